This is an optimization exercise on Yosys and OpenROAD, whose aim is small area, not a production implementation. RTL that was checked went through simulation tests only; none was proved equivalent to the original. Order is by start time. A run may have started before the one above it ended, and the first run may already hold edits. Some runs may be left out. An edit can pass the tests and still lose a function that they never use. The RTL of runs 1 and 2 was laid out without a check of its function. Power is estimated from default activity; no workload was simulated.

$ cat design/flow/config.mk
export PLATFORM = sky130hd
export DESIGN_NAME = writeback_regfile
export DESIGN_NICKNAME = writeback_regfile
export VERILOG_FILES = /design/flow/design.v
export SDC_FILE = /design/flow/constraint.sdc
export NUM_CORES = 4
export LEC_CHECK = 0
export CAP_MARGIN = 20
export CORE_MARGIN = 2
export CORE_UTILIZATION = 40
export SLEW_MARGIN = 20
$ cat design/flow/constraint.sdc
create_clock -name core_clock -period 7.0 [get_ports {clk}]
set_input_delay 1.4000 -clock core_clock [delete_from_list [all_inputs] [get_ports {clk}]]
set_output_delay 1.4000 -clock core_clock [all_outputs]
set_load 0.01 [all_outputs]
$ cat design/flow/design.v
module writeback_regfile #(
    parameter int unsigned DATA_WIDTH          = 32,
    parameter int unsigned ADDRESS_WIDTH       = 32,
    parameter int unsigned REG_FILE_ADDR_WIDTH = 5
) (
    input  logic                           clk,
    input  logic                           rst,
    input  logic                           regwritew,
    input  logic [2:0]                     resultsrcw,
    input  logic [DATA_WIDTH-1:0]          aluresultw,
    input  logic [DATA_WIDTH-1:0]          readdataw,
    input  logic [REG_FILE_ADDR_WIDTH-1:0] rdw,
    input  logic [DATA_WIDTH-1:0]          pcplus4w,
    input  logic [DATA_WIDTH-1:0]          immextw,
    input  logic [ADDRESS_WIDTH-1:0]       pctargetw,
    input  logic [REG_FILE_ADDR_WIDTH-1:0] rs1d,
    input  logic [REG_FILE_ADDR_WIDTH-1:0] rs2d,
    output logic [DATA_WIDTH-1:0]          rd1d,
    output logic [DATA_WIDTH-1:0]          rd2d,
    output logic [DATA_WIDTH-1:0]          resultw,
    output logic [DATA_WIDTH-1:0]          a0,
    output logic [31:0]                    retirecount
);
    localparam int unsigned DEPTH = 2 ** REG_FILE_ADDR_WIDTH;
    logic [DATA_WIDTH-1:0] regs_q [DEPTH];
    logic [31:0]           retirecount_q;
    logic [31:0]           retirecount_d;
    logic [DATA_WIDTH-1:0] pctarget_ext;
    logic                  wr_en;
    if (ADDRESS_WIDTH >= DATA_WIDTH) begin : g_pct_trunc
        assign pctarget_ext = pctargetw[DATA_WIDTH-1:0];
    end else begin : g_pct_zext
        assign pctarget_ext = {{(DATA_WIDTH - ADDRESS_WIDTH){1'b0}}, pctargetw};
    end
    assign wr_en = regwritew && (rdw != '0);
    always_comb begin
        resultw = '0;
        case (resultsrcw)
            3'b000:  resultw = aluresultw;
            3'b001:  resultw = readdataw;
            3'b010:  resultw = pcplus4w;
            3'b011:  resultw = immextw;
            3'b100:  resultw = pctarget_ext;
            default: resultw = '0;
        endcase
    end
    always_comb begin
        retirecount_d = retirecount_q;
        if (wr_en) begin
            retirecount_d = retirecount_q + 32'd1;
        end
    end
    always_ff @(posedge clk) begin
        if (rst) begin
            for (int i = 0; i < DEPTH; i++) begin
                regs_q[i] <= '0;
            end
            retirecount_q <= '0;
        end else begin
            if (wr_en) begin
                regs_q[rdw] <= resultw;
            end
            retirecount_q <= retirecount_d;
        end
    end
    always_comb begin
        rd1d = regs_q[rs1d];
        rd2d = regs_q[rs2d];
        if (wr_en && (rs1d == rdw)) begin
            rd1d = resultw;
        end
        if (wr_en && (rs2d == rdw)) begin
            rd2d = resultw;
        end
    end
    assign a0          = regs_q[REG_FILE_ADDR_WIDTH'(10)];
    assign retirecount = retirecount_q;
endmodule
$ cat design/flow/run.sh
#!/bin/bash
# synth_recipe.tcl (not shown) runs the flow's synth.tcl, then flattens the netlist and writes it again
# the make line also repeats each setting of config.mk as NAME=value (left out here)
make -C /OpenROAD-flow-scripts/flow DESIGN_CONFIG=/design/flow/config.mk WORK_HOME=/design/flow/orfs CLKGATE_MAP_FILE= SYNTH_SCRIPT=/design/flow/synth_recipe.tcl finish
==> impl_metrics.csv, run 1 <==
group,metric,value,unit
setup_path,cp.required,5.60,ns
routing,drt_iter0_markers,4507,
sta,tns,0,ns
sta,maxSlewViolCount,0,
synth,async_flop_share,0,%
die,core.rowCount,138,
grt,gr-total-overflow,0,
clocking,ctsHoldBuffers,0,
status,status,"complete, no violations",
sta,setup_viol_count_final,0,
synth,synth_comb_area_leader,"multiplexers",
routing,vias_per_cell,6.07,
clocking,clock_insertion_delay_worst_skew,0.74,ns
setup_path,worst-path-buf-inv,3,
routing,finalWirelength,210000,microns
clocking,cts_tree,"done",
hold_path,hold_class,"reg2reg",
synth,synth_top_area_share,54.0,%
setup_path,crit_chain,"clkdlybuf4s50_1, nor2b_4, buf_4, a22oi_1, a21oi_1, or4_1, mux2i_1, clkdlybuf4s50_1",
grt,grt_pass1_wl,298000,microns
clocking,clkTransAtPathRegs,0.06,ns
synth,synth_area_leaders,"edfxtp_1 (54%), mux2i_1 (19%), a22oi_1 (7.6%), nor2_1 (6.7%), a21oi_1 (2.4%)",
setup_path,critical_path.most_common_cell,"clkdlybuf4s50_1",
sta,hold_violations,0,
grt,grt_pass1_vias,42600,
setup_path,critical_path_class,"in2out",
sta,skew,0.0247,ns
die,initial_core_util,40.3,%
grt,antenna_found_initial,8,
sta,post-route-min-period,6.48,ns
clocking,postCtsSetupBuffers,0,
synth,synth_edf_count,1024,
synth,avgSynthCellArea,11.6,sq um
setup_path,r2r-start,"retirecount_q[0]",
sta,rsz0062_at_grt,"no",
power,powerDensity,237,nW/um^2
final_layout,post-route-util,46.6,%
clocking,htree_levels,3,
final_layout,final_cell_mix,"mux2i_1 (1089), edfxtp_1 (1024), nor2_1 (1012)",
routing,firstDrtPassIters,6,
grt,grt_use_met1,35.6,%
power,p_sw,0.00424,W
setup_path,path_delay_family,"buffers and inverters",
synth,ys_ff_latch,1056,
setup_path,start_kind,"primary input",
setup_path,cp_max_fo,32,
power,power_frac_seq,47.7,%
setup_path,crit_slowest_cell,"clkdlybuf4s50_1",
grt,grt_most_used_layer,"met2",
clocking,cts_inserted_buffers,113,
synth,synth-simple-area-share,9.31,%
synth,synth_fa_ha_area_share,0.0220,%
setup_path,slowest_delay,0.88,ns
synth,ys_seq_area_share,55.1,%
sta,relSlewSlack,25.4,%
sta,worstMarginPinSlew,1.12,ns
grt,grtUsageTotal,28.0,%
synth,postSynthCellCount,4907,
setup_path,end_kind,"primary output",
die,core,141000,sq um
run,max_cap_violations,0,
final_layout,syn_to_final_growth,15.8,%
clocking,cts_sinks,1056,
routing,drc,0,
placement,place_congestion,0.954,
power,ir_worst_vdd,0.000214,V
setup_path,cp-startpoint,"rs1d[3]",
synth,ys_types,47,
sta,finalCritPeriodShare,92.5,%
die,die-height,381,microns
routing,wl_per_cell,29.7,microns
placement,portBuffers,340,
setup_path,worstPathArrival,5.08,ns
final_layout,drive_above_1_share,8.96,%
power,switching_share,27.1,%
routing,ant_nets,0,
grt,grt_max_degree,82,
synth,yosysWarnings,1,
final_layout,nets,5256,
clocking,clock_path_buffers,3,
placement,hpwl,139000,microns
power,clkPwrFrac,37.2,%
hold_path,min_from,"retirecount_q[31]",
synth,synth_compound_area_share,10.7,%
die,num_io_pins,341,
grt,gr-usage-met2,45.2,%
clocking,root_buffer,"clkbuf_16",
synth,yosysTopAreaCell,"edfxtp_1",
power,power_frac_comb,15.1,%
synth,ys.flop_type,"edfxtp_1",
synth,synth_area,56900,sq um
final_layout,layout_commonest_cell,"mux2i_1",
die,die_area,145000,sq um
sta,fmax,154,MHz
power,power_leakage,24.9,nW
synth,synth-xor-area-share,0.415,%
grt,met3_usage,3.76,%
clocking,cts_resized,0,
die,die_w,381,microns
routing,num_vias,42900,
power,intPower,0.0114,W
synth,muxShareOfSynthArea,19.8,%
==> state kept, by name (all words and copies together), names as in the netlist <==
signal	cells
regs_q	1024
retirecount_q	32
==> per-layer routing <==
layer  vias to the layer above  wire (microns)  part of all wire (%)
li1                      18600               -                     -
met1                     21600           81200                    39
met2                      2179           98400                    47
met3                       540           14800                   7.0
met4                         4           15300                   7.3
met5                         -              23                 0.011
==> worst register-to-register path: stages, from the launching register on <==
cell and delay [ns]:
dfxtp_1 0.40, ha_1 0.19, inv_1 0.07, a2111oi_4 0.73
nand4_2 0.36, or4_1 0.48, a21oi_1 0.15
==> synthesized netlist by cell type (3+ instances only) <==
cell      number
nand2_1       51
nand4_1       11
nand2b_1      39
and2_1         4
and3b_1        3
or2_2          5
nand3_1        7
clkbuf_1     269
nor3b_1        3
or3_1         13
nor2b_1       11
buf_2        143
nor4b_2        3
buf_4         86
a21oi_1      271
inv_1         36
nor3_1         3
buf_1         15
xnor2_1        9
edfxtp_1    1024
and3_1         4
mux2_2        31
buf_6          5
o22a_1        31
o21ai_0       12
a22oi_1      574
mux2i_1     1089
dfxtp_1       32
nor2_1      1017
xor2_1        18
or4_1         66
nand4_2        3
==> power by group through the flow <==
stage                     logic, W  registers [W]  clock network (W)
after floorplan            0.00130        0.00753                  0
after CTS                  0.00233        0.00745            0.00586
after global routing       0.00245        0.00749            0.00610
after global placement     0.00231        0.00756                  0
final                      0.00236        0.00745            0.00581
after detailed placement   0.00232        0.00758                  0
==> cell families (layout without fill, tap and decap cells) <==
family,Yosys count,in the layout
other,1,34
buffers and inverters,559,787
DFF,1056,1056
xor gates and xnor gates,27,27
adders and majority gates,1,1
and+or+nand+nor,1249,1249
muxes,1121,1121
AOI/OAI and AO/OA,893,893
==> per-stage QoR <==
step                worst slack [ns]  cell area [sq um]  power (W)  hold WS, ns  instances
floorplan                       2.57              57000    0.00883        0.496       4938
global placement               0.249              62300    0.00987        0.473       6846
detailed placement             0.593              62400    0.00990        0.490       6849
CTS                            0.577              65900     0.0156        0.501       7056
global route                   0.393              65900     0.0160        0.525       7057
finish                         0.523              65900     0.0156        0.511       7058
==> cell type report <==
cell class	instances	area [sq um]
repair buffers	542	5270
diodes	2	5.00
multi-input cells	3323	23200
flip-flops and latches	1056	31400
fillers	12800	75500
clock inverters	66	420
clock buffers	141	3060
well taps	1890	2360
inverters	38	143
==> worst paths after layout <==
kind / slack [ns] / cells after the start / to
worst max-delay path: 0.52 / 8 / rd1d[28]
worst min-delay path: 0.51 / 2 / retirecount_q[31]
worst max register to register: 4.57 / 6 / retirecount_q[20]
worst min register to register: 0.51 / 2 / retirecount_q[31]
==> run 2: changes to the inputs <==
==> design/flow/design.v (replaced) <==
module writeback_regfile #(
    parameter int unsigned DATA_WIDTH          = 32,
    parameter int unsigned ADDRESS_WIDTH       = 32,
    parameter int unsigned REG_FILE_ADDR_WIDTH = 5
) (
    input  logic                           clk,
    input  logic                           rst,
    input  logic                           regwritew,
    input  logic [2:0]                     resultsrcw,
    input  logic [DATA_WIDTH-1:0]          aluresultw,
    input  logic [DATA_WIDTH-1:0]          readdataw,
    input  logic [REG_FILE_ADDR_WIDTH-1:0] rdw,
    input  logic [DATA_WIDTH-1:0]          pcplus4w,
    input  logic [DATA_WIDTH-1:0]          immextw,
    input  logic [ADDRESS_WIDTH-1:0]       pctargetw,
    input  logic [REG_FILE_ADDR_WIDTH-1:0] rs1d,
    input  logic [REG_FILE_ADDR_WIDTH-1:0] rs2d,
    output logic [DATA_WIDTH-1:0]          rd1d,
    output logic [DATA_WIDTH-1:0]          rd2d,
    output logic [DATA_WIDTH-1:0]          resultw,
    output logic [DATA_WIDTH-1:0]          a0,
    output logic [31:0]                    retirecount
);
    localparam int unsigned NREG = 32;
    logic [NREG-1:1][DATA_WIDTH-1:0] regs_q;
    logic [31:0]                     retirecount_q;
    logic [DATA_WIDTH-1:0]           pctarget_ext;
    logic [DATA_WIDTH-1:0]           wdata;
    logic                            wr_en;
    logic                            byp1, byp2;
    logic [NREG-1:1]                 sel1, sel2;
    logic [4:0]                      rsel;
    if (ADDRESS_WIDTH >= DATA_WIDTH) begin : g_pct_trunc
        assign pctarget_ext = pctargetw[DATA_WIDTH-1:0];
    end else begin : g_pct_zext
        assign pctarget_ext = {{(DATA_WIDTH - ADDRESS_WIDTH){1'b0}}, pctargetw};
    end
    assign wr_en = regwritew && (rdw != '0);
    always_comb begin
        for (int k = 0; k < 5; k++) rsel[k] = (resultsrcw == 3'(k));
    end
    for (genvar b = 0; b < DATA_WIDTH; b++) begin : g_res
        logic ya, yb;
        wbr_aoi222 u_a (.a1(rsel[0]), .a2(aluresultw[b]),
                        .b1(rsel[1]), .b2(readdataw[b]),
                        .c1(rsel[2]), .c2(pcplus4w[b]), .y(ya));
        wbr_aoi22  u_b (.a1(rsel[3]), .a2(immextw[b]),
                        .b1(rsel[4]), .b2(pctarget_ext[b]), .y(yb));
        wbr_nand2  u_r (.a(ya), .b(yb), .y(resultw[b]));
        wbr_aoi21  u_w (.a1(ya), .a2(yb), .b(rst), .y(wdata[b]));
    end
    for (genvar i = 1; i < NREG; i++) begin : g_reg
        always_ff @(posedge clk) begin
            if (rst || (regwritew && (rdw == REG_FILE_ADDR_WIDTH'(i)))) begin
                regs_q[i] <= wdata;
            end
        end
    end
    always_ff @(posedge clk) begin
        if (rst) begin
            retirecount_q <= '0;
        end else if (wr_en) begin
            retirecount_q <= retirecount_q + 32'd1;
        end
    end
    assign byp1 = wr_en && (rs1d == rdw);
    assign byp2 = wr_en && (rs2d == rdw);
    always_comb begin
        for (int i = 1; i < NREG; i++) begin
            sel1[i] = !byp1 && (rs1d == REG_FILE_ADDR_WIDTH'(i));
            sel2[i] = !byp2 && (rs2d == REG_FILE_ADDR_WIDTH'(i));
        end
    end
    for (genvar b = 0; b < DATA_WIDTH; b++) begin : g_rd
        logic [NREG-1:1] col;
        for (genvar i = 1; i < NREG; i++) begin : g_col
            assign col[i] = regs_q[i][b];
        end
        wbr_read32 u_p1 (.sel(sel1), .d(col), .bsel(byp1), .bd(resultw[b]), .y(rd1d[b]));
        wbr_read32 u_p2 (.sel(sel2), .d(col), .bsel(byp2), .bd(resultw[b]), .y(rd2d[b]));
    end
    assign a0          = regs_q[10];
    assign retirecount = retirecount_q;
endmodule
module wbr_read32 (
    input  logic [31:1] sel,
    input  logic [31:1] d,
    input  logic        bsel,
    input  logic        bd,
    output logic        y
);
    logic [10:0] n;
    logic [2:0]  m;
    for (genvar k = 0; k < 10; k++) begin : g_a
        wbr_aoi222 u (.a1(sel[3*k+1]), .a2(d[3*k+1]),
                      .b1(sel[3*k+2]), .b2(d[3*k+2]),
                      .c1(sel[3*k+3]), .c2(d[3*k+3]), .y(n[k]));
    end
    wbr_aoi22 u_l (.a1(sel[31]), .a2(d[31]), .b1(bsel), .b2(bd), .y(n[10]));
    wbr_nand4 u_m0 (.a(n[0]), .b(n[1]), .c(n[2]),  .d(n[3]), .y(m[0]));
    wbr_nand4 u_m1 (.a(n[4]), .b(n[5]), .c(n[6]),  .d(n[7]), .y(m[1]));
    wbr_nand3 u_m2 (.a(n[8]), .b(n[9]), .c(n[10]), .y(m[2]));
    wbr_or3   u_o  (.a(m[0]), .b(m[1]), .c(m[2]), .y(y));
endmodule
module wbr_aoi222 (input logic a1, a2, b1, b2, c1, c2, output logic y);
    assign y = !((a1 && a2) || (b1 && b2) || (c1 && c2));
endmodule
module wbr_aoi22 (input logic a1, a2, b1, b2, output logic y);
    assign y = !((a1 && a2) || (b1 && b2));
endmodule
module wbr_aoi21 (input logic a1, a2, b, output logic y);
    assign y = !((a1 && a2) || b);
endmodule
module wbr_nand2 (input logic a, b, output logic y);
    assign y = !(a && b);
endmodule
module wbr_nand3 (input logic a, b, c, output logic y);
    assign y = !(a && b && c);
endmodule
module wbr_nand4 (input logic a, b, c, d, output logic y);
    assign y = !(a && b && c && d);
endmodule
module wbr_or3 (input logic a, b, c, output logic y);
    assign y = a || b || c;
endmodule
--- a/design/flow/config.mk
+++ b/design/flow/config.mk
@@ -11 +11,2 @@
 export SLEW_MARGIN = 20
+export SYNTH_HIERARCHICAL = 1
==> run 2 against run 1 <==
  * Now fails the layout checks on negative setup slack
  * Cell area is 19% lower
  * Combinational power shrank 33%
  * Total power down 5.0%
  * Largest cell class unchanged
==> impl_metrics.csv, run 2 <==
group,metric,value,unit
clocking,cts_tree,"done",
grt,grt_pass1_vias,33300,
synth,synth_area_leaders,"edfxtp_1 (70%), a222oi_1 (16%), a22oi_2 (2.8%), nand4_1 (2.0%), dfxtp_1 (1.5%)",
sta,hold_violations,0,
sta,relSlewSlack,13.5,%
grt,antenna_found_initial,7,
die,die_area,109000,sq um
routing,finalWirelength,183000,microns
clocking,clock_insertion_delay_worst_skew,0.67,ns
placement,place_congestion,0.941,
sta,worstMarginPinSlew,1.30,ns
setup_path,cp_max_fo,17,
synth,async_flop_share,0,%
synth,ys_seq_area_share,71.3,%
final_layout,layout_commonest_cell,"edfxtp_1",
power,ir_worst_vdd,0.000243,V
synth,synth_edf_count,992,
setup_path,cp.required,5.60,ns
status,status,"finished with violations",
sta,post-route-min-period,7.03,ns
final_layout,final_cell_mix,"edfxtp_1 (992), a222oi_1 (672), clkdlybuf4s50_1 (339)",
routing,wl_per_cell,40.1,microns
clocking,htree_levels,3,
clocking,cts_inserted_buffers,105,
sta,tns,-0.0659,ns
synth,avgSynthCellArea,17.1,sq um
setup_path,crit_slowest_cell,"nor4b_4",
placement,place_inst,4368,
die,initial_core_util,40.5,%
die,core,106000,sq um
synth,ys.flop_type,"edfxtp_1",
synth,yosysTopAreaCell,"edfxtp_1",
power,power_leakage,17.1,nW
sta,rsz0062_at_grt,"no",
routing,vias_per_cell,7.63,
routing,firstDrtPassIters,14,
sta,finalCritPeriodShare,100,%
final_layout,top_register,"regs_q",
routing,num_vias,34800,
synth,ys_ff_latch,1024,
die,core.rowCount,119,
clocking,root_buffer,"clkbuf_16",
placement,hpwl,120000,microns
hold_path,hold_class,"reg2reg",
setup_path,start_kind,"primary input",
synth,synth_area,42700,sq um
final_layout,largest_reg_flops,992,
setup_path,worstPathArrival,5.63,ns
clocking,clock_path_buffers,3,
sta,fmax,142,MHz
grt,grt_pass1_wl,250000,microns
die,die-height,331,microns
routing,ant_nets,0,
routing,drt_iter0_markers,8224,
setup_path,critical_path_class,"in2out",
synth,synth_common_cells,"edfxtp_1 (992), a222oi_1 (672), nand4_1 (139)",
setup_path,slowest_delay,0.96,ns
die,die_w,331,microns
synth,ys_types,50,
sta,fin_hold_ws,0.518,ns
synth,synth_top_area_share,69.8,%
final_layout,finalNonFillerCells,4564,
grt,grtUsageTotal,32.5,%
die,num_io_pins,341,
final_layout,drive_above_1_share,18.6,%
sta,maxSlewViolCount,0,
placement,portBuffers,340,
run,max_cap_violations,0,
status,check.faults,"negative setup slack",
setup_path,crit_chain,"clkdlybuf4s50_1, or3_1, o21ai_4, nor3_4, buf_12, buf_4, nor4b_4, buf_4, a222oi_1, nand4_1, or3_1, clkdlybuf4s50_1",
grt,grt_max_degree,46,
sta,skew,0.00620,ns
final_layout,largestRegisters,"regs_q: 992 flops, retirecount_q: 32 flops",
grt,gr-total-overflow,0,
clocking,ctsHoldBuffers,0,
clocking,clkTransAtPathRegs,0.06,ns
clocking,cts_sinks,1024,
sta,setup_viol_count_final,4,
setup_path,end_kind,"primary output",
synth,synth_most_common_cell,"edfxtp_1",
final_layout,nets,3269,
sta,finalWorstSetupSlack,-0.0269,ns
synth,yosysWarnings,7,
power,powerDensity,277,nW/um^2
final_layout,syn_to_final_growth,25.3,%
routing,drc,0,
synth,postSynthCellCount,2495,
run 2: timing repair:
item	in CTS	in global routing
gates cloned	0	0
pin swaps	1	5
setup endpoints to repair	1	49
setup buffers	0	3
resized for setup	0	8
run 2: cell families (layout without fill, tap and decap cells):
logic type | count (synthesis) | in the layout | share of synthesized area [%]
adder cells (fa/ha/maj) | 1 | 1 | 0.0293
other | 0 | 3 | 0
AO/OA/AOI/OAI | 881 | 881 | 20.4
multiplexers | 3 | 3 | 0.0762
AND/OR/NAND/NOR | 498 | 498 | 6.84
flip-flops | 1024 | 1024 | 71.3
buffers and inverters | 71 | 746 | 1.02
XOR/XNOR | 17 | 17 | 0.349
run 2: where the power goes:
| group | switching (W) | internal (W) |
|---|---|---|
| clock network | 0.00240 | 0.00319 |
| logic | 0.00102 | 0.000564 |
| registers | 0.000311 | 0.00736 |
| total | 0.00373 | 0.0111 |
run 2: per-stage QoR:
| stage | worst slack [ns] | instance area (sq um) | total power (W) | util, % |
|---|---|---|---|---|
| 2_1_floorplan | 0.00395 | 42700 | 0.00830 | - |
| 3_3_place_gp | 0.0502 | 49900 | 0.00925 | 47.3 |
| 3_5_place_dp | 0.00951 | 50000 | 0.00931 | 47.4 |
| 4_1_cts | 0.0131 | 53400 | 0.0148 | 50.6 |
| 5_1_grt | 0.0173 | 53500 | 0.0152 | 50.7 |
| 6_report | -0.0269 | 53500 | 0.0148 | 50.7 |
run 2: area by class of cell:
cell class / count / area (sq um)
antenna: 3 / 7.51
clock buffer: 129 / 2740
clock inverter: 61 / 651
fill: 8649 / 52100
inverter: 5 / 18.8
multi-input combinational: 1400 / 12600
sequential: 1024 / 30400
tap: 1391 / 1740
timing repair buffer: 551 / 5330
run 2: worst paths after layout:
path                     startpoint           endpoint  slack [ns]  cells past startpoint
setup / recovery             rdw[1]           rd1d[24]       -0.03                     12
hold / removal    retirecount_q[30]  retirecount_q[30]        0.52                      2
setup reg to reg   retirecount_q[0]  retirecount_q[26]        4.73                      5
hold reg to reg   retirecount_q[30]  retirecount_q[30]        0.52                      2
run 2: routing by layer:
layer	track usage, %	wire length, microns	vias up
li1	-	-	13400
met1	43.3	64700	17400
met2	47.3	77900	3463
met3	11.2	29700	627
met4	16.2	10500	8
met5	0.696	92	-
run 2: per-module statistics from Yosys (local to each module, per instance), a selection:
module | cells | area (sq um) | flops+latches
wbr_aoi222 | 1 | 10.0 | 0
wbr_nand3 | 1 | 5.00 | 0
wbr_nand4 | 1 | 6.26 | 0
wbr_aoi22 | 1 | 12.5 | 0
wbr_aoi21 | 1 | 8.76 | 0
wbr_or3 | 1 | 6.26 | 0
wbr_nand2 | 1 | 3.75 | 0
writeback_regfile | 1407 | 32900 | 1024
run 2: critical path: cells and delay by family:
family	cells	cell delay, ns
AND/OR/NAND/NOR	5	1.92
AO/OA/AOI/OAI	2	0.39
buffers and inverters	5	1.87
==> run 3: changes to the inputs <==
--- a/design/flow/design.v
+++ b/design/flow/design.v
@@ -30,3 +30,3 @@
     logic                            byp1, byp2;
-    logic [NREG-1:1]                 sel1, sel2;
+    logic [NREG-1:1]                 wen, dec1, dec2, sel1, sel2;
     logic [4:0]                      rsel;
@@ -39,3 +39,7 @@
     always_comb begin
-        for (int k = 0; k < 5; k++) rsel[k] = (resultsrcw == 3'(k));
+        rsel[0] = (resultsrcw == 3'd0);
+        rsel[1] = (resultsrcw == 3'd1);
+        rsel[2] = (resultsrcw == 3'd2);
+        rsel[3] = !resultsrcw[2] && resultsrcw[1];
+        rsel[4] = (resultsrcw == 3'd4);
     end
@@ -46,10 +50,10 @@
                         .c1(rsel[2]), .c2(pcplus4w[b]), .y(ya));
-        wbr_aoi22  u_b (.a1(rsel[3]), .a2(immextw[b]),
+        wbr_aoi32  u_b (.a1(rsel[3]), .a2(resultsrcw[0]), .a3(immextw[b]),
                         .b1(rsel[4]), .b2(pctarget_ext[b]), .y(yb));
         wbr_nand2  u_r (.a(ya), .b(yb), .y(resultw[b]));
-        wbr_aoi21  u_w (.a1(ya), .a2(yb), .b(rst), .y(wdata[b]));
     end
+    assign wdata = rst ? '0 : resultw;
     for (genvar i = 1; i < NREG; i++) begin : g_reg
         always_ff @(posedge clk) begin
-            if (rst || (regwritew && (rdw == REG_FILE_ADDR_WIDTH'(i)))) begin
+            if (rst || wen[i]) begin
                 regs_q[i] <= wdata;
@@ -65,10 +69,13 @@
     end
+    always_comb begin
+        for (int i = 1; i < NREG; i++) begin
+            wen[i]  = regwritew && (rdw == REG_FILE_ADDR_WIDTH'(i));
+            dec1[i] = (rs1d == REG_FILE_ADDR_WIDTH'(i));
+            dec2[i] = (rs2d == REG_FILE_ADDR_WIDTH'(i));
+            sel1[i] = dec1[i] && !wen[i];
+            sel2[i] = dec2[i] && !wen[i];
+        end
+    end
     assign byp1 = wr_en && (rs1d == rdw);
     assign byp2 = wr_en && (rs2d == rdw);
-    always_comb begin
-        for (int i = 1; i < NREG; i++) begin
-            sel1[i] = !byp1 && (rs1d == REG_FILE_ADDR_WIDTH'(i));
-            sel2[i] = !byp2 && (rs2d == REG_FILE_ADDR_WIDTH'(i));
-        end
-    end
     for (genvar b = 0; b < DATA_WIDTH; b++) begin : g_rd
@@ -78,4 +85,6 @@
         end
-        wbr_read32 u_p1 (.sel(sel1), .d(col), .bsel(byp1), .bd(resultw[b]), .y(rd1d[b]));
-        wbr_read32 u_p2 (.sel(sel2), .d(col), .bsel(byp2), .bd(resultw[b]), .y(rd2d[b]));
+        wbr_read32 u_p1 (.sel(sel1[NREG-2:1]), .dec31(dec1[NREG-1]), .nwen31(!wen[NREG-1]),
+                         .d(col), .bsel(byp1), .bd(resultw[b]), .y(rd1d[b]));
+        wbr_read32 u_p2 (.sel(sel2[NREG-2:1]), .dec31(dec2[NREG-1]), .nwen31(!wen[NREG-1]),
+                         .d(col), .bsel(byp2), .bd(resultw[b]), .y(rd2d[b]));
     end
@@ -85,3 +94,5 @@
 module wbr_read32 (
-    input  logic [31:1] sel,
+    input  logic [30:1] sel,
+    input  logic        dec31,
+    input  logic        nwen31,
     input  logic [31:1] d,
@@ -98,3 +109,3 @@
     end
-    wbr_aoi22 u_l (.a1(sel[31]), .a2(d[31]), .b1(bsel), .b2(bd), .y(n[10]));
+    wbr_aoi32 u_l (.a1(dec31), .a2(nwen31), .a3(d[31]), .b1(bsel), .b2(bd), .y(n[10]));
     wbr_nand4 u_m0 (.a(n[0]), .b(n[1]), .c(n[2]),  .d(n[3]), .y(m[0]));
@@ -107,7 +118,4 @@
 endmodule
-module wbr_aoi22 (input logic a1, a2, b1, b2, output logic y);
-    assign y = !((a1 && a2) || (b1 && b2));
-endmodule
-module wbr_aoi21 (input logic a1, a2, b, output logic y);
-    assign y = !((a1 && a2) || b);
+module wbr_aoi32 (input logic a1, a2, a3, b1, b2, output logic y);
+    assign y = !((a1 && a2 && a3) || (b1 && b2));
 endmodule
==> run 3 against run 2 <==
  * Now clean on timing, DRC and antenna
  * Combinational power fell by 3%
  * Global-route usage fell by 0.16 points
  * Critical path depth fell by 2
  * Synthesized cell count rose by 0.64%
  * Cell area fell by 2.4%
  * Non-clock buffer count fell by 50
  * Flip-flop and latch count did not move
  * Sequential share of layout area rose by 1.4 points
  * Worst hold slack got worse by 0.013 ns
  * Critical endpoint is now rd2d[24]
==> impl_metrics.csv, run 3 <==
group,metric,value,unit
grt,grtUsageTotal,32.4,%
setup_path,reg2reg_slack,4.72,ns
routing,firstDrtPassIters,17,
placement,portBuffers,340,
routing,wl_met1,59200,microns
hold_path,min_from,"retirecount_q[29]",
setup_path,r2r-start,"retirecount_q[17]",
setup_path,end_kind,"primary output",
synth,yosysWarnings,7,
final_layout,finalNonFillerCells,4531,
final_layout,drive_above_1_share,14.4,%
clocking,ctsHoldBuffers,0,
routing,drc,0,
final_layout,largest_reg_flops,992,
sta,worstMarginPinSlew,1.15,ns
synth,synth_most_common_cell,"edfxtp_1",
setup_path,path_delay_family,"simple AND/OR/NAND/NOR gates",
sta,tns,0,ns
sta,rsz0062_at_grt,"no",
setup_path,start_kind,"primary input",
clocking,root_buffer,"clkbuf_16",
grt,antenna_found_initial,9,
synth,postSynthCellCount,2511,
final_layout,syn_to_final_growth,23.7,%
placement,place_inst,4338,
setup_path,crit_chain,"clkdlybuf4s50_1, nor2b_1, nand4_1, and3_1, buf_4, buf_4, a222oi_1, nand4_1, or3_1, clkdlybuf4s50_1",
routing,routed-wl-met3,33000,microns
synth,ys_types,45,
clocking,cts_sinks,1024,
setup_path,crit_slowest_cell,"and3_1",
run,max_cap_violations,0,
grt,gr-total-overflow,0,
routing,finalWirelength,182000,microns
sta,relSlewSlack,22.8,%
synth,synth_area,42200,sq um
clocking,clkTransAtPathRegs,0.06,ns
synth,ys_seq_area_share,72.1,%
hold_path,whs_endpoint,"retirecount_q[29]",
final_layout,largestRegisters,"regs_q: 992 flops, retirecount_q: 32 flops",
synth,yosysTopAreaCell,"edfxtp_1",
power,ir_worst_vdd,0.000239,V
grt,grt_pass1_vias,33700,
setup_path,cp.required,5.60,ns
routing,vias_per_cell,7.67,
final_layout,nets,3236,
synth,synth_area_leaders,"edfxtp_1 (71%), a222oi_1 (16%), nand4_1 (2.1%), a32oi_1 (2.0%), dfxtp_1 (1.5%)",
placement,hpwl,108000,microns
setup_path,worst-path-buf-inv,4,
status,status,"complete, no violations",
sta,hold_violations,0,
setup_path,worstPathArrival,5.48,ns
setup_path,slowest_delay,0.56,ns
routing,met2_length,78100,microns
synth,synth_top_area_share,70.6,%
placement,place_congestion,0.959,
clocking,clock_path_buffers,3,
routing,wl_per_cell,40.2,microns
clocking,postCtsSetupBuffers,0,
sta,maxSlewViolCount,0,
setup_path,cp_max_fo,13,
routing,drt_iter0_markers,9277,
synth,ys.flop_type,"edfxtp_1",
synth,synth_common_cells,"edfxtp_1 (992), a222oi_1 (672), nand4_1 (144)",
setup_path,r2r-end,"retirecount_q[28]",
hold_path,hold_depth,2,
grt,grt_pass1_wl,248000,microns
power,power_leakage,16.8,nW
clocking,cts_inserted_buffers,104,
die,core.rowCount,119,
setup_path,reg2reg_depth,5,
final_layout,final_cell_mix,"edfxtp_1 (992), a222oi_1 (672), clkdlybuf4s50_1 (338)",
synth,async_flop_share,0,%
die,num_io_pins,341,
synth,synth_edf_count,992,
final_layout,top_register,"regs_q",
clocking,clock_insertion_delay_worst_skew,0.67,ns
sta,post-route-min-period,6.88,ns
final_layout,layout_commonest_cell,"edfxtp_1",
sta,fmax,145,MHz
routing,num_vias,34800,
routing,highest-signal-layer,"met5",
final_layout,fillers,8697,
routing,ant_nets,0,
setup_path,critical_path_class,"in2out",
synth,ys_ff_latch,1024,
die,core,105000,sq um
die,die_w,329,microns
die,initial_core_util,40.2,%
hold_path,hold_class,"reg2reg",
power,powerDensity,280,nW/um^2
clocking,htree_levels,3,
synth,avgSynthCellArea,16.8,sq um
sta,setup_viol_count_final,0,
sta,finalCritPeriodShare,98.2,%
clocking,cts_tree,"done",
die,die-height,329,microns
grt,grt_max_degree,41,
die,die_area,108000,sq um
clocking,cts_resized,0,
sta,skew,0.0258,ns
-- run 3: through the flow --
stage / total power, W / setup slack (ns) / instance area (sq um) / hold slack [ns] / utilization [%]
global route: 0.0149 / 0.173 / 52200 / 0.530 / 49.7
CTS: 0.0146 / 0.288 / 52100 / 0.501 / 49.6
finish: 0.0146 / 0.125 / 52200 / 0.505 / 49.7
global placement: 0.00919 / 0.284 / 48800 / 0.481 / 46.5
floorplan: 0.00825 / 0.541 / 42200 / 0.496 / -
detailed placement: 0.00925 / 0.314 / 48800 / 0.492 / 46.5
-- run 3: worst max-delay path by stage --
stage          depth (start not counted)  slack (ns)  endpoint      start
3_3_place_gp                          10        0.28  rd2d[24]  regwritew
6_report                              10        0.12  rd2d[24]  regwritew
4_1_cts                               10        0.29  rd2d[24]  regwritew
2_1_floorplan                          7        0.54   rd1d[0]    rs1d[0]
3_5_place_dp                          10        0.31  rd2d[24]  regwritew
5_1_grt                               10        0.17  rd2d[24]  regwritew
-- run 3: kinds of logic after synthesis --
family | after synthesis | synth area share [%]
buffers and inverters | 66 | 0.960
DFF | 1024 | 72.1
xor gates and xnor gates | 32 | 0.664
muxes | 4 | 0.116
adders and majority gates | 1 | 0.0296
and+or+nand+nor | 603 | 8.02
AOI/OAI and AO/OA | 781 | 18.1
-- run 3: report_power, final --
| part | switching, W | internal [W] |
|---|---|---|
| Sequential | 0.000303 | 0.00737 |
| Clock | 0.00237 | 0.00303 |
| Combinational | 0.00100 | 0.000540 |
| Total | 0.00367 | 0.0109 |
-- run 3: cell type report --
class | instances | area, sq um | area share, %
Clock buffer | 126 | 2690 | 5.14
Tap cell | 1391 | 1740 | 3.33
Inverter | 2 | 7.51 | 0.0144
Clock inverter | 61 | 573 | 1.10
Antenna cell | 5 | 12.5 | 0.0240
Timing Repair Buffer | 501 | 4770 | 9.14
Multi-Input combinational cell | 1421 | 12000 | 23.0
Sequential cell | 1024 | 30400 | 58.3
-- run 3: per-module statistics from Yosys (local to each module, per instance), excerpt --
module / cells inside / flip-flops and latches / cell area [sq um]
writeback_regfile: 1455 / 1024 / 33000
wbr_aoi222: 1 / 0 / 10.0
wbr_aoi32: 1 / 0 / 8.76
wbr_nand4: 1 / 0 / 6.26
wbr_or3: 1 / 0 / 6.26
wbr_nand3: 1 / 0 / 5.00
wbr_nand2: 1 / 0 / 3.75
-- run 3: worst reg2reg max path, delay by kind of cell, from the launching register on --
family / cells / cell delay [ns]
multiplexers: 1 / 0.30
flip-flops: 1 / 0.44
AND/OR/NAND/NOR: 4 / 1.40
-- run 3: per-layer routing --
metal / vias up / GRT usage, %
met1: 17000 / 40.6
met5: - / 0
met3: 681 / 12.2
met4: 6 / 18.2
li1: 13300 / -
met2: 3781 / 48.2
==> run 4: changes to the inputs <==
--- a/design/flow/design.v
+++ b/design/flow/design.v
@@ -27,3 +27,2 @@
     logic [DATA_WIDTH-1:0]           pctarget_ext;
-    logic [DATA_WIDTH-1:0]           wdata;
     logic                            wr_en;
@@ -54,8 +53,24 @@
     end
-    assign wdata = rst ? '0 : resultw;
+    logic [NREG-1:1] wr_hold, wr_load;
+    logic [NREG-1:1][DATA_WIDTH-1:0] regs_d;
+    assign wr_load = wen & {(NREG-1){!rst}};
+    assign wr_hold = ~(wen | {(NREG-1){rst}});
     for (genvar i = 1; i < NREG; i++) begin : g_reg
+        for (genvar b = 0; b < DATA_WIDTH; b++) begin : g_bit
+            wbr_ao22 u_h (.a1(regs_q[i][b]), .a2(wr_hold[i]),
+                          .b1(resultw[b]), .b2(wr_load[i]), .y(regs_d[i][b]));
+        end
         always_ff @(posedge clk) begin
-            if (rst || wen[i]) begin
-                regs_q[i] <= wdata;
-            end
+            regs_q[i] <= regs_d[i];
+        end
+    end
+    logic [32:0] cnt_c;
+    logic [31:0] cnt_s;
+    assign cnt_c[0]  = wr_en;
+    assign cnt_c[16] = wr_en && (&retirecount_q[15:0]);
+    for (genvar i = 0; i < 32; i++) begin : g_cnt
+        if (i == 15 || i == 31) begin : g_x
+            assign cnt_s[i] = retirecount_q[i] ^ cnt_c[i];
+        end else begin : g_h
+            wbr_ha u (.a(retirecount_q[i]), .b(cnt_c[i]), .s(cnt_s[i]), .co(cnt_c[i+1]));
         end
@@ -63,7 +78,3 @@
     always_ff @(posedge clk) begin
-        if (rst) begin
-            retirecount_q <= '0;
-        end else if (wr_en) begin
-            retirecount_q <= retirecount_q + 32'd1;
-        end
+        retirecount_q <= rst ? '0 : cnt_s;
     end
@@ -115,2 +126,8 @@
 endmodule
+module wbr_ha (input logic a, b, output logic s, co);
+    assign {co, s} = {1'b0, a} + {1'b0, b};
+endmodule
+module wbr_ao22 (input logic a1, a2, b1, b2, output logic y);
+    assign y = (a1 && a2) || (b1 && b2);
+endmodule
 module wbr_aoi222 (input logic a1, a2, b1, b2, c1, c2, output logic y);
==> design/flow/flow/run.sh (new file) <==
#!/bin/bash
# The standard layout (standard.sh, all ORFS steps through finish),
# with one change: the port buffers that global placement inserts use the
# smallest buffer, sky130_fd_sc_hd__buf_1, instead of the default choice.
# Each ORFS step's full log stays under orfs/logs/; make's own output goes
# to standard_make.log in this folder.
set -euo pipefail
bash standard.sh "BUFFER_PORTS_ARGS=-buffer_cell sky130_fd_sc_hd__buf_1" finish > standard_make.log 2>&1
==> design/flow/standard.sh (new file) <==
#!/bin/bash
# synth_recipe.tcl (not shown) runs the flow's synth.tcl, then flattens the netlist and writes it again
# the make line also repeats each setting of config.mk as NAME=value (left out here)
make -C /OpenROAD-flow-scripts/flow DESIGN_CONFIG=/design/flow/config.mk WORK_HOME=/design/flow/orfs CLKGATE_MAP_FILE= SYNTH_SCRIPT=/design/flow/synth_recipe.tcl "${@:-finish}"
--- a/design/flow/config.mk
+++ b/design/flow/config.mk
@@ -10,2 +10,4 @@
 export CORE_UTILIZATION = 40
+export CTS_CLUSTER_DIAMETER = 80
+export CTS_CLUSTER_SIZE = 20
 export SLEW_MARGIN = 20
removed: design/flow/run.sh
==> run 4 against run 3 <==
  * Total power fell by 28%
  * Count of clock-buffer cells in the layout fell by 65
  * First-iteration DRC count is 13% higher
  * Synthesized cell count is 36% higher
  * Area after synthesis decreased by 3.8%
  * Global-route usage is 6.3 points higher
  * Non-clock buffer count up 55
  * Sequential share of layout area decreased by 15 points
==> impl_metrics.csv, run 4 <==
group,metric,value,unit
setup_path,critical_path_class,"in2out",
clocking,cts_sinks,1024,
synth,yosysTopAreaCell,"dfxtp_1",
placement,place_congestion,1.00,
synth,ys_seq_area_share,50.5,%
synth,synth_common_cells,"dfxtp_1 (1024), a22o_1 (992), a222oi_1 (672)",
synth,synth_top_area_share,50.5,%
final_layout,syn_to_final_growth,17.0,%
clocking,htree_levels,2,
die,die_w,323,microns
final_layout,layout_commonest_cell,"dfxtp_1",
routing,drc,0,
synth,ys_types,34,
clocking,cts_tree,"done",
synth,synth_most_common_cell,"dfxtp_1",
sta,finalWorstSetupSlack,0.360,ns
synth,postSynthCellCount,3426,
setup_path,r2r-start,"retirecount_q[6]",
setup_path,crit_slowest_cell,"or3_1",
routing,num_vias,42500,
synth,synth_area_leaders,"dfxtp_1 (50%), a22o_1 (21%), a222oi_1 (17%), a32oi_1 (2.1%), nand4_1 (2.0%)",
final_layout,nets,4185,
final_layout,final_cell_mix,"dfxtp_1 (1024), a22o_1 (992), a222oi_1 (672)",
status,status,"complete, no violations",
setup_path,crit_chain,"buf_1, nand4b_1, nor2_1, nor3_2, buf_4, a222oi_1, nand4_1, or3_1, buf_1",
synth,synth_area,40600,sq um
sta,fmax,151,MHz
die,core,100000,sq um
clocking,clkTransAtPathRegs,0.08,ns
sta,setup_viol_count_final,0,
final_layout,drive_above_1_share,11.3,%
setup_path,slowest_delay,0.63,ns
setup_path,worstPathArrival,5.24,ns
hold_path,hold_class,"reg2reg",
placement,place_inst,5263,
final_layout,finalNonFillerCells,5345,
routing,firstDrtPassIters,14,
routing,wl_per_cell,39.7,microns
synth,yosysWarnings,7,
clocking,root_buffer,"clkbuf_16",
synth,ys_ff_latch,1024,
final_layout,top_register,"regs_q",
die,core.rowCount,116,
die,initial_core_util,40.5,%
grt,grtUsageTotal,38.7,%
sta,tns,0,ns
placement,hpwl,135000,microns
grt,gr-total-overflow,0,
final_layout,largest_reg_flops,992,
routing,ant_nets,0,
sta,relSlewSlack,16.3,%
hold_path,min_from,"regs_q[331]",
grt,grt_pass1_vias,38500,
routing,vias_per_cell,7.95,
synth,avgSynthCellArea,11.9,sq um
final_layout,post-route-util,47.3,%
sta,worstMarginPinSlew,1.25,ns
setup_path,start_kind,"primary input",
grt,grt_max_degree,47,
synth,ys.flop_type,"dfxtp_1",
power,ir_worst_vdd,0.000203,V
setup_path,cp_max_fo,17,
routing,drt_iter0_markers,10500,
final_layout,fillers,9308,
clocking,ctsHoldBuffers,0,
clocking,cts_resized,0,
grt,antenna_found_initial,12,
clocking,cts_inserted_buffers,58,
routing,finalWirelength,212000,microns
setup_path,critical_path.most_common_cell,"buf_1",
sta,skew,0.0133,ns
sta,maxSlewViolCount,0,
final_layout,largestRegisters,"regs_q: 992 flops, retirecount_q: 32 flops",
synth,async_flop_share,0,%
grt,grt_pass1_wl,292000,microns
clocking,clock_insertion_delay_worst_skew,0.71,ns
sta,hold_violations,0,
setup_path,cp.required,5.60,ns
clocking,clock_path_buffers,3,
sta,rsz0062_at_grt,"no",
power,power_leakage,16.9,nW
run,max_cap_violations,0,
die,die_area,104000,sq um
setup_path,end_kind,"primary output",
die,die-height,323,microns
clocking,postCtsSetupBuffers,0,
placement,portBuffers,340,
synth,synth_edf_count,0,
sta,finalCritPeriodShare,94.9,%
sta,post-route-min-period,6.64,ns
power,powerDensity,222,nW/um^2
setup_path,cp-startpoint,"rdw[3]",
placement,dp_slack,0.723,ns
die,num_io_pins,341,
==> run 4: area by class of cell <==
| type | count | area (sq um) | area share, % |
|---|---|---|---|
| repair buffers | 556 | 3140 | 6.61 |
| clock buffers | 61 | 1480 | 3.12 |
| inverters | 1 | 3.75 | 0.00790 |
| clock inverters | 7 | 139 | 0.292 |
| multi-input cells | 2333 | 20500 | 43.2 |
| well taps | 1357 | 1700 | 3.57 |
| flip-flops and latches | 1024 | 20500 | 43.1 |
| diodes | 6 | 15.0 | 0.0316 |
==> run 4: per-module statistics from Yosys (local to each module, per instance), excerpt <==
module	copies in the design	flip-flops and latches	area [sq um]	cells
wbr_aoi222	672	0	10.0	1
wbr_nand2	32	0	3.75	1
wbr_ao22	992	0	8.76	1
wbr_nand3	64	0	5.00	1
wbr_or3	64	0	6.26	1
wbr_ha	30	0	12.5	1
wbr_nand4	128	0	6.26	1
writeback_regfile	1	1024	22400	1348
wbr_aoi32	96	0	8.76	1
==> run 4: cell families (layout without fill, tap and decap cells) <==
group                    Yosys count  in the layout  synth area share, %
flip-flops                      1024           1024                 50.5
AO/OA/AOI/OAI                   1761           1761                 40.1
adder cells (fa/ha/maj)           30             30                0.924
buffers and inverters             69            625                 1.04
AND/OR/NAND/NOR                  530            530                 7.24
XOR/XNOR                          12             12                0.259
other                              0              6                    0
==> run 4: final timing paths <==
kind	end	slack, ns	cells past startpoint
worst max-delay path	rd1d[12]	0.36	9
worst min-delay path	regs_q[331]	0.51	1
worst max register to register	retirecount_q[30]	3.28	19
worst min register to register	regs_q[331]	0.51	1
==> run 4: critical path: cells and delay by family <==
family / cells / cell delay (ns)
buffers and inverters: 3 / 0.88
AOI/OAI and AO/OA: 1 / 0.59
and+or+nand+nor: 5 / 2.35
==> run 4: metrics by stage <==
stage	total power [W]	cell area, sq um	hold WS (ns)
after global placement	0.00695	45600	0.486
after global routing	0.0108	47500	0.528
final	0.0105	47500	0.515
after detailed placement	0.00696	45700	0.493
after floorplan	0.00637	40600	0.475
after CTS	0.0105	47300	0.514
==> run 4: metal layers <==
metal | vias to the layer above | share of wire (%) | track usage [%]
li1 | 16900 | - | -
met4 | 10 | 7.5 | 23.1
met3 | 786 | 16 | 14.4
met2 | 4071 | 39 | 53.1
met5 | - | 0.089 | 1.16
met1 | 20700 | 37 | 51.1
==> run 4: power by group <==
| part | switching (W) | internal [W] | total (W) |
|---|---|---|---|
| clock | 0.00206 | 0.00159 | 0.00365 |
| combinational | 0.000834 | 0.000186 | 0.00102 |
| sequential | 0.0000265 | 0.00585 | 0.00588 |
| total | 0.00292 | 0.00763 | 0.0105 |
==> run 5: changes to the inputs <==
==> design/flow/run.sh (new file) <==
#!/bin/bash
# synth_recipe.tcl (not shown) runs the flow's synth.tcl, then flattens the netlist and writes it again
# the make line also repeats each setting of config.mk as NAME=value (left out here)
make -C /OpenROAD-flow-scripts/flow DESIGN_CONFIG=/design/flow/config.mk WORK_HOME=/design/flow/orfs CLKGATE_MAP_FILE= SYNTH_SCRIPT=/design/flow/synth_recipe.tcl finish
removed: design/flow/flow/run.sh
removed: design/flow/standard.sh
==> run 5 against run 4 <==
  * Count of clock-buffer cells in the layout grew 4
  * Via count is 0.45% lower
  * Global-route usage down 0.086 points
  * Core utilization increased by 2.7 points
  * Worst hold slack worse by 0.0014 ns
  * Clock skew up 0.0044 ns
  * Synthesized cell count unchanged
  * Highest routed layer unchanged
==> impl_metrics.csv, run 5 <==
group,metric,value,unit
status,status,"complete, no violations",
synth,synth_top_area_share,50.5,%
final_layout,seqCellArea,20500,sq um
final_layout,multi_input_area,20500,sq um
placement,place_congestion,0.964,
power,powerDensity,212,nW/um^2
grt,gr-total-overflow,0,
sta,post-route-min-period,6.93,ns
routing,vias_per_cell,7.85,
sta,maxSlewViolCount,0,
synth,synth_area,40600,sq um
synth,avgSynthCellArea,11.9,sq um
setup_path,critical_path.most_common_cell,"clkdlybuf4s50_1",
setup_path,crit_chain,"clkdlybuf4s50_1, nand4b_1, buf_4, nor2_1, nor3_2, a222oi_1, nand4_1, or3_1, clkdlybuf4s50_1",
run,max_cap_violations,0,
final_layout,design_area,50200,sq um
power,power_leakage,17.9,nW
routing,finalWirelength,212000,microns
hold_path,hold_class,"reg2reg",
sta,tns,0,ns
synth,synth_edf_count,0,
setup_path,start_kind,"primary input",
die,initial_core_util,40.5,%
sta,relSlewSlack,15.2,%
grt,antenna_found_initial,20,
synth,synth_area_leaders,"dfxtp_1 (50%), a22o_1 (21%), a222oi_1 (17%), a32oi_1 (2.1%), nand4_1 (2.0%)",
final_layout,syn_to_final_growth,23.6,%
final_layout,largest_reg_flops,992,
placement,hpwl,134000,microns
synth,async_flop_share,0,%
final_layout,fillers,9099,
sta,rsz0062_at_grt,"no",
synth,synth_common_cells,"dfxtp_1 (1024), a22o_1 (992), a222oi_1 (672)",
sta,finalCritPeriodShare,99.1,%
clocking,cts_sinks,1024,
setup_path,worstPathArrival,5.53,ns
final_layout,nets,4220,
clocking,cts_resized,0,
setup_path,slowest_delay,0.68,ns
power,clkPwrFrac,34.2,%
power,power_frac_seq,55.2,%
routing,ant_nets,0,
routing,drc,0,
die,die-height,323,microns
grt,grt_max_degree,69,
placement,portBuffers,340,
die,num_io_pins,341,
clocking,postCtsSetupBuffers,0,
synth,yosysWarnings,7,
synth,yosysTopAreaCell,"dfxtp_1",
power,ir_worst_vdd,0.000162,V
final_layout,largestRegisters,"regs_q: 992 flops, retirecount_q: 32 flops",
synth,postSynthCellCount,3426,
final_layout,layout_commonest_cell,"dfxtp_1",
final_layout,final_cell_mix,"dfxtp_1 (1024), a22o_1 (992), a222oi_1 (672)",
clocking,htree_levels,2,
grt,grtUsageTotal,38.6,%
power,p_sw,0.00294,W
clocking,root_buffer,"clkbuf_16",
setup_path,cp.required,5.60,ns
routing,num_vias,42300,
sta,fmax,144,MHz
sta,setup_viol_count_final,0,
grt,grt_pass1_wl,292000,microns
clocking,ctsHoldBuffers,0,
power,power_frac_comb,10.7,%
synth,ys_ff_latch,1024,
sta,hold_violations,0,
final_layout,drive_above_1_share,12.0,%
power,total_power,0.0107,W
routing,wl_per_cell,39.3,microns
die,core,100000,sq um
clocking,clock_insertion_delay_worst_skew,0.71,ns
synth,synth_most_common_cell,"dfxtp_1",
setup_path,cp_max_fo,12,
die,core.rowCount,116,
setup_path,end_kind,"primary output",
routing,firstDrtPassIters,12,
routing,drt_iter0_markers,9858,
synth,ys.flop_type,"dfxtp_1",
clocking,cts_tree,"done",
clocking,clkTransAtPathRegs,0.08,ns
grt,grt_pass1_vias,38800,
power,intPower,0.00771,W
die,die_w,323,microns
sta,skew,0.0177,ns
final_layout,top_register,"regs_q",
setup_path,critical_path_class,"in2out",
setup_path,crit_slowest_cell,"clkdlybuf4s50_1",
synth,ys_seq_area_share,50.5,%
synth,ys_types,34,
die,die_area,104000,sq um
power,switching_share,27.6,%
placement,placed_cell_area,48400,sq um
sta,worstMarginPinSlew,1.27,ns
clocking,clock_path_buffers,3,
clocking,cts_inserted_buffers,59,
-- run 5: metal layers --
| layer | up-vias | global-route usage [%] | part of all wire, % |
|---|---|---|---|
| li1 | 17000 | - | - |
| met1 | 20800 | 50.7 | 37 |
| met2 | 3803 | 53.0 | 39 |
| met3 | 669 | 15.8 | 16 |
| met4 | 12 | 21.6 | 6.7 |
| met5 | - | 0 | 0.047 |
-- run 5: critical path: cells and delay by family --
family                 cells  cell delay, ns
AND/OR/NAND/NOR            5            2.10
AO/OA/AOI/OAI              1            0.64
buffers and inverters      3            1.39
-- run 5: stage by stage --
step / setup WS [ns] / util, % / hold WS, ns / std cells
floorplan: 0.511 / - / 0.475 / 3426
global placement: 0.133 / 48.1 / 0.486 / 5296
detailed placement: 0.290 / 48.2 / 0.493 / 5299
CTS: 0.300 / 49.8 / 0.515 / 5371
global route: 0.0556 / 50.0 / 0.525 / 5377
finish: 0.0663 / 50.0 / 0.514 / 5391
-- run 5: cell type report --
| type | instances | share of cell area, % |
|---|---|---|
| multi-input combinational | 2333 | 40.9 |
| clock inverter | 7 | 0.222 |
| tap | 1357 | 3.38 |
| antenna | 14 | 0.0697 |
| clock buffer | 65 | 3.05 |
| sequential | 1024 | 40.8 |
| inverter | 1 | 0.00747 |
| timing repair buffer | 590 | 11.6 |
-- run 5: final timing paths --
path	startpoint	endpoint	slack, ns	cells past startpoint
setup / recovery	rdw[3]	rd2d[12]	0.07	9
hold / removal	regs_q[704]	regs_q[704]	0.51	1
setup reg to reg	retirecount_q[7]	retirecount_q[30]	3.24	19
hold reg to reg	regs_q[704]	regs_q[704]	0.51	1
-- run 5: per-module statistics from Yosys (local to each module, per instance), excerpt --
module / flops+latches / area [sq um]
wbr_aoi32: 0 / 8.76
wbr_nand3: 0 / 5.00
writeback_regfile: 1024 / 22400
wbr_aoi222: 0 / 10.0
wbr_or3: 0 / 6.26
wbr_ha: 0 / 12.5
wbr_nand2: 0 / 3.75
wbr_nand4: 0 / 6.26
wbr_ao22: 0 / 8.76
-- run 5: cell families after synthesis --
kind of cell             Yosys count  share of synthesized area [%]
AO/OA/AOI/OAI                   1761                           40.1
XOR/XNOR                          12                          0.259
adder cells (fa/ha/maj)           30                          0.924
buffers and inverters             69                           1.04
flip-flops                      1024                           50.5
AND/OR/NAND/NOR                  530                           7.24
-- run 5: power groups by stage --
stage | registers (W) | logic, W | clock network [W]
final | 0.00588 | 0.00114 | 0.00364
after global routing | 0.00588 | 0.00113 | 0.00385
after CTS | 0.00587 | 0.00107 | 0.00365
after detailed placement | 0.00601 | 0.00107 | 0
after global placement | 0.00601 | 0.00106 | 0
after floorplan | 0.00601 | 0.000363 | 0
==> run 6: changes to the inputs <==
--- a/design/flow/design.v
+++ b/design/flow/design.v
@@ -30,2 +30,5 @@
     logic [NREG-1:1]                 wen, dec1, dec2, sel1, sel2;
+    logic [NREG-1:1]                 sel1_n, sel2_n;
+    logic                            x31a_n, x31b_n, x31w_n, x31a, x31b, x31w;
+    logic                            byp1_n, byp2_n, bsel1, bsel2;
     logic [4:0]                      rsel;
@@ -53,6 +56,10 @@
     end
-    logic [NREG-1:1] wr_hold, wr_load;
+    logic [NREG-1:1] wr_hold, wr_load, wr_hold_n, wr_load_n;
     logic [NREG-1:1][DATA_WIDTH-1:0] regs_d;
-    assign wr_load = wen & {(NREG-1){!rst}};
-    assign wr_hold = ~(wen | {(NREG-1){rst}});
+    assign wr_load_n = ~(wen & {(NREG-1){!rst}});
+    assign wr_hold_n = wen | {(NREG-1){rst}};
+    for (genvar i = 1; i < NREG; i++) begin : g_wdrv
+        wbr_inv u_l (.a(wr_load_n[i]), .y(wr_load[i]));
+        wbr_inv u_h (.a(wr_hold_n[i]), .y(wr_hold[i]));
+    end
     for (genvar i = 1; i < NREG; i++) begin : g_reg
@@ -85,4 +92,4 @@
             dec2[i] = (rs2d == REG_FILE_ADDR_WIDTH'(i));
-            sel1[i] = dec1[i] && !wen[i];
-            sel2[i] = dec2[i] && !wen[i];
+            sel1_n[i] = !(dec1[i] && !wen[i]);
+            sel2_n[i] = !(dec2[i] && !wen[i]);
         end
@@ -91,2 +98,16 @@
     assign byp2 = wr_en && (rs2d == rdw);
+    assign byp1_n = !byp1;
+    assign byp2_n = !byp2;
+    assign x31a_n = !dec1[NREG-1];
+    assign x31b_n = !dec2[NREG-1];
+    assign x31w_n = wen[NREG-1];
+    for (genvar i = 1; i < NREG - 1; i++) begin : g_sdrv
+        wbr_inv u_1 (.a(sel1_n[i]), .y(sel1[i]));
+        wbr_inv u_2 (.a(sel2_n[i]), .y(sel2[i]));
+    end
+    wbr_inv u_x31a (.a(x31a_n), .y(x31a));
+    wbr_inv u_x31b (.a(x31b_n), .y(x31b));
+    wbr_inv u_x31w (.a(x31w_n), .y(x31w));
+    wbr_inv u_b1   (.a(byp1_n), .y(bsel1));
+    wbr_inv u_b2   (.a(byp2_n), .y(bsel2));
     for (genvar b = 0; b < DATA_WIDTH; b++) begin : g_rd
@@ -96,6 +117,6 @@
         end
-        wbr_read32 u_p1 (.sel(sel1[NREG-2:1]), .dec31(dec1[NREG-1]), .nwen31(!wen[NREG-1]),
-                         .d(col), .bsel(byp1), .bd(resultw[b]), .y(rd1d[b]));
-        wbr_read32 u_p2 (.sel(sel2[NREG-2:1]), .dec31(dec2[NREG-1]), .nwen31(!wen[NREG-1]),
-                         .d(col), .bsel(byp2), .bd(resultw[b]), .y(rd2d[b]));
+        wbr_read32 u_p1 (.sel(sel1[NREG-2:1]), .dec31(x31a), .nwen31(x31w),
+                         .d(col), .bsel(bsel1), .bd(resultw[b]), .y(rd1d[b]));
+        wbr_read32 u_p2 (.sel(sel2[NREG-2:1]), .dec31(x31b), .nwen31(x31w),
+                         .d(col), .bsel(bsel2), .bd(resultw[b]), .y(rd2d[b]));
     end
@@ -129,2 +150,5 @@
 endmodule
+module wbr_inv (input logic a, output logic y);
+    assign y = !a;
+endmodule
 module wbr_ao22 (input logic a1, a2, b1, b2, output logic y);
==> design/flow/flow/run.sh (new file) <==
#!/bin/bash
# The standard layout (standard.sh, all ORFS steps through finish),
# with one change: the port buffers that global placement inserts use the
# smallest buffer, sky130_fd_sc_hd__buf_1, instead of the default choice.
# Each ORFS step's full log stays under orfs/logs/; make's own output goes
# to standard_make.log in this folder.
set -euo pipefail
bash standard.sh "BUFFER_PORTS_ARGS=-buffer_cell sky130_fd_sc_hd__buf_1" finish > standard_make.log 2>&1
==> design/flow/standard.sh (new file) <==
#!/bin/bash
# synth_recipe.tcl (not shown) runs the flow's synth.tcl, then flattens the netlist and writes it again
# the make line also repeats each setting of config.mk as NAME=value (left out here)
make -C /OpenROAD-flow-scripts/flow DESIGN_CONFIG=/design/flow/config.mk WORK_HOME=/design/flow/orfs CLKGATE_MAP_FILE= SYNTH_SCRIPT=/design/flow/synth_recipe.tcl "${@:-finish}"
--- a/design/flow/config.mk
+++ b/design/flow/config.mk
@@ -9,5 +9,5 @@
 export CORE_MARGIN = 2
-export CORE_UTILIZATION = 40
+export CORE_UTILIZATION = 45
 export CTS_CLUSTER_DIAMETER = 80
-export CTS_CLUSTER_SIZE = 20
+export CTS_CLUSTER_SIZE = 24
 export SLEW_MARGIN = 20
removed: design/flow/run.sh
==> run 6 against run 5 <==
  * Synthesized cell count grew 3.6%
  * Cell count shrank 1.8%
  * Cell area shrank 6.7%
  * Area after synthesis grew 1.4%
  * Flip-flop and latch count is the same
  * Critical path type unchanged
  * Largest cell class is now flip-flops and latches
==> impl_metrics.csv, run 6 <==
group,metric,value,unit
setup_path,r2r-start,"retirecount_q[6]",
synth,synth_area_leaders,"dfxtp_1 (50%), a22o_1 (21%), a222oi_1 (16%), nand4_1 (2.2%), a32oi_1 (2.0%)",
synth,postSynthCellCount,3551,
clocking,root_buffer,"clkbuf_16",
grt,grt_pass1_vias,39400,
synth,yosysTopAreaCell,"dfxtp_1",
die,die_w,307,microns
clocking,clkTransAtPathRegs,0.10,ns
hold_path,hold_class,"reg2reg",
routing,finalWirelength,213000,microns
clocking,cts_tree,"done",
clocking,cts_sinks,1024,
routing,wl_per_cell,40.2,microns
synth,synth_top_area_share,49.8,%
synth,ys.flop_type,"dfxtp_1",
sta,finalWorstSetupSlack,0.372,ns
synth,synth-xor-area-share,0.255,%
synth,synth_compound_area_share,39.5,%
synth,synth_common_cells,"dfxtp_1 (1024), a22o_1 (992), a222oi_1 (672)",
hold_path,whs_endpoint,"regs_q[615]",
synth,async_flop_share,0,%
die,die_area,94000,sq um
grt,grt_pass1_wl,294000,microns
sta,rsz0062_at_grt,"no",
final_layout,layout_commonest_cell,"dfxtp_1",
final_layout,largestRegisters,"regs_q: 992 flops, retirecount_q: 32 flops",
sta,maxSlewViolCount,0,
synth,synth_edf_count,0,
final_layout,final_cell_mix,"dfxtp_1 (1024), a22o_1 (992), a222oi_1 (672)",
sta,fmax,151,MHz
setup_path,crit_slowest_cell,"clkinv_1",
clocking,htree_levels,2,
sta,skew,0.0161,ns
sta,hold_violations,0,
final_layout,syn_to_final_growth,13.8,%
die,die-height,307,microns
power,ir_worst_vdd,0.000189,V
final_layout,drive_above_1_share,8.68,%
setup_path,worst-path-buf-inv,4,
setup_path,critical_path.most_common_cell,"buf_1",
setup_path,crit_chain,"buf_1, and4b_1, nand2_1, nand3_1, clkinv_1, buf_4, a222oi_1, nand4_1, or3_1, buf_1",
sta,post-route-min-period,6.63,ns
power,powerDensity,222,nW/um^2
final_layout,largest_reg_flops,992,
synth,yosysWarnings,7,
setup_path,cp_max_fo,18,
sta,finalCritPeriodShare,94.7,%
die,num_io_pins,341,
routing,firstDrtPassIters,15,
synth,avgSynthCellArea,11.6,sq um
clocking,cts_resized,0,
placement,hpwl,132000,microns
clocking,postCtsSetupBuffers,0,
synth,ys_seq_area_share,49.8,%
final_layout,finalNonFillerCells,5294,
final_layout,nets,4306,
routing,drt_iter0_markers,9989,
grt,grt_max_degree,63,
clocking,cts_inserted_buffers,51,
synth,synth_fa_ha_area_share,0.911,%
synth,synth_comb_area_leader,"compound AO/OA/AOI/OAI gates",
hold_path,hold_depth,1,
setup_path,end_kind,"primary output",
placement,dp_slack,0.609,ns
routing,vias_per_cell,8.08,
placement,place_congestion,0.974,
clocking,clock_path_buffers,3,
grt,gr-total-overflow,0,
setup_path,slowest_delay,0.64,ns
routing,num_vias,42800,
run,max_cap_violations,0,
final_layout,top_register,"regs_q",
die,initial_core_util,45.5,%
setup_path,path_delay_family,"buffers and inverters",
placement,place_inst,5215,
power,power_leakage,17.7,nW
routing,drc,0,
synth,synth-simple-area-share,7.50,%
synth,synth_most_common_cell,"dfxtp_1",
hold_path,min_from,"regs_q[615]",
clocking,ctsHoldBuffers,0,
routing,ant_nets,0,
placement,portBuffers,340,
setup_path,start_kind,"primary input",
die,core.rowCount,110,
synth,ys_ff_latch,1024,
setup_path,r2r-end,"retirecount_q[31]",
sta,tns,0,ns
final_layout,post-route-util,51.8,%
status,status,"complete, no violations",
die,core,90400,sq um
setup_path,reg2reg_slack,3.29,ns
grt,grtUsageTotal,42.8,%
synth,muxShareOfSynthArea,0,%
synth,synth_area,41200,sq um
sta,setup_viol_count_final,0,
grt,antenna_found_initial,13,
setup_path,reg2reg_depth,20,
clocking,clock_insertion_delay_worst_skew,0.67,ns
sta,relSlewSlack,12.1,%
setup_path,critical_path_class,"in2out",
sta,worstMarginPinSlew,1.32,ns
placement,placed_cell_area,45300,sq um
setup_path,cp.required,5.60,ns
setup_path,worstPathArrival,5.23,ns
synth,ys_types,33,
final_layout,design_area,46900,sq um
[run 6: changes by cell type in the layout (fill, tap and decap cells not counted), moves of 25 or more]
cell             delta
clkdlybuf4s50_1   -339
buf_1             +338
inv_1             +109
nor3_2             -75
nand3_1            +47
nor2_4             -35
buf_12             -32
nand2_1            +29
or2_2              +25
[run 6: worst max path at each step]
stage	cells past startpoint	slack [ns]	startpoint	endpoint
after detailed placement	10	0.61	rdw[3]	rd2d[24]
after floorplan	7	0.58	resultsrcw[1]	rd1d[0]
final	10	0.37	rdw[3]	rd1d[12]
after global routing	10	0.44	rdw[3]	rd2d[24]
after CTS	10	0.62	rdw[3]	rd2d[24]
after global placement	10	0.67	rdw[3]	rd2d[24]
[run 6: final cells by class]
cell class                 instances  area (sq um)
sequential                      1024         20500
antenna                            5          12.5
inverter                         128           480
tap                             1176          1470
fill                            8141         43600
clock buffer                      54          1310
multi-input combinational       2341         19900
timing repair buffer             549          2950
clock inverter                    17           228
[run 6: logic make-up (layout without fill, tap and decap cells)]
logic type,Yosys count,in the layout
AO/OA/AOI/OAI,1761,1761
XOR/XNOR,12,12
adder cells (fa/ha/maj),30,30
buffers and inverters,186,748
flip-flops,1024,1024
other,0,5
AND/OR/NAND/NOR,538,538
[run 6: metrics by stage]
| stage | hold WS [ns] | total power (W) |
|---|---|---|
| floorplan | 0.475 | 0.00637 |
| global placement | 0.486 | 0.00690 |
| detailed placement | 0.492 | 0.00690 |
| CTS | 0.518 | 0.0103 |
| global route | 0.530 | 0.0106 |
| finish | 0.518 | 0.0104 |
[run 6: report_power, final]
| part | internal, W | leakage [nW] | switching, W | total (W) |
|---|---|---|---|---|
| logic | 0.000169 | 8.74 | 0.000784 | 0.000953 |
| registers | 0.00585 | 8.25 | 0.0000262 | 0.00588 |
| clock network | 0.00151 | 0.756 | 0.00204 | 0.00356 |
[run 6: routing by layer]
| metal | routed length (microns) | global-route usage [%] | up-vias | share of wire, % |
|---|---|---|---|---|
| met5 | 176 | 0.982 | - | 0.083 |
| met4 | 17000 | 28.5 | 10 | 8.0 |
| met3 | 33600 | 15.6 | 813 | 16 |
| met2 | 84000 | 60.0 | 4001 | 40 |
| met1 | 77700 | 54.8 | 20800 | 37 |
| li1 | - | - | 17200 | - |
[run 6: worst reg2reg max path, stage by stage, from the launching register on]
cell and delay, ns:
dfxtp_1 0.35, nand4_1 0.11, or4_1 0.15, nor2_1 0.05, ha_1 0.19, ha_1 0.18, ha_1 0.18, ha_1 0.17
ha_1 0.19, ha_1 0.18, ha_1 0.18, ha_1 0.18, ha_1 0.18, ha_1 0.18, ha_1 0.18, ha_1 0.19
ha_1 0.18, ha_1 0.18, ha_1 0.19, xnor2_1 0.15, nor2_1 0.05
[run 6: modules after synthesis, one instance, submodules excluded, a selection]
module,times used,flip-flops and latches
writeback_regfile,1,1024
wbr_ha,30,0
wbr_aoi222,672,0
wbr_ao22,992,0
wbr_aoi32,96,0
wbr_nand4,128,0
wbr_or3,64,0
wbr_nand3,64,0
wbr_inv,127,0
wbr_nand2,32,0
==> run 7: changes to the inputs <==
==> design/flow/design.v: back to that of run 4 <==
==> run 7 against run 6 <==
  * Still clean
  * Wire length is 1.5% lower
  * Sequential power about the same
  * Global-route usage fell by 0.37 points
  * Count of clock-buffer cells in the layout up 6
  * Setup slack gained 0.19 ns
  * Clock power decreased by 1%
  * Sequential share of layout area about the same
  * Total power grew 0.16%
  * Synthesized cell count is 3.5% lower
  * Largest cell class is now multi-input gates
==> impl_metrics.csv, run 7 <==
group,metric,value,unit
hold_path,hold_class,"reg2reg",
grt,grt_pass1_vias,38200,
synth,synth_area,40600,sq um
final_layout,syn_to_final_growth,15.2,%
grt,met3_usage,17.7,%
sta,fmax,155,MHz
clocking,ctsHoldBuffers,0,
final_layout,top_register,"regs_q",
final_layout,nets,4142,
die,num_io_pins,341,
setup_path,cp.required,5.60,ns
clocking,cts_resized,0,
placement,hpwl,124000,microns
final_layout,final_cell_mix,"dfxtp_1 (1024), a22o_1 (992), a222oi_1 (672)",
synth,synth_area_leaders,"dfxtp_1 (50%), a22o_1 (21%), a222oi_1 (17%), a32oi_1 (2.1%), nand4_1 (2.0%)",
die,die_w,304,microns
sta,finalWorstSetupSlack,0.565,ns
grt,grt_most_used_layer,"met2",
synth,ys.flop_type,"dfxtp_1",
sta,worstMarginPinSlew,1.24,ns
setup_path,start_kind,"primary input",
final_layout,layout_commonest_cell,"dfxtp_1",
run,max_cap_violations,0,
placement,portBuffers,340,
synth,synth_most_common_cell,"dfxtp_1",
setup_path,crit_end,"rd2d[19]",
grt,gr-usage-met2,57.0,%
clocking,cts_inserted_buffers,52,
power,ir_worst_vdd,0.000170,V
setup_path,critical_path_class,"in2out",
clocking,postCtsSetupBuffers,0,
sta,relSlewSlack,17.1,%
synth,synth_edf_count,0,
grt,antenna_found_initial,12,
status,status,"complete, no violations",
setup_path,r2r-start,"retirecount_q[15]",
die,core.rowCount,110,
setup_path,worstPathArrival,5.03,ns
clocking,clock_insertion_delay_worst_skew,0.67,ns
synth,synth_common_cells,"dfxtp_1 (1024), a22o_1 (992), a222oi_1 (672)",
synth,yosysWarnings,7,
grt,grtUsageTotal,42.4,%
routing,finalWirelength,209000,microns
grt,grt_use_met1,55.7,%
sta,finalCritPeriodShare,91.9,%
setup_path,cp_max_fo,32,
routing,drc,0,
routing,wl_per_cell,40.8,microns
synth,ys_ff_latch,1024,
routing,drt_iter0_markers,9667,
synth,yosysTopAreaCell,"dfxtp_1",
final_layout,largest_reg_flops,992,
setup_path,end_kind,"primary output",
setup_path,reg2reg_depth,20,
setup_path,r2r-end,"retirecount_q[31]",
routing,firstDrtPassIters,13,
setup_path,reg2reg_slack,3.17,ns
sta,hold_violations,0,
sta,fin_hold_ws,0.517,ns
sta,rsz0062_at_grt,"no",
sta,skew,0.00721,ns
clocking,clock_path_buffers,3,
routing,num_vias,42300,
final_layout,largestRegisters,"regs_q: 992 flops, retirecount_q: 32 flops",
final_layout,fillers,7994,
power,power_leakage,16.6,nW
die,core,89700,sq um
synth,postSynthCellCount,3426,
die,die_area,92700,sq um
synth,ys_types,34,
sta,setup_viol_count_final,0,
clocking,root_buffer,"clkbuf_16",
power,powerDensity,222,nW/um^2
synth,avgSynthCellArea,11.9,sq um
grt,gr-total-overflow,0,
die,initial_core_util,45.3,%
final_layout,drive_above_1_share,10.5,%
synth,synth_top_area_share,50.5,%
synth,ys_seq_area_share,50.5,%
setup_path,cp-startpoint,"rdw[3]",
placement,dp_slack,0.795,ns
clocking,cts_sinks,1024,
grt,grt_max_degree,47,
clocking,clkTransAtPathRegs,0.09,ns
sta,post-route-min-period,6.43,ns
synth,async_flop_share,0,%
sta,maxSlewViolCount,0,
sta,tns,0,ns
clocking,cts_tree,"done",
final_layout,seqCellArea,20500,sq um
grt,grt_pass1_wl,288000,microns
routing,vias_per_cell,8.24,
die,die-height,304,microns
clocking,htree_levels,2,
routing,ant_nets,0,
placement,place_congestion,0.975,
final_layout,multi_input_area,20500,sq um
==> run 7: cell count changes after synthesis, sizes merged, moves of 9 or more <==
cell / previous run / this run
nor2: 12 / 68
nor4: 0 / 9
inv: 128 / 1
nand4: 146 / 133
nand2: 65 / 38
nand2b: 30 / 8
nand3: 115 / 68
nor2b: 46 / 33
and2: 9 / 0
or2: 31 / 6
buf: 43 / 55
nor3: 3 / 84
==> run 7: cell type report <==
| class | instances | share of cell area [%] |
|---|---|---|
| clock buffers | 60 | 3.00 |
| inverters | 1 | 0.00802 |
| repair buffers | 519 | 5.95 |
| clock inverters | 11 | 0.286 |
| multi-input cells | 2333 | 43.8 |
| well taps | 1176 | 3.14 |
| flip-flops and latches | 1024 | 43.8 |
| diodes | 3 | 0.0160 |
==> run 7: through the flow <==
stage / util [%] / area (sq um) / power, W / cells
CTS: 52.1 / 46700 / 0.0103 / 5121
floorplan: - / 40600 / 0.00637 / 3426
detailed placement: 50.3 / 45200 / 0.00695 / 5050
finish: 52.2 / 46800 / 0.0104 / 5127
global placement: 50.2 / 45000 / 0.00694 / 5045
global route: 52.2 / 46800 / 0.0106 / 5124
==> run 7: worst min path at each step <==
stage	from	endpoint	slack (ns)	cells after the start
final	regs_q[55]	regs_q[55]	0.52	1
after global placement	regs_q[489]	regs_q[489]	0.49	1
after floorplan	regs_q[0]	regs_q[0]	0.48	1
after detailed placement	regs_q[799]	regs_q[799]	0.49	1
after CTS	regs_q[799]	regs_q[799]	0.52	1
after global routing	regs_q[238]	regs_q[238]	0.53	1
==> run 7: logic make-up after synthesis <==
family                   count (synthesis)  share of synthesized area, %
AO/OA/AOI/OAI                         1761                          40.1
XOR/XNOR                                12                         0.259
adder cells (fa/ha/maj)                 30                         0.924
buffers and inverters                   69                          1.04
flip-flops                            1024                          50.5
AND/OR/NAND/NOR                        530                          7.24
==> run 7: Yosys stat by module (local to each module, per instance), a selection <==
| module | flip-flops and latches | cells | area [sq um] |
|---|---|---|---|
| wbr_aoi222 | 0 | 1 | 10.0 |
| wbr_nand4 | 0 | 1 | 6.26 |
| wbr_ha | 0 | 1 | 12.5 |
| wbr_or3 | 0 | 1 | 6.26 |
| writeback_regfile | 1024 | 1348 | 22400 |
| wbr_nand2 | 0 | 1 | 3.75 |
| wbr_nand3 | 0 | 1 | 5.00 |
| wbr_aoi32 | 0 | 1 | 8.76 |
| wbr_ao22 | 0 | 1 | 8.76 |
==> run 7: per-layer routing <==
metal	vias up	share of wire, %
met2	4057	39
met4	12	7.5
met1	20600	37
met5	-	0.032
li1	16900	-
met3	732	17
==> run 7: worst max-delay path, cell delays in order <==
cell,delay (ns)
buf_1,0.40
nand4b_1,0.67
nor2_1,0.56
nor3_2,0.09
buf_4,0.33
a222oi_1,0.55
nand4_1,0.39
or3_1,0.49
buf_1,0.14
==> run 7: power by group <==
group          switching (W)  total (W)  leakage (nW)  internal (W)
clock                0.00206    0.00352         0.750       0.00146
combinational       0.000836    0.00101          7.60      0.000175
sequential         0.0000258    0.00588          8.25       0.00585
==> run 8: changes to the inputs <==
--- a/design/flow/config.mk
+++ b/design/flow/config.mk
@@ -9,3 +9,3 @@
 export CORE_MARGIN = 2
-export CORE_UTILIZATION = 45
+export CORE_UTILIZATION = 55
 export CTS_CLUSTER_DIAMETER = 80
==> run 8 against run 7 <==
  * Critical endpoint is now rd2d[21]
  * Fmax fell by 2.0%
  * First-iteration DRC count increased by 27%
  * Largest power group unchanged
  * Count of clock-buffer cells in the layout decreased by 5
  * Worst hold slack is essentially flat
  * Global-route usage grew 12 points
  * Register-to-register slack hardly changed
==> impl_metrics.csv, run 8 <==
group,metric,value,unit
status,status,"complete, no violations",
synth,postSynthCellCount,3426,
routing,num_vias,45400,
clocking,cts_inserted_buffers,51,
setup_path,worst-path-buf-inv,3,
final_layout,fillers,5859,
clocking,cts_resized,0,
final_layout,largest_reg_flops,992,
die,core.rowCount,99,
grt,gr-total-overflow,0,
synth,avgSynthCellArea,11.9,sq um
power,power_frac_seq,56.6,%
die,die-height,276,microns
power,clkPwrFrac,33.9,%
grt,grt_max_degree,46,
final_layout,nets,4153,
grt,grt_pass1_vias,43000,
synth,synth_top_area_share,50.5,%
die,die_area,76100,sq um
hold_path,hold_class,"reg2reg",
clocking,root_buffer,"clkbuf_16",
clocking,cts_sinks,1024,
placement,hpwl,127000,microns
setup_path,cp.required,5.60,ns
power,power_leakage,16.6,nW
power,powerDensity,224,nW/um^2
synth,synth_common_cells,"dfxtp_1 (1024), a22o_1 (992), a222oi_1 (672)",
clocking,htree_levels,2,
sta,maxSlewViolCount,0,
sta,tns,0,ns
routing,firstDrtPassIters,29,
setup_path,path_delay_family,"simple AND/OR/NAND/NOR gates",
sta,hold_violations,0,
synth,synth_area,40600,sq um
synth,yosysWarnings,7,
power,ir_worst_vdd,0.000194,V
final_layout,top_register,"regs_q",
placement,place_congestion,1.02,
synth,ys_seq_area_share,50.5,%
clocking,postCtsSetupBuffers,0,
placement,portBuffers,340,
final_layout,drive_above_1_share,10.4,%
grt,grt_pass1_wl,302000,microns
synth,synth_area_leaders,"dfxtp_1 (50%), a22o_1 (21%), a222oi_1 (17%), a32oi_1 (2.1%), nand4_1 (2.0%)",
setup_path,end_kind,"primary output",
routing,finalWirelength,220000,microns
grt,gr-usage-met2,73.4,%
sta,setup_viol_count_final,0,
synth,synth_most_common_cell,"dfxtp_1",
setup_path,slowest_delay,0.65,ns
synth,async_flop_share,0,%
grt,met3_usage,31.6,%
grt,antenna_found_initial,16,
sta,worstMarginPinSlew,1.35,ns
clocking,clkTransAtPathRegs,0.09,ns
routing,ant_nets,0,
sta,relSlewSlack,9.65,%
final_layout,largestRegisters,"regs_q: 992 flops, retirecount_q: 32 flops",
clocking,clock_insertion_delay_worst_skew,0.68,ns
clocking,cts_tree,"done",
power,switching_share,27.5,%
die,core,73100,sq um
die,initial_core_util,55.6,%
clocking,ctsHoldBuffers,0,
final_layout,final_cell_mix,"dfxtp_1 (1024), a22o_1 (992), a222oi_1 (672)",
setup_path,reg2reg_depth,20,
sta,rsz0062_at_grt,"no",
routing,drt_iter0_markers,12300,
sta,skew,0.00989,ns
grt,grtUsageTotal,54.8,%
synth,ys_ff_latch,1024,
final_layout,syn_to_final_growth,14.2,%
routing,wl_per_cell,44.7,microns
setup_path,critical_path.most_common_cell,"buf_1",
grt,grt_use_met1,61.5,%
power,intPower,0.00752,W
final_layout,seqCellArea,20500,sq um
synth,synth_edf_count,0,
sta,fmax,152,MHz
power,power_frac_comb,9.4,%
final_layout,multi_input_area,20400,sq um
power,total_power,0.0104,W
routing,drc,0,
routing,vias_per_cell,9.21,
sta,post-route-min-period,6.57,ns
synth,ys.flop_type,"dfxtp_1",
setup_path,crit_slowest_cell,"or3_1",
setup_path,crit_chain,"buf_1, nand4b_1, nor2_1, nor3_2, buf_4, a222oi_1, nand4_1, or3_1, buf_1",
run,max_cap_violations,0,
synth,ys_types,34,
clocking,clock_path_buffers,3,
die,num_io_pins,341,
hold_path,hold_depth,1,
grt,grt_most_used_layer,"met2",
sta,finalCritPeriodShare,93.8,%
final_layout,post-route-util,63.5,%
final_layout,layout_commonest_cell,"dfxtp_1",
setup_path,critical_path_class,"in2out",
die,die_w,276,microns
synth,yosysTopAreaCell,"dfxtp_1",
setup_path,worstPathArrival,5.17,ns
setup_path,start_kind,"primary input",
setup_path,cp_max_fo,31,
power,p_sw,0.00286,W
setup_path,path_depth,9,
==> run 8: cell count changes in the layout (fill, tap and decap cells not counted), sizes merged, moves of 2 or more <==
cell	change
inv	+2
buf	+13
diode	+8
clkbuf	-6
clkinvlp	-2
bufinv	+3
==> run 8: layer usage <==
metal / vias to the layer above / part of all wire (%)
li1: 16900 / -
met4: 26 / 11
met5: - / 0.30
met1: 21400 / 32
met2: 5298 / 38
met3: 1718 / 19
==> run 8: layout make-up <==
| cell class | count | share of cell area (%) |
|---|---|---|
| Clock inverter | 13 | 0.413 |
| Clock buffer | 55 | 2.90 |
| Timing Repair Buffer | 531 | 5.88 |
| Antenna cell | 11 | 0.0593 |
| Inverter | 1 | 0.00809 |
| Sequential cell | 1024 | 44.2 |
| Multi-Input combinational cell | 2333 | 44.0 |
| Tap cell | 959 | 2.59 |
==> run 8: worst paths after layout <==
kind / slack [ns] / from / endpoint
max: 0.43 / rdw[4] / rd2d[21]
min reg2reg: 0.52 / regs_q[714] / regs_q[714]
min: 0.52 / regs_q[714] / regs_q[714]
max reg2reg: 3.18 / retirecount_q[15] / retirecount_q[31]
==> run 8: power groups by stage <==
stage | combinational (W) | clock [W] | sequential [W]
6_report | 0.000977 | 0.00352 | 0.00588
5_1_grt | 0.000945 | 0.00367 | 0.00588
4_1_cts | 0.000881 | 0.00349 | 0.00588
3_5_place_dp | 0.000880 | 0 | 0.00601
3_3_place_gp | 0.000863 | 0 | 0.00601
2_1_floorplan | 0.000363 | 0 | 0.00601
==> run 8: logic make-up (layout without fill, tap and decap cells) <==
logic type / after synthesis / count (layout) / share of synthesized area (%)
compound gates: 1761 / 1761 / 40.1
flops: 1024 / 1024 / 50.5
simple gates: 530 / 530 / 7.24
buf+inv: 69 / 600 / 1.04
fa+ha+maj: 30 / 30 / 0.924
xor+xnor: 12 / 12 / 0.259
other cells: 0 / 11 / 0
==> run 8: worst register-to-register path, cell delays in order, from the launching register on <==
cell     delay, ns
dfxtp_1       0.35
nand4_1       0.11
or4_1         0.14
nor2_1        0.05
ha_1          0.21
ha_1          0.19
ha_1          0.18
ha_1          0.18
ha_1          0.19
ha_1          0.18
ha_1          0.18
ha_1          0.19
ha_1          0.20
ha_1          0.19
ha_1          0.18
ha_1          0.18
ha_1          0.18
ha_1          0.19
ha_1          0.20
xnor2_1       0.16
nor2_1        0.05
==> run 8: per-stage QoR <==
stage                     worst slack, ns  instance area (sq um)  hold slack [ns]  std cells
final                               0.431                  46400            0.517       4927
after global routing                0.363                  46400            0.532       4919
after CTS                           0.656                  46300            0.516       4915
after detailed placement            0.656                  44800            0.493       4847
after global placement              0.816                  44800            0.486       4847
after floorplan                     0.511                  40600            0.475       3426
==> run 8: modules after synthesis (local to each module, per instance), excerpt <==
module | cell area, sq um | cells | flops+latches | copies in the design
wbr_aoi222 | 10.0 | 1 | 0 | 672
wbr_nand2 | 3.75 | 1 | 0 | 32
wbr_ha | 12.5 | 1 | 0 | 30
writeback_regfile | 22400 | 1348 | 1024 | 1
wbr_nand3 | 5.00 | 1 | 0 | 64
wbr_nand4 | 6.26 | 1 | 0 | 128
wbr_or3 | 6.26 | 1 | 0 | 64
wbr_ao22 | 8.76 | 1 | 0 | 992
wbr_aoi32 | 8.76 | 1 | 0 | 96

[re-timing with driven ports]
Ports are ideal in the flow. The routed layouts listed here were re-timed in OpenROAD. Step 1 (the two cells are an assumption about what drives the block):
set clk [get_ports {clk}]
set_driving_cell -lib_cell sky130_fd_sc_hd__clkbuf_16 $clk
set_driving_cell -lib_cell sky130_fd_sc_hd__buf_2 [delete_from_list [all_inputs] $clk]
Step 2 times the ports against the registers' clock, not the clock port: input delays grow and output delays shrink by t, the midpoint of the rising clock arrivals with the driver on. Three values: ideal, step 1, step 2; two values: the first two.
run | t (ns) | setup WS [ns] | worst setup path after step 2
run 1 | 0.799 | 0.523 / 0.470 / 0.470 | input to output
run 2 | 0.768 | -0.027 / -0.051 / -0.051 | input to output
run 3 | 0.742 | 0.125 / 0.090 / 0.090 | input to output
run 4 | 0.754 | 0.360 / 0.334 / 0.334 | input to output
run 5 | 0.778 | 0.066 / 0.040 / 0.040 | input to output
run 6 | 0.752 | 0.372 / 0.328 / 0.328 | input to output
run 7 | 0.729 | 0.565 / 0.536 / 0.536 | input to output
run 8 | 0.738 | 0.431 / 0.403 / 0.403 | input to output
For run 1, which loses most, drivers alone change the setup slack by -0.053 ns; drivers and shift together by -0.053 ns.
